This design comes from an exercise in tuning for small area on the open sky130 flow, not from production work.
Only simulation tests tie the RTL to the original design; equivalence was not proved.
The runs stand in the order in which they began. Some may have run side by side, so a run need not build on the results above it, and the first need not be the original design.
Some runs may be left out. An edit can pass the tests and still lose a function that they never use.
No activity file was given, so power comes from the tool's default toggle rates.

==> design/flow/design.v <==
`default_nettype none
package net_pkg;
  typedef struct packed {
    logic [63:0] data;
    logic [7:0]  keep;   
    logic        last;   
  } beat64_t;
  typedef struct packed {
    logic [64*8-1:0] data;
    logic [8*8-1:0]  keep;
    logic                     last;
  } word512_t;
  typedef enum logic {
    PAD_PASS,
    PAD_FILL
  } pad_state_t;
  typedef enum logic [1:0] {
    SEQ_HOLD,
    SEQ_SETTLE,
    SEQ_UP
  } seq_state_t;
endpackage
`default_nettype wire
`timescale 1ns/1ps
`default_nettype none
module net_reset_seq (
  input  wire  sys_reset,
  input  wire  net_clk,
  input  wire  user_rx_reset,
  input  wire  user_tx_reset,
  output logic link_up
);
  localparam int CNT_W = $clog2(2 + 1);
  localparam logic [CNT_W-1:0] SETTLE_END = 2;
  net_pkg::seq_state_t       state_q;
  logic [CNT_W-1:0] cnt_q;
  logic             mac_reset;
  assign mac_reset = user_rx_reset | user_tx_reset;   
  assign link_up = (state_q == net_pkg::SEQ_UP);
  always_ff @(posedge sys_reset or posedge net_clk) begin
    if (net_clk) begin
      state_q <= net_pkg::SEQ_HOLD;
      cnt_q <= '0;
    end else begin
      case (state_q)
        net_pkg::SEQ_HOLD: begin
          cnt_q <= '0;
          if (!mac_reset) state_q <= net_pkg::SEQ_SETTLE;
        end
        net_pkg::SEQ_SETTLE: begin
          if (mac_reset) state_q <= net_pkg::SEQ_HOLD;   
          else if (cnt_q == SETTLE_END) state_q <= net_pkg::SEQ_UP;
          else cnt_q <= cnt_q + 1'b1;
        end
        default: begin
          if (mac_reset) state_q <= net_pkg::SEQ_HOLD;   
        end
      endcase
    end
  end
endmodule
`default_nettype wire
`timescale 1ns/1ps
`default_nettype none
module tx_width_down (
  input  wire                    sys_reset,
  input  wire                    net_clk,
  input  wire net_pkg::word512_t in_word,
  input  wire                    in_valid,
  output logic                   in_ready,
  output net_pkg::beat64_t       out_beat,
  output logic                   out_valid,
  input  wire                    out_ready
);
  localparam int LANE_W = $clog2(8);
  net_pkg::word512_t          word_q;
  logic [LANE_W-1:0] lane_q;      
  logic [LANE_W-1:0] last_lane;
  logic              at_final;
  logic              ready_en;    
  always_comb begin
    last_lane = '0;
    for (int i = 0; i < 8; i++) begin
      if (word_q.keep[8*i]) last_lane = i[LANE_W-1:0];
    end
  end
  assign at_final = (lane_q == last_lane);
  assign out_beat.data = word_q.data[64*lane_q +: 64];
  assign out_beat.keep = word_q.keep[8*lane_q +: 8];
  assign out_beat.last = word_q.last & at_final;
  assign in_ready = ready_en & (~out_valid | (out_ready & at_final));
  always_ff @(posedge sys_reset or posedge net_clk) begin
    if (net_clk) begin
      ready_en <= 1'b0;
      out_valid <= 1'b0;
      lane_q <= '0;
    end else begin
      ready_en <= 1'b1;
      if (in_valid && in_ready) begin
        out_valid <= 1'b1;
        lane_q <= '0;
      end else if (out_valid && out_ready) begin
        if (at_final) out_valid <= 1'b0;
        else lane_q <= lane_q + 1'b1;
      end
    end
  end
  always_ff @(posedge sys_reset) begin
    if (in_valid && in_ready) word_q <= in_word;   
  end
endmodule
`default_nettype wire
`timescale 1ns/1ps
`default_nettype none
module tx_frame_pad (
  input  wire                   sys_reset,
  input  wire                   net_clk,
  input  wire                   link_up,
  input  wire net_pkg::beat64_t in_beat,
  input  wire                   in_valid,
  output logic                  in_ready,
  output net_pkg::beat64_t      mac_beat,
  output logic                  mac_valid,
  input  wire                   mac_ready
);
  localparam int CNT_W = $clog2(60 + 1);
  localparam logic [CNT_W:0] MIN_BYTES = 60;
  net_pkg::pad_state_t       state_q;
  logic [CNT_W-1:0] cnt_q;        
  logic [CNT_W:0]   rem;          
  logic [CNT_W:0]   sent;
  logic [3:0]       in_bytes;
  logic [3:0]       fill_n;
  logic [7:0]       fill_keep;
  logic [63:0]      byte_mask;
  logic             short_last;   
  assign in_bytes = 4'($countones(in_beat.keep));
  assign rem = MIN_BYTES - {1'b0, cnt_q};
  assign fill_n = (rem >= 8) ? 4'd8 : rem[3:0];
  assign fill_keep = ~(8'hFF << fill_n);
  assign short_last = in_beat.last && (({1'b0, cnt_q} + in_bytes) < MIN_BYTES);
  always_comb begin
    for (int i = 0; i < 8; i++) begin
      byte_mask[8*i +: 8] = {8{in_beat.keep[i] & (state_q == net_pkg::PAD_PASS)}};
    end
  end
  always_comb begin
    mac_beat = in_beat;
    if (state_q == net_pkg::PAD_FILL || short_last) begin
      mac_beat.data = in_beat.data & byte_mask;
      mac_beat.keep = fill_keep;
      mac_beat.last = (rem <= 8);   
    end
  end
  assign mac_valid = link_up & ((state_q == net_pkg::PAD_FILL) | in_valid);
  assign in_ready = link_up & (state_q == net_pkg::PAD_PASS) & mac_ready;
  assign sent = {1'b0, cnt_q} + 4'($countones(mac_beat.keep));
  always_ff @(posedge sys_reset or posedge net_clk) begin
    if (net_clk) begin
      state_q <= net_pkg::PAD_PASS;
      cnt_q <= '0;
    end else if (mac_valid && mac_ready) begin
      if (mac_beat.last) begin
        state_q <= net_pkg::PAD_PASS;
        cnt_q <= '0;
      end else begin
        if (short_last) state_q <= net_pkg::PAD_FILL;   
        cnt_q <= (sent >= MIN_BYTES) ? MIN_BYTES[CNT_W-1:0] : sent[CNT_W-1:0];
      end
    end
  end
endmodule
`default_nettype wire
`timescale 1ns/1ps
`default_nettype none
module rx_beat_fifo (
  input  wire                   sys_reset,
  input  wire                   net_clk,
  input  wire                   link_up,
  input  wire net_pkg::beat64_t in_beat,
  input  wire                   in_valid,
  output net_pkg::beat64_t      out_beat,
  output logic                  out_valid,
  input  wire                   out_ready,
  output logic                  overflow
);
  localparam int PTR_W = $clog2(16);
  logic [72:0] mem [16];   
  logic [PTR_W:0] wr_ptr;   
  logic [PTR_W:0] rd_ptr;
  logic           empty;
  logic           full;
  logic           arrive;
  logic           wr_en;
  logic           rd_en;
  assign empty = (wr_ptr == rd_ptr);
  assign full = (wr_ptr[PTR_W] != rd_ptr[PTR_W]) &&
                (wr_ptr[PTR_W-1:0] == rd_ptr[PTR_W-1:0]);
  assign arrive = in_valid & link_up;   
  assign wr_en = arrive & ~full;
  assign rd_en = out_valid & out_ready;
  assign out_valid = ~empty;
  assign out_beat = mem[rd_ptr[PTR_W-1:0]];
  always_ff @(posedge sys_reset or posedge net_clk) begin
    if (net_clk) begin
      wr_ptr <= '0;
      rd_ptr <= '0;
      overflow <= 1'b0;
    end else begin
      if (wr_en) wr_ptr <= wr_ptr + 1'b1;
      if (rd_en) rd_ptr <= rd_ptr + 1'b1;
      if (arrive && full) overflow <= 1'b1;   
    end
  end
  always_ff @(posedge sys_reset) begin
    if (wr_en) mem[wr_ptr[PTR_W-1:0]] <= in_beat;
  end
endmodule
`default_nettype wire
`timescale 1ns/1ps
`default_nettype none
module rx_width_up (
  input  wire                   sys_reset,
  input  wire                   net_clk,
  input  wire net_pkg::beat64_t in_beat,
  input  wire                   in_valid,
  output logic                  in_ready,
  output net_pkg::word512_t     out_word,
  output logic                  out_valid,
  input  wire                   out_ready
);
  localparam int LANE_W = $clog2(8);
  localparam logic [LANE_W-1:0] TOP_LANE = 8 - 1;
  net_pkg::word512_t          word_q;
  net_pkg::word512_t          word_next;
  logic [LANE_W-1:0] lane_q;    
  logic              accept;
  logic              closing;
  assign in_ready = ~out_valid;   
  assign accept = in_valid & in_ready;
  assign closing = in_beat.last | (lane_q == TOP_LANE);
  assign out_word = word_q;
  always_comb begin
    if (lane_q == '0) begin
      word_next = '0;   
    end else begin
      word_next = word_q;
    end
    word_next.data[64*lane_q +: 64] = in_beat.data;
    word_next.keep[8*lane_q +: 8] = in_beat.keep;
    word_next.last = in_beat.last;
  end
  always_ff @(posedge sys_reset or posedge net_clk) begin
    if (net_clk) begin
      lane_q <= '0;
      out_valid <= 1'b0;
    end else if (accept) begin
      if (closing) begin
        out_valid <= 1'b1;
        lane_q <= '0;
      end else begin
        lane_q <= lane_q + 1'b1;
      end
    end else if (out_valid && out_ready) begin
      out_valid <= 1'b0;
    end
  end
  always_ff @(posedge sys_reset) begin
    if (accept) word_q <= word_next;
  end
endmodule
`default_nettype wire
`timescale 1ns/1ps
`default_nettype none
module net_stack_top (
  input  wire               sys_reset,
  input  wire               net_clk,
  input  wire               user_rx_reset,
  input  wire               user_tx_reset,
  output logic              network_init_done,
  output logic              rx_overflow,
  input  wire net_pkg::word512_t tx_word,
  input  wire               tx_valid,
  output logic              tx_ready,
  output net_pkg::word512_t rx_word,
  output logic              rx_valid,
  input  wire               rx_ready,
  output net_pkg::beat64_t  mac_tx_beat,
  output logic              mac_tx_valid,
  input  wire               mac_tx_ready,
  input  wire net_pkg::beat64_t mac_rx_beat,
  input  wire               mac_rx_valid
);
  net_pkg::beat64_t tx_mid_beat;   
  logic    tx_mid_valid;
  logic    tx_mid_ready;
  net_pkg::beat64_t rx_mid_beat;   
  logic    rx_mid_valid;
  logic    rx_mid_ready;
  net_reset_seq i_reset_seq (
    .sys_reset     (sys_reset),
    .net_clk       (net_clk),
    .user_rx_reset (user_rx_reset),
    .user_tx_reset (user_tx_reset),
    .link_up       (network_init_done)
  );
  tx_width_down i_tx_width_down (
    .sys_reset (sys_reset),
    .net_clk   (net_clk),
    .in_word   (tx_word),
    .in_valid  (tx_valid),
    .in_ready  (tx_ready),
    .out_beat  (tx_mid_beat),
    .out_valid (tx_mid_valid),
    .out_ready (tx_mid_ready)
  );
  tx_frame_pad i_tx_frame_pad (
    .sys_reset (sys_reset),
    .net_clk   (net_clk),
    .link_up   (network_init_done),
    .in_beat   (tx_mid_beat),
    .in_valid  (tx_mid_valid),
    .in_ready  (tx_mid_ready),
    .mac_beat  (mac_tx_beat),
    .mac_valid (mac_tx_valid),
    .mac_ready (mac_tx_ready)
  );
  rx_beat_fifo i_rx_beat_fifo (
    .sys_reset (sys_reset),
    .net_clk   (net_clk),
    .link_up   (network_init_done),
    .in_beat   (mac_rx_beat),
    .in_valid  (mac_rx_valid),
    .out_beat  (rx_mid_beat),
    .out_valid (rx_mid_valid),
    .out_ready (rx_mid_ready),
    .overflow  (rx_overflow)
  );
  rx_width_up i_rx_width_up (
    .sys_reset (sys_reset),
    .net_clk   (net_clk),
    .in_beat   (rx_mid_beat),
    .in_valid  (rx_mid_valid),
    .in_ready  (rx_mid_ready),
    .out_word  (rx_word),
    .out_valid (rx_valid),
    .out_ready (rx_ready)
  );
endmodule
`default_nettype wire
==> design/flow/run.sh <==
#!/bin/bash
# synth_recipe.tcl (not shown) runs the flow's synth.tcl, then flattens the netlist and writes it again
# the make line also repeats each setting of config.mk as NAME=value (left out here)
make -C /OpenROAD-flow-scripts/flow DESIGN_CONFIG=/design/flow/config.mk WORK_HOME=/design/flow/orfs CLKGATE_MAP_FILE= SYNTH_SCRIPT=/design/flow/synth_recipe.tcl finish
==> design/flow/config.mk <==
export PLATFORM = sky130hd
export DESIGN_NAME = net_stack_top
export DESIGN_NICKNAME = net_stack_top
export VERILOG_FILES = /design/flow/design.v
export SDC_FILE = /design/flow/constraint.sdc
export NUM_CORES = 4
export LEC_CHECK = 0
export CAP_MARGIN = 20
export CORE_MARGIN = 2
export CORE_UTILIZATION = 40
export SLEW_MARGIN = 20
==> design/flow/constraint.sdc <==
create_clock -name core_clock -period 12.0 [get_ports {sys_reset}]
set_input_delay 2.4000 -clock core_clock [delete_from_list [all_inputs] [get_ports {sys_reset}]]
set_output_delay 2.4000 -clock core_clock [all_outputs]
set_load 0.01 [all_outputs]
==> results.ini, run 1 <==
[status]
status = no timing/DRC/antenna violations

[global_route]
grt_pass1_vias = 50603
grt_usage = 0.255
use_met1 = 0.348
top_usage_layer = met2
use_met2 = 0.399
antenna_found_initial = 114
grt_max_degree = 191
grt-ovfl-total = 0
gr-usage-met3 = 0.0685
grt_pass1_wl_um = 420000

[worst_setup_path]
cp_slowest_stage_delay_ns = 0.83
worstPathArrival_ns = 8.14
reg2regPathDepth = 26
cp_common_cell = fa_1
cp_slowest_cell = dfrtp_4
rrSetupSlack_ns = 1.76
critical_path.startpoint_type = register
cp_max_fo = 31
crit_path_end_kind = primary output
path_cells = mux4_2 -> mux2i_1 -> fa_1 -> fa_1 -> fa_1 -> fa_1 -> xnor2_1 -> ha_1 -> or4_1 -> o221a_2 -> a41o_1 -> nor4b_4 -> a21o_2 -> nor2_1 -> clkdlybuf4s50_1
startpoint = i_tx_width_down.lane_q[0]
cp-endpoint = mac_tx_beat[55]
reg2reg_from = i_tx_width_down.lane_q[0]
reg2reg_to = i_tx_frame_pad.cnt_q[1]
crit_type = register to primary output
cp.required_ns = 9.60

[flow_run]
drv_cap = 0

[detailed_routing]
postRouteAntennaNets = 0
post_drt_wl_per_cell_um = 34.1
remaining_drc_errors = 0
via_per_inst = 5.84
finalWirelength_um = 310000
drt_pass1_iterations = 5
drtIter0Drc = 6755
vias = 52974

[clock_tree]
clkSlewWorstSetupHoldPaths_ns = 0.07
numCtsBuffers = 241
cts_setup_buffers = 0
clockBufferDepth = 3
cts_resized = 0
tritoncts = built
root_buffer = clkbuf_16
cts.sinks = 2353
htreeDepth = 4
clock_latency_ns = 0.92
ctsHoldBuffers = 0

[sta]
final_hold_viol_count = 0
max_freq_mhz = 94.9
rsz0062_at_grt = no
tns_ns = 0
max_slew_margin = 0.180
clock_skew_ns = 0.0752
tightest_slew_ns = 1.23
fin_crit_ns = 10.54
setup_viol = 0
finalCritPeriodShare = 0.878
slew_viol_final = 0

[synth]
syn_avg_cell_area_sq_um = 21.0
post_synth_num_cell_types = 64
async_flop_share = 0.0132
yosys_warnings = 5
ys_seq_area_frac = 0.762
synthCells = 4400
syn-cell-area_sq_mm = 0.0926
synth_edf_count = 2322
ys.flop_type = edfxtp_1
ys_ff_latch = 2353

[power]
clkPwrFrac = 0.250
power.switching_w = 0.0111
pwr-share-comb = 0.374
pwr-share-seq = 0.377
p_sw_frac = 0.362
ir_drop_mv = 0.336
p_int_w = 0.0196
p_leak_nw = 38.7
power_w = 0.0307
power.density_mw_per_mm2 = 260

[cells_and_area]
layout.nets = 6493
layout_common_cells = 2,322 x edfxtp_1, 1,312 x clkdlybuf4s50_1, 581 x a22o_1, 436 x mux4_2, 242 x clkbuf_16
synthToLayoutAreaGrowth_pct = 27.7
layout_commonest_cell = edfxtp_1
layout-drive-gt1-share = 0.180

[floorplanning]
ios = 1313
die_w_um = 485
die_h_um = 485
core_area_sq_mm = 0.230
die_area_sq_mm = 0.235
rows = 176
start_util = 0.402

[place]
hpwlAfterDp_um = 207000
port_buffers = 1312
gp_congestion = 0.993

[worst_hold_path]
hp-class = register to register

-- state kept, by name, indices dropped and copies added (netlist names) --
name,flops
i_reset_seq.cnt_q,2
i_rx_width_up.out_valid,1
i_tx_width_down.ready_en,1
i_tx_width_down.lane_q,3
i_rx_beat_fifo.overflow,1
i_rx_beat_fifo.mem,1168
i_tx_width_down.word_q,577
i_tx_frame_pad.state_q,1
i_rx_width_up.lane_q,3
i_tx_frame_pad.cnt_q,6
i_rx_width_up.word_q,577
i_reset_seq.state_q,2
i_tx_width_down.out_valid,1
i_rx_beat_fifo.rd_ptr,5
i_rx_beat_fifo.wr_ptr,5
-- cells in the mapped netlist (17+ instances only) --
cell	number	share of area
a211oi_1	74	0.0060
a211oi_2	72	0.0097
a21oi_1	17	0.00092
a22o_1	581	0.055
buf_1	39	0.0016
buf_2	46	0.0025
clkbuf_1	172	0.0070
dfrtp_1	31	0.0084
edfxtp_1	2322	0.75
ha_1	27	0.0037
inv_1	40	0.0016
mux2i_1	151	0.016
mux4_2	436	0.11
nand2_1	26	0.0011
nor2_1	99	0.0040
nor2b_1	81	0.0055
xnor2_1	19	0.0018
-- worst max-delay path: cells and delay by family (launching register included) --
kind	cells	cell delay [ns]
buffers and inverters	1	0.54
xor gates and xnor gates	1	0.14
DFF	1	0.83
AOI/OAI and AO/OA	3	1.04
and+or+nand+nor	3	1.27
adders and majority gates	5	2.21
muxes	2	1.18
-- final cells by class --
type	count	area, sq um
fill	18290	112000
clock buffer	287	6300
antenna	35	87.6
sequential	2353	70500
clock inverter	170	1860
tap	3026	3790
timing repair buffer	1441	14300
multi-input combinational	1722	21100
inverter	40	153
-- worst min path at each step --
stage          cells past startpoint  slack, ns                  endpoint                startpoint
3_5_place_dp                       1       0.49  i_rx_beat_fifo.wr_ptr[4]  i_rx_beat_fifo.wr_ptr[4]
4_1_cts                            1       0.50  i_rx_beat_fifo.wr_ptr[4]  i_rx_beat_fifo.wr_ptr[4]
6_report                           1       0.50  i_rx_beat_fifo.wr_ptr[4]  i_rx_beat_fifo.wr_ptr[4]
2_1_floorplan                      1       0.47  i_rx_beat_fifo.rd_ptr[4]  i_rx_beat_fifo.rd_ptr[4]
5_1_grt                            1       0.51  i_rx_beat_fifo.wr_ptr[4]  i_rx_beat_fifo.wr_ptr[4]
3_3_place_gp                       1       0.49  i_rx_beat_fifo.wr_ptr[4]  i_rx_beat_fifo.wr_ptr[4]
-- cells by family after synthesis --
group	count (synthesis)	share of synthesized area
flip-flops	2353	0.762
AO/OA/AOI/OAI	797	0.0763
multiplexers	600	0.124
buffers and inverters	325	0.0155
AND/OR/NAND/NOR	262	0.0143
adder cells (fa/ha/maj)	36	0.00560
XOR/XNOR	26	0.00246
other	1	0.0000405
-- layer usage --
layer  vias up  share of wire
li1      21496              -
met1     28029           0.40
met3       506          0.099
met5         -         0.0011
met2      2891           0.47
met4        52          0.034
-- stage by stage --
stage / hold WS [ns] / cells / util / worst slack [ns] / area, sq um
detailed placement: 0.486 / 8576 / 0.477 / 1.76 / 110000
finish: 0.498 / 9074 / 0.514 / 1.46 / 118000
global route: 0.513 / 9058 / 0.513 / 1.20 / 118000
global placement: 0.486 / 8573 / 0.477 / 1.73 / 110000
CTS: 0.497 / 9033 / 0.512 / 1.43 / 118000
floorplan: 0.466 / 4400 / - / 0.0132 / 92600
-- power by group through the flow --
stage               combinational (W)  sequential (W)  clock (W)
floorplan                     0.00491          0.0122          0
global placement               0.0112          0.0117          0
global route                   0.0119          0.0117    0.00811
finish                         0.0115          0.0116    0.00768
detailed placement             0.0113          0.0117          0
CTS                            0.0114          0.0115    0.00780
==> run 2, diff against run 1 <==
==> design/flow/design.v (replaced) <==
`default_nettype none
package net_pkg;
  typedef struct packed {
    logic [63:0] data;
    logic [7:0]  keep;   
    logic        last;   
  } beat64_t;
  typedef struct packed {
    logic [64*8-1:0] data;
    logic [8*8-1:0]  keep;
    logic                     last;
  } word512_t;
  typedef enum logic {
    PAD_PASS,
    PAD_FILL
  } pad_state_t;
  typedef enum logic [1:0] {
    SEQ_HOLD,
    SEQ_SETTLE,
    SEQ_UP
  } seq_state_t;
endpackage
`default_nettype wire
`timescale 1ns/1ps
`default_nettype none
module net_reset_seq (
  input  wire  sys_reset,
  input  wire  net_clk,
  input  wire  user_rx_reset,
  input  wire  user_tx_reset,
  output logic link_up
);
  localparam int UP = 2 + 2;
  localparam int CNT_W = $clog2(UP + 1);
  localparam logic [CNT_W-1:0] UP_V = UP;
  logic [CNT_W-1:0] cnt_q;
  logic             mac_reset;
  assign mac_reset = user_rx_reset | user_tx_reset;
  assign link_up = (cnt_q == UP_V);
  always_ff @(posedge sys_reset or posedge net_clk) begin
    if (net_clk) begin
      cnt_q <= '0;
    end else if (mac_reset) begin
      cnt_q <= '0;
    end else if (!link_up) begin
      cnt_q <= cnt_q + 1'b1;
    end
  end
endmodule
`default_nettype wire
`timescale 1ns/1ps
`default_nettype none
module tx_width_down (
  input  wire                    sys_reset,
  input  wire                    net_clk,
  input  wire net_pkg::word512_t in_word,
  input  wire                    in_valid,
  output logic                   in_ready,
  output logic [63:0]            out_data,    
  output logic                   out_final,   
  output logic [2:0]             out_code,    
  output logic                   out_last,    
  output logic                   out_valid,
  input  wire                    out_ready
);
  logic [63:0]       data_q [8];
  logic [2:0]        last_lane_q;
  logic [2:0]        code_q;
  logic              last_q;
  logic [2:0]        lane_q;
  logic              ready_en;
  logic              load;
  logic [2:0]        in_last_lane;
  logic [7:0]        in_tail_keep;
  logic [2:0]        in_code;
  logic [7:0]        lane_sel;
  always_comb begin
    in_last_lane = '0;
    for (int i = 1; i < 8; i++) begin
      if (in_word.keep[8*i]) in_last_lane = i[2:0];
    end
  end
  always_comb begin
    in_tail_keep = '0;
    for (int i = 0; i < 8; i++) begin
      if (in_last_lane == i[2:0]) in_tail_keep = in_word.keep[8*i +: 8];
    end
  end
  always_comb begin
    in_code = '0;
    for (int i = 1; i < 8; i++) begin
      if (in_tail_keep[i]) in_code = i[2:0];
    end
  end
  assign out_final = (lane_q == last_lane_q);
  assign out_code = code_q;
  assign out_last = last_q;
  always_comb begin
    for (int i = 0; i < 8; i++) lane_sel[i] = (lane_q == i[2:0]);
  end
  always_comb begin
    out_data = '0;
    for (int i = 0; i < 8; i++) out_data = out_data | (data_q[i] & {64{lane_sel[i]}});
  end
  assign in_ready = ready_en & (~out_valid | (out_ready & out_final));
  assign load = in_valid & in_ready;
  always_ff @(posedge sys_reset or posedge net_clk) begin
    if (net_clk) begin
      ready_en <= 1'b0;
      out_valid <= 1'b0;
      lane_q <= '0;
    end else begin
      ready_en <= 1'b1;
      if (load) begin
        out_valid <= 1'b1;
        lane_q <= '0;
      end else if (out_valid && out_ready) begin
        if (out_final) out_valid <= 1'b0;
        else lane_q <= lane_q + 1'b1;
      end
    end
  end
  always_ff @(posedge sys_reset) begin
    if (load) begin
      for (int i = 0; i < 8; i++) data_q[i] <= in_word.data[64*i +: 64];
      last_lane_q <= in_last_lane;
      code_q <= in_code;
      last_q <= in_word.last;
    end
  end
endmodule
`default_nettype wire
`timescale 1ns/1ps
`default_nettype none
module tx_frame_pad (
  input  wire                   sys_reset,
  input  wire                   net_clk,
  input  wire                   link_up,
  input  wire [63:0]            in_data,
  input  wire                   in_final,
  input  wire [2:0]             in_code,
  input  wire                   in_last,
  input  wire                   in_valid,
  output logic                  in_ready,
  output net_pkg::beat64_t      mac_beat,
  output logic                  mac_valid,
  input  wire                   mac_ready
);
  logic       fill_q;      
  logic [3:0] beats_q;     
  logic       beat_last;   
  logic       at7;         
  logic       short_last;  
  logic       pad;
  logic [7:0] in_keep;
  logic [7:0] byte_en;
  assign beat_last = in_last & in_final;
  assign at7 = (beats_q == 4'd7);
  assign short_last = beat_last & ~beats_q[3] & (~at7 | ~in_code[2] & ~(in_code[1] & in_code[0]));
  assign pad = fill_q | short_last;
  always_comb begin
    for (int i = 0; i < 8; i++) in_keep[i] = ~in_final | (in_code >= i[2:0]);
  end
  assign byte_en = in_keep & {8{~fill_q}};
  always_comb begin
    for (int i = 0; i < 8; i++) mac_beat.data[8*i +: 8] = in_data[8*i +: 8] & {8{byte_en[i]}};
    mac_beat.keep = pad ? (at7 ? 8'h0F : 8'hFF) : in_keep;
    mac_beat.last = pad ? at7 : beat_last;
  end
  assign mac_valid = link_up & (fill_q | in_valid);
  assign in_ready = link_up & ~fill_q & mac_ready;
  always_ff @(posedge sys_reset or posedge net_clk) begin
    if (net_clk) begin
      fill_q <= 1'b0;
      beats_q <= '0;
    end else if (mac_valid && mac_ready) begin
      if (mac_beat.last) begin
        fill_q <= 1'b0;
        beats_q <= '0;
      end else begin
        if (short_last) fill_q <= 1'b1;
        if (!beats_q[3]) beats_q <= beats_q + 1'b1;
      end
    end
  end
endmodule
`default_nettype wire
`timescale 1ns/1ps
`default_nettype none
module rx_beat_fifo (
  input  wire                   sys_reset,
  input  wire                   net_clk,
  input  wire                   link_up,
  input  wire net_pkg::beat64_t in_beat,
  input  wire                   in_valid,
  output logic [63:0]           out_data,
  output logic [2:0]            out_code,
  output logic                  out_last,
  output logic                  out_valid,
  input  wire                   out_ready,
  output logic                  overflow
);
  localparam int DEPTH = 16;
  localparam int PTR_W = $clog2(DEPTH);
  logic [63:0]    data_mem [DEPTH];
  logic [3:0]     meta_mem [DEPTH];   
  logic [PTR_W:0] wr_ptr;   
  logic [PTR_W:0] rd_ptr;
  logic           empty;
  logic           full;
  logic           arrive;
  logic           wr_en;
  logic           rd_en;
  logic [2:0]     in_code;
  logic [DEPTH-1:0] rd_sel;
  logic [DEPTH-1:0] wr_sel;
  logic [3:0]     meta;
  assign empty = (wr_ptr == rd_ptr);
  assign full = (wr_ptr[PTR_W] != rd_ptr[PTR_W]) &&
                (wr_ptr[PTR_W-1:0] == rd_ptr[PTR_W-1:0]);
  assign arrive = in_valid & link_up;   
  assign wr_en = arrive & ~full;
  assign rd_en = out_valid & out_ready;
  always_comb begin
    in_code = '0;
    for (int i = 1; i < 8; i++) begin
      if (in_beat.keep[i]) in_code = i[2:0];
    end
  end
  always_comb begin
    for (int i = 0; i < DEPTH; i++) begin
      rd_sel[i] = (rd_ptr[PTR_W-1:0] == i[PTR_W-1:0]);
      wr_sel[i] = wr_en & (wr_ptr[PTR_W-1:0] == i[PTR_W-1:0]);
    end
  end
  always_comb begin
    out_data = '0;
    meta = '0;
    for (int i = 0; i < DEPTH; i++) begin
      out_data = out_data | (data_mem[i] & {64{rd_sel[i]}});
      meta = meta | (meta_mem[i] & {4{rd_sel[i]}});
    end
  end
  assign out_valid = ~empty;
  assign out_last = meta[3];
  assign out_code = meta[2:0];
  always_ff @(posedge sys_reset or posedge net_clk) begin
    if (net_clk) begin
      wr_ptr <= '0;
      rd_ptr <= '0;
      overflow <= 1'b0;
    end else begin
      if (wr_en) wr_ptr <= wr_ptr + 1'b1;
      if (rd_en) rd_ptr <= rd_ptr + 1'b1;
      if (arrive && full) overflow <= 1'b1;   
    end
  end
  always_ff @(posedge sys_reset) begin
    for (int i = 0; i < DEPTH; i++) begin
      if (wr_sel[i]) begin
        data_mem[i] <= in_beat.data;
        meta_mem[i] <= {in_beat.last, in_code};
      end
    end
  end
endmodule
`default_nettype wire
`timescale 1ns/1ps
`default_nettype none
module rx_width_up (
  input  wire                   sys_reset,
  input  wire                   net_clk,
  input  wire [63:0]            in_data,
  input  wire [2:0]             in_code,
  input  wire                   in_last,
  input  wire                   in_valid,
  output logic                  in_ready,
  output net_pkg::word512_t     out_word,
  output logic                  out_valid,
  input  wire                   out_ready
);
  logic [63:0] data_q [8];
  logic [2:0]  code_q;
  logic        last_q;
  logic [2:0]  lane_q;    
  logic        accept;
  logic        closing;
  assign in_ready = ~out_valid;   
  assign accept = in_valid & in_ready;
  assign closing = in_last | (lane_q == 3'd7);
  always_comb begin
    for (int k = 0; k < 8; k++) begin
      out_word.data[64*k +: 64] = data_q[k];
      for (int j = 0; j < 8; j++) begin
        out_word.keep[8*k + j] = (lane_q > k[2:0]) | ((lane_q == k[2:0]) & (code_q >= j[2:0]));
      end
    end
    out_word.last = last_q;
  end
  always_ff @(posedge sys_reset or posedge net_clk) begin
    if (net_clk) begin
      lane_q <= '0;
      out_valid <= 1'b0;
    end else if (accept) begin
      if (closing) out_valid <= 1'b1;
      else lane_q <= lane_q + 1'b1;
    end else if (out_valid && out_ready) begin
      out_valid <= 1'b0;
      lane_q <= '0;
    end
  end
  always_ff @(posedge sys_reset) begin
    if (accept) begin
      for (int k = 0; k < 8; k++) begin
        if (lane_q == k[2:0]) data_q[k] <= in_data;
      end
      code_q <= in_code;
      last_q <= in_last;
    end
  end
endmodule
`default_nettype wire
`timescale 1ns/1ps
`default_nettype none
module net_stack_top (
  input  wire               sys_reset,
  input  wire               net_clk,
  input  wire               user_rx_reset,
  input  wire               user_tx_reset,
  output logic              network_init_done,
  output logic              rx_overflow,
  input  wire net_pkg::word512_t tx_word,
  input  wire               tx_valid,
  output logic              tx_ready,
  output net_pkg::word512_t rx_word,
  output logic              rx_valid,
  input  wire               rx_ready,
  output net_pkg::beat64_t  mac_tx_beat,
  output logic              mac_tx_valid,
  input  wire               mac_tx_ready,
  input  wire net_pkg::beat64_t mac_rx_beat,
  input  wire               mac_rx_valid
);
  logic [63:0] tx_mid_data;   
  logic        tx_mid_final;
  logic [2:0]  tx_mid_code;
  logic        tx_mid_last;
  logic        tx_mid_valid;
  logic        tx_mid_ready;
  logic [63:0] rx_mid_data;   
  logic [2:0]  rx_mid_code;
  logic        rx_mid_last;
  logic        rx_mid_valid;
  logic        rx_mid_ready;
  net_reset_seq i_reset_seq (
    .sys_reset     (sys_reset),
    .net_clk       (net_clk),
    .user_rx_reset (user_rx_reset),
    .user_tx_reset (user_tx_reset),
    .link_up       (network_init_done)
  );
  tx_width_down i_tx_width_down (
    .sys_reset (sys_reset),
    .net_clk   (net_clk),
    .in_word   (tx_word),
    .in_valid  (tx_valid),
    .in_ready  (tx_ready),
    .out_data  (tx_mid_data),
    .out_final (tx_mid_final),
    .out_code  (tx_mid_code),
    .out_last  (tx_mid_last),
    .out_valid (tx_mid_valid),
    .out_ready (tx_mid_ready)
  );
  tx_frame_pad i_tx_frame_pad (
    .sys_reset (sys_reset),
    .net_clk   (net_clk),
    .link_up   (network_init_done),
    .in_data   (tx_mid_data),
    .in_final  (tx_mid_final),
    .in_code   (tx_mid_code),
    .in_last   (tx_mid_last),
    .in_valid  (tx_mid_valid),
    .in_ready  (tx_mid_ready),
    .mac_beat  (mac_tx_beat),
    .mac_valid (mac_tx_valid),
    .mac_ready (mac_tx_ready)
  );
  rx_beat_fifo i_rx_beat_fifo (
    .sys_reset (sys_reset),
    .net_clk   (net_clk),
    .link_up   (network_init_done),
    .in_beat   (mac_rx_beat),
    .in_valid  (mac_rx_valid),
    .out_data  (rx_mid_data),
    .out_code  (rx_mid_code),
    .out_last  (rx_mid_last),
    .out_valid (rx_mid_valid),
    .out_ready (rx_mid_ready),
    .overflow  (rx_overflow)
  );
  rx_width_up i_rx_width_up (
    .sys_reset (sys_reset),
    .net_clk   (net_clk),
    .in_data   (rx_mid_data),
    .in_code   (rx_mid_code),
    .in_last   (rx_mid_last),
    .in_valid  (rx_mid_valid),
    .in_ready  (rx_mid_ready),
    .out_word  (rx_word),
    .out_valid (rx_valid),
    .out_ready (rx_ready)
  );
endmodule
`default_nettype wire
==> run 2 against run 1 <==
  * Register-to-register slack improved by 5.0 ns
  * Highest routed layer unchanged
  * Largest cell class unchanged
  * Largest power group unchanged
  * Clock skew increased by 0.012 ns
  * Hold slack got worse by 0.027 ns
  * Critical path type unchanged
  * First-iteration DRC count increased by 12%
  * Critical endpoint is now mac_tx_beat[61]
  * Sequential share of layout area increased by 4.8 points
==> results.ini, run 2 <==
[status]
status = no timing/DRC/antenna violations

[detailed_routing]
via_per_inst = 5.89
drtIter0Drc = 7581
drt_pass1_iterations = 13
finalWirelength_um = 307000
top_layer_used = met5
wl_met3_um = 38300
wl_met2_um = 141000
postRouteAntennaNets = 0
vias = 47846
wl_met1_um = 115000
remaining_drc_errors = 0
post_drt_wl_per_cell_um = 37.8

[synth]
synth_edf_count = 2123
synth.top_cell.area_share = 0.830
yosys_warnings = 9
synth_area_leaders = edfxtp_1 83%, a222oi_1 2.3%, a22oi_1 2.1%, a221oi_1 1.6%, mux2i_1 1.1%
ys_ff_latch = 2151
netlist.top_cell.by_area = edfxtp_1
syn_avg_cell_area_sq_um = 19.2
syn-cell-area_sq_mm = 0.0768
ys.flop_type = edfxtp_1
post_synth_num_cell_types = 61
yosys-top-cells-count = 2,123 x edfxtp_1, 212 x a22oi_1, 177 x a222oi_1
async_flop_share = 0.0130
yosysMostFrequentCell = edfxtp_1
synthCells = 4000
ys_seq_area_frac = 0.839

[global_route]
grt_usage = 0.305
grt_max_degree = 175
grt_pass1_wl_um = 402000
antenna_found_initial = 135
grt-ovfl-total = 0
grt_pass1_vias = 44317

[worst_setup_path]
rrSetupSlack_ns = 6.76
cp_slowest_cell = buf_4
crit_buf_inv = 4
critPathTopFamily = buffers and inverters
cp_slowest_stage_delay_ns = 0.85
cp.required_ns = 9.60
worstPathArrival_ns = 4.93
cp_common_cell = buf_4
crit_path_end_kind = primary output
cp_max_fo = 79
critical_path.startpoint_type = register
path_cells = inv_1 -> ha_4 -> buf_4 -> nor2b_2 -> buf_4 -> a222oi_1 -> a21oi_1 -> clkdlybuf4s50_1
crit_type = register to primary output

[cells_and_area]
synthToLayoutAreaGrowth_pct = 30.2
layout.nets = 6045
fillers = 15311
layout_commonest_cell = edfxtp_1
regArea_sq_mm = 0.0645
layout-drive-gt1-share = 0.0864
multi_input_area_sq_mm = 0.0114
post-route-util = 0.525
layout_common_cells = 2,123 x edfxtp_1, 1,308 x clkdlybuf4s50_1, 216 x clkbuf_16, 212 x a22oi_1, 177 x a222oi_1
largest_register_ff_count = 1024

[clock_tree]
clockBufferDepth = 3
clkSlewWorstSetupHoldPaths_ns = 0.07
numCtsBuffers = 216
tritoncts = built
clock_latency_ns = 0.87
cts_resized = 0
cts_setup_buffers = 0
htreeDepth = 4
ctsHoldBuffers = 0
root_buffer = clkbuf_16
cts.sinks = 2151

[sta]
clock_skew_ns = 0.0875
max_slew_margin = 0.124
final_hold_viol_count = 0
slew_viol_final = 0
max_freq_mhz = 136
rsz0062_at_grt = no
fin_ws_ns = 4.67
setup_viol = 0
tns_ns = 0
fin_crit_ns = 7.33
finalCritPeriodShare = 0.611
tightest_slew_ns = 1.31

[place]
pre_cts_ws_ns = 5.49
hpwlAfterDp_um = 209000
port_buffers = 1308
gp_congestion = 0.979

[floorplanning]
rows = 160
die_w_um = 442
start_util = 0.403
core_area_sq_mm = 0.190
die_area_sq_mm = 0.195
ios = 1313
die_h_um = 442

[power]
p_leak_nw = 32.5
ir_drop_mv = 0.138
power.density_mw_per_mm2 = 217

[worst_hold_path]
hp-class = register to register

[flow_run]
drv_cap = 0

[run 2: changes by cell type in the layout (fill, tap and decap cells not counted), sizes merged, moves of 79 or more]
cell    previous run  this run
a211oi           146        15
a21oi             17       137
a221oi             1       137
a222oi             0       177
a22o             581        65
a22oi              2       212
edfxtp          2322      2123
mux4             436         0
nand2             26       160
o21ai              7        86
[run 2: cell type report]
type                       count  share of cell area
antenna                       66             0.00165
clock inverter               134              0.0136
multi-input combinational   1575               0.114
inverter                      35             0.00135
timing repair buffer        1385               0.137
tap                         2511              0.0314
sequential                  2151               0.645
clock buffer                 262              0.0561
[run 2: kinds of logic after synthesis]
kind of cell,synth area share
AO/OA/AOI/OAI,0.0967
multiplexers,0.0135
other,0.0000488
flip-flops,0.839
buffers and inverters,0.0145
adder cells (fa/ha/maj),0.00375
XOR/XNOR,0.00205
AND/OR/NAND/NOR,0.0301
[run 2: power by group]
group          internal [W]  leakage [nW]  switching [W]
clock               0.00367          3.37        0.00296
sequential          0.00952          19.6       0.000222
combinational       0.00186          9.54        0.00349
[run 2: path summary, 6_finish.rpt]
path / to / cells after the start / startpoint
max: mac_tx_beat[61] / 8 / i_tx_width_down.lane_q[0]
min: i_rx_beat_fifo.overflow / 1 / i_rx_beat_fifo.overflow
max reg2reg: i_rx_width_up.data_q[7][49] / 9 / i_rx_beat_fifo.rd_ptr[3]
min reg2reg: i_rx_beat_fifo.overflow / 1 / i_rx_beat_fifo.overflow
max in group asynchronous: i_rx_beat_fifo.rd_ptr[3] / 3 / net_clk
min in group asynchronous: i_tx_frame_pad.beats_q[1] / 3 / net_clk
[run 2: through the flow]
step           instance area [sq um]  cells  hold slack, ns  power, W
2_1_floorplan                  76800   4002           0.462    0.0121
3_3_place_gp                   92900   7657           0.457    0.0152
3_5_place_dp                   92900   7657           0.461    0.0153
4_1_cts                        99800   8053           0.476    0.0218
5_1_grt                        99900   8088           0.512    0.0224
6_report                      100000   8119           0.471    0.0217
[run 2: routing by layer]
| metal | track usage | up-vias |
|---|---|---|
| li1 | - | 19437 |
| met2 | 0.466 | 3128 |
| met3 | 0.114 | 535 |
| met4 | 0.135 | 52 |
| met5 | 0 | - |
| met1 | 0.390 | 24694 |
==> run 3, diff against run 2 <==
--- a/design/flow/design.v
+++ b/design/flow/design.v
@@ -64,8 +64,8 @@
   input  wire                    out_ready
 );
   logic [63:0]       data_q [8];
-  logic [2:0]        last_lane_q;
-  logic [2:0]        code_q;
+  logic              part_q;
+  logic [2:0]        last_lane;
   logic              last_q;
   logic [2:0]        lane_q;
   logic              ready_en;
@@ -92,8 +92,9 @@
       if (in_tail_keep[i]) in_code = i[2:0];
     end
   end
-  assign out_final = (lane_q == last_lane_q);
-  assign out_code = code_q;
+  assign last_lane = part_q ? data_q[7][61:59] : 3'd7;
+  assign out_final = (lane_q == last_lane);
+  assign out_code = part_q ? data_q[7][58:56] : 3'd7;
   assign out_last = last_q;
   always_comb begin
     for (int i = 0; i < 8; i++) lane_sel[i] = (lane_q == i[2:0]);
@@ -123,8 +124,8 @@
   always_ff @(posedge sys_reset) begin
     if (load) begin
       for (int i = 0; i < 8; i++) data_q[i] <= in_word.data[64*i +: 64];
-      last_lane_q <= in_last_lane;
-      code_q <= in_code;
+      if (!in_word.keep[63]) data_q[7][61:56] <= {in_last_lane, in_code};
+      part_q <= ~in_word.keep[63];
       last_q <= in_word.last;
     end
   end
@@ -203,7 +204,7 @@
   localparam int DEPTH = 16;
   localparam int PTR_W = $clog2(DEPTH);
   logic [63:0]    data_mem [DEPTH];
-  logic [3:0]     meta_mem [DEPTH];   
+  logic [1:0]     meta_mem [DEPTH];   
   logic [PTR_W:0] wr_ptr;   
   logic [PTR_W:0] rd_ptr;
   logic           empty;
@@ -214,7 +215,10 @@
   logic [2:0]     in_code;
   logic [DEPTH-1:0] rd_sel;
   logic [DEPTH-1:0] wr_sel;
-  logic [3:0]     meta;
+  logic [1:0]     meta;
+  logic           in_part;
+  logic [63:0]    in_data;
+  logic [63:0]    rd_data;
   assign empty = (wr_ptr == rd_ptr);
   assign full = (wr_ptr[PTR_W] != rd_ptr[PTR_W]) &&
                 (wr_ptr[PTR_W-1:0] == rd_ptr[PTR_W-1:0]);
@@ -227,6 +231,11 @@
       if (in_beat.keep[i]) in_code = i[2:0];
     end
   end
+  assign in_part = ~in_beat.keep[7];
+  always_comb begin
+    in_data = in_beat.data;
+    if (in_part) in_data[58:56] = in_code;
+  end
   always_comb begin
     for (int i = 0; i < DEPTH; i++) begin
       rd_sel[i] = (rd_ptr[PTR_W-1:0] == i[PTR_W-1:0]);
@@ -234,16 +243,17 @@
     end
   end
   always_comb begin
-    out_data = '0;
+    rd_data = '0;
     meta = '0;
     for (int i = 0; i < DEPTH; i++) begin
-      out_data = out_data | (data_mem[i] & {64{rd_sel[i]}});
-      meta = meta | (meta_mem[i] & {4{rd_sel[i]}});
+      rd_data = rd_data | (data_mem[i] & {64{rd_sel[i]}});
+      meta = meta | (meta_mem[i] & {2{rd_sel[i]}});
     end
   end
   assign out_valid = ~empty;
-  assign out_last = meta[3];
-  assign out_code = meta[2:0];
+  assign out_data = rd_data;
+  assign out_last = meta[1];
+  assign out_code = meta[0] ? rd_data[58:56] : 3'd7;
   always_ff @(posedge sys_reset or posedge net_clk) begin
     if (net_clk) begin
       wr_ptr <= '0;
@@ -258,8 +268,8 @@
   always_ff @(posedge sys_reset) begin
     for (int i = 0; i < DEPTH; i++) begin
       if (wr_sel[i]) begin
-        data_mem[i] <= in_beat.data;
-        meta_mem[i] <= {in_beat.last, in_code};
+        data_mem[i] <= in_data;
+        meta_mem[i] <= {in_beat.last, in_part};
       end
     end
   end
==> design/flow/flow/run.sh (new file) <==
#!/bin/bash
# The standard layout (standard.sh, the standard flow's own ORFS run, synthesis included
# and unchanged) with one change: the buffers placed on the ports are the
# smallest buffer, sky130_fd_sc_hd__buf_1, instead of the cell buffer_ports
# picks by itself. make's full output goes to standard.log; ORFS keeps each
# step's log under orfs/logs/.
set -euo pipefail
cd "$(dirname "$0")/.."
export BUFFER_PORTS_ARGS="-buffer_cell sky130_fd_sc_hd__buf_1"
bash standard.sh > standard.log 2>&1
==> design/flow/standard.sh (new file) <==
#!/bin/bash
# synth_recipe.tcl (not shown) runs the flow's synth.tcl, then flattens the netlist and writes it again
# the make line also repeats each setting of config.mk as NAME=value (left out here)
make -C /OpenROAD-flow-scripts/flow DESIGN_CONFIG=/design/flow/config.mk WORK_HOME=/design/flow/orfs CLKGATE_MAP_FILE= SYNTH_SCRIPT=/design/flow/synth_recipe.tcl "${@:-finish}"
removed: design/flow/run.sh
==> run 3 against run 2 <==
  * Routed wire length fell by 3.3%
  * Combinational power fell by 19%
  * Utilization fell by 4.1 points
  * Synthesized cell count fell by 2.8%
  * Setup slack improved by 0.32 ns
  * Design area fell by 9.2%
  * First-iteration DRC count fell by 11%
  * Cell count fell by 1.0%
  * Register-to-register slack got worse by 0.18 ns
  * Non-clock buffer count rose by 37
  * Via count fell by 0.84%
  * Critical endpoint is now mac_tx_beat[15]
  * Largest power group unchanged
==> results.ini, run 3 <==
[worst_setup_path]
cp_max_fo = 51
critical_path.startpoint_type = register
cp_common_cell = buf_4
path_cells = inv_1 -> ha_4 -> buf_4 -> nor2b_1 -> buf_4 -> a22oi_1 -> a31oi_1 -> buf_1
rrSetupSlack_ns = 6.58
reg2reg_to = i_rx_width_up.data_q[0][0]
cp_slowest_stage_delay_ns = 0.74
worstPathArrival_ns = 4.61
cp_slowest_cell = ha_4
crit_path_end_kind = primary output
crit_type = register to primary output
reg2reg_from = i_rx_beat_fifo.rd_ptr[3]
reg2regPathDepth = 7
cp.required_ns = 9.60

[detailed_routing]
remaining_drc_errors = 0
drtIter0Drc = 6761
vias = 47445
finalWirelength_um = 297000
postRouteAntennaNets = 0
drt_pass1_iterations = 14
wl_met2_um = 140000
top_layer_used = met5
via_per_inst = 5.91
wl_met3_um = 36200
wl_met1_um = 108000
post_drt_wl_per_cell_um = 37.0

[floorplanning]
ios = 1313
die_w_um = 438
die_h_um = 438
core_area_sq_mm = 0.188
start_util = 0.402
die_area_sq_mm = 0.192
rows = 159

[cells_and_area]
largest_register_ff_count = 1024
layout_commonest_cell = edfxtp_1
layout-drive-gt1-share = 0.0931
multi_input_area_sq_mm = 0.0113
synthToLayoutAreaGrowth_pct = 20.3
fillers = 15941
layout_common_cells = 2,086 x edfxtp_1, 1,308 x buf_1, 214 x clkbuf_16, 203 x a222oi_1, 160 x a221oi_1
regArea_sq_mm = 0.0634
layout.nets = 5966

[clock_tree]
htreeDepth = 4
ctsHoldBuffers = 0
clkSlewWorstSetupHoldPaths_ns = 0.06
numCtsBuffers = 213
cts_setup_buffers = 0
cts.sinks = 2114
root_buffer = clkbuf_16
cts_resized = 0
clock_latency_ns = 0.86
tritoncts = built
clockBufferDepth = 3

[synth]
ys_ff_latch = 2114
synth.top_cell.area_share = 0.830
yosys_warnings = 9
synth_mux_area_frac = 0.00750
syn_avg_cell_area_sq_um = 19.4
synth_area_leaders = edfxtp_1 83%, a222oi_1 2.7%, a221oi_1 1.9%, a22oi_1 1.3%, a22o_1 1.3%
synth_compound_area_frac = 0.103
synth_xor_area_frac = 0.00209
synth_comb_area_leader = compound AO/OA/AOI/OAI gates
post_synth_num_cell_types = 74
synth_fa_ha_area_frac = 0.00365
synthCells = 3890
async_flop_share = 0.0132
synthSimpleGateAreaFrac = 0.0291
netlist.top_cell.by_area = edfxtp_1
yosysMostFrequentCell = edfxtp_1
ys.flop_type = edfxtp_1
synth_edf_count = 2086
yosys-top-cells-count = 2,086 x edfxtp_1, 203 x a222oi_1, 170 x clkbuf_1
syn-cell-area_sq_mm = 0.0754
ys_seq_area_frac = 0.840

[sta]
fin_crit_ns = 7.01
fin_ws_ns = 4.99
tightest_slew_ns = 1.42
tns_ns = 0
max_freq_mhz = 143
max_slew_margin = 0.0557
rsz0062_at_grt = no
hold_slack_ns = 0.463
slew_viol_final = 0
final_hold_viol_count = 0
setup_viol = 0
clock_skew_ns = 0.0724
finalCritPeriodShare = 0.584

[global_route]
grt_pass1_vias = 44221
grt_max_degree = 169
grt_usage = 0.301
grt_pass1_wl_um = 390000
grt-ovfl-total = 0
antenna_found_initial = 111

[power]
power.density_mw_per_mm2 = 224
p_leak_nw = 28.5
ir_drop_mv = 0.198

[place]
gp_congestion = 1.01
pre_cts_ws_ns = 5.90
port_buffers = 1308
hpwlAfterDp_um = 200000

[flow_run]
drv_cap = 0

[worst_hold_path]
hp-class = register to register
holdPathStages = 1
hold_start = i_rx_beat_fifo.overflow
hold_path_end = i_rx_beat_fifo.overflow

[status]
status = no timing/DRC/antenna violations

-- run 3: how the worst max path moves through the flow --
stage,startpoint,endpoint,slack (ns),cells past startpoint
after global routing,i_tx_width_down.lane_q[0],mac_tx_beat[15],4.87,8
after global placement,i_tx_width_down.lane_q[0],mac_tx_beat[15],5.97,8
after floorplan,mac_tx_ready,i_tx_width_down.data_q[0][0],0.85,3
after detailed placement,i_tx_width_down.lane_q[0],mac_tx_beat[15],5.90,8
after CTS,i_tx_width_down.lane_q[0],mac_tx_beat[15],4.98,8
final,i_tx_width_down.lane_q[0],mac_tx_beat[15],4.99,8
-- run 3: area by class of cell --
cell class | instances | share of cell area
Multi-Input combinational cell | 1494 | 0.124
Clock buffer | 258 | 0.0608
Inverter | 41 | 0.00170
Antenna cell | 72 | 0.00198
Sequential cell | 2114 | 0.698
Timing Repair Buffer | 1422 | 0.0641
Clock inverter | 138 | 0.0151
Tap cell | 2495 | 0.0344
-- run 3: per-layer routing --
| metal | up-vias | global-route usage |
|---|---|---|
| met5 | - | 0 |
| met4 | 22 | 0.129 |
| met3 | 528 | 0.110 |
| met2 | 3105 | 0.473 |
| met1 | 24573 | 0.375 |
| li1 | 19217 | - |
-- run 3: critical path: cells and delay by family (launching register included) --
family | cells | cell delay [ns]
simple gates | 1 | 0.62
buf+inv | 4 | 1.46
fa+ha+maj | 1 | 0.74
flops | 1 | 0.46
compound gates | 2 | 0.43
-- run 3: kinds of logic (layout without fill, tap and decap cells) --
logic type	count (synthesis)	count (layout)
flops	2114	2114
compound gates	971	971
simple gates	425	425
buf+inv	284	1859
mux	55	55
fa+ha+maj	22	22
xor+xnor	18	18
other cells	1	75
-- run 3: stage by stage --
step           cells   util  instance area [sq um]  total power, W
6_report        8034  0.484                  90800          0.0203
5_1_grt         8002  0.483                  90700          0.0209
4_1_cts         7956  0.483                  90500          0.0204
3_5_place_dp    7560  0.446                  83600          0.0139
3_3_place_gp    7558  0.446                  83600          0.0138
2_1_floorplan   3892      -                  75500          0.0116
-- run 3: report_power, final --
part / switching [W] / total [W] / internal, W
sequential: 0.000172 / 0.00939 / 0.00922
clock: 0.00287 / 0.00657 / 0.00370
combinational: 0.00332 / 0.00435 / 0.00103
==> run 4, diff against run 3 <==
--- a/design/flow/design.v
+++ b/design/flow/design.v
@@ -56,6 +56,7 @@
   input  wire net_pkg::word512_t in_word,
   input  wire                    in_valid,
   output logic                   in_ready,
+  input  wire  [7:0]             out_mask_n,  
   output logic [63:0]            out_data,    
   output logic                   out_final,   
   output logic [2:0]             out_code,    
@@ -99,9 +100,12 @@
   always_comb begin
     for (int i = 0; i < 8; i++) lane_sel[i] = (lane_q == i[2:0]);
   end
-  always_comb begin
-    out_data = '0;
-    for (int i = 0; i < 8; i++) out_data = out_data | (data_q[i] & {64{lane_sel[i]}});
+  for (genvar b = 0; b < 64; b++) begin : g_out
+    logic [7:0] col;
+    for (genvar i = 0; i < 8; i++) begin : g_col
+      assign col[i] = data_q[i][b];
+    end
+    ns_sel8m u_sel (.d(col), .s(lane_sel), .mn(out_mask_n[b/8]), .y(out_data[b]));
   end
   assign in_ready = ready_en & (~out_valid | (out_ready & out_final));
   assign load = in_valid & in_ready;
@@ -137,13 +141,14 @@
   input  wire                   sys_reset,
   input  wire                   net_clk,
   input  wire                   link_up,
-  input  wire [63:0]            in_data,
+  output logic [7:0]            in_mask_n,   
   input  wire                   in_final,
   input  wire [2:0]             in_code,
   input  wire                   in_last,
   input  wire                   in_valid,
   output logic                  in_ready,
-  output net_pkg::beat64_t      mac_beat,
+  output logic [7:0]            mac_keep,    
+  output logic                  mac_last,
   output logic                  mac_valid,
   input  wire                   mac_ready
 );
@@ -163,11 +168,9 @@
     for (int i = 0; i < 8; i++) in_keep[i] = ~in_final | (in_code >= i[2:0]);
   end
   assign byte_en = in_keep & {8{~fill_q}};
-  always_comb begin
-    for (int i = 0; i < 8; i++) mac_beat.data[8*i +: 8] = in_data[8*i +: 8] & {8{byte_en[i]}};
-    mac_beat.keep = pad ? (at7 ? 8'h0F : 8'hFF) : in_keep;
-    mac_beat.last = pad ? at7 : beat_last;
-  end
+  assign in_mask_n = ~byte_en;
+  assign mac_keep = pad ? (at7 ? 8'h0F : 8'hFF) : in_keep;
+  assign mac_last = pad ? at7 : beat_last;
   assign mac_valid = link_up & (fill_q | in_valid);
   assign in_ready = link_up & ~fill_q & mac_ready;
   always_ff @(posedge sys_reset or posedge net_clk) begin
@@ -175,7 +178,7 @@
       fill_q <= 1'b0;
       beats_q <= '0;
     end else if (mac_valid && mac_ready) begin
-      if (mac_beat.last) begin
+      if (mac_last) begin
         fill_q <= 1'b0;
         beats_q <= '0;
       end else begin
@@ -242,12 +245,19 @@
       wr_sel[i] = wr_en & (wr_ptr[PTR_W-1:0] == i[PTR_W-1:0]);
     end
   end
-  always_comb begin
-    rd_data = '0;
-    meta = '0;
-    for (int i = 0; i < DEPTH; i++) begin
-      rd_data = rd_data | (data_mem[i] & {64{rd_sel[i]}});
-      meta = meta | (meta_mem[i] & {2{rd_sel[i]}});
+  for (genvar b = 0; b < 66; b++) begin : g_rd
+    logic [DEPTH-1:0] col;
+    for (genvar i = 0; i < DEPTH; i++) begin : g_col
+      if (b < 64) begin : g_d
+        assign col[i] = data_mem[i][b];
+      end else begin : g_m
+        assign col[i] = meta_mem[i][b-64];
+      end
+    end
+    if (b < 64) begin : g_od
+      ns_sel16 u_sel (.d(col), .s(rd_sel), .y(rd_data[b]));
+    end else begin : g_om
+      ns_sel16 u_sel (.d(col), .s(rd_sel), .y(meta[b-64]));
     end
   end
   assign out_valid = ~empty;
@@ -352,6 +362,7 @@
   input  wire               mac_rx_valid
 );
   logic [63:0] tx_mid_data;   
+  logic [7:0]  tx_mid_mask_n;
   logic        tx_mid_final;
   logic [2:0]  tx_mid_code;
   logic        tx_mid_last;
@@ -375,6 +386,7 @@
     .in_word   (tx_word),
     .in_valid  (tx_valid),
     .in_ready  (tx_ready),
+    .out_mask_n(tx_mid_mask_n),
     .out_data  (tx_mid_data),
     .out_final (tx_mid_final),
     .out_code  (tx_mid_code),
@@ -382,17 +394,19 @@
     .out_valid (tx_mid_valid),
     .out_ready (tx_mid_ready)
   );
+  assign mac_tx_beat.data = tx_mid_data;   
   tx_frame_pad i_tx_frame_pad (
     .sys_reset (sys_reset),
     .net_clk   (net_clk),
     .link_up   (network_init_done),
-    .in_data   (tx_mid_data),
+    .in_mask_n (tx_mid_mask_n),
     .in_final  (tx_mid_final),
     .in_code   (tx_mid_code),
     .in_last   (tx_mid_last),
     .in_valid  (tx_mid_valid),
     .in_ready  (tx_mid_ready),
-    .mac_beat  (mac_tx_beat),
+    .mac_keep  (mac_tx_beat.keep),
+    .mac_last  (mac_tx_beat.last),
     .mac_valid (mac_tx_valid),
     .mac_ready (mac_tx_ready)
   );
@@ -423,3 +437,70 @@
   );
 endmodule
 `default_nettype wire
+`default_nettype none
+module ns_aoi222 (
+  input  wire a0, b0, a1, b1, a2, b2,
+  output wire y
+);
+  assign y = ~((a0 & b0) | (a1 & b1) | (a2 & b2));
+endmodule
+module ns_nand2 (
+  input  wire a, b,
+  output wire y
+);
+  assign y = ~(a & b);
+endmodule
+module ns_nand3 (
+  input  wire a, b, c,
+  output wire y
+);
+  assign y = ~(a & b & c);
+endmodule
+module ns_or2 (
+  input  wire a, b,
+  output wire y
+);
+  assign y = a | b;
+endmodule
+module ns_aoi22 (
+  input  wire a0, b0, a1, b1,
+  output wire y
+);
+  assign y = ~((a0 & b0) | (a1 & b1));
+endmodule
+module ns_a31oi (
+  input  wire a0, a1, a2, b,
+  output wire y
+);
+  assign y = ~((a0 & a1 & a2) | b);
+endmodule
+module ns_sel16 (
+  input  wire [15:0] d,
+  input  wire [15:0] s,
+  output wire        y
+);
+  wire [5:0] x;
+  wire [1:0] z;
+  ns_aoi222 u_x0 (.a0(d[0]),  .b0(s[0]),  .a1(d[1]),  .b1(s[1]),  .a2(d[2]),  .b2(s[2]),  .y(x[0]));
+  ns_aoi222 u_x1 (.a0(d[3]),  .b0(s[3]),  .a1(d[4]),  .b1(s[4]),  .a2(d[5]),  .b2(s[5]),  .y(x[1]));
+  ns_aoi222 u_x2 (.a0(d[6]),  .b0(s[6]),  .a1(d[7]),  .b1(s[7]),  .a2(d[8]),  .b2(s[8]),  .y(x[2]));
+  ns_aoi222 u_x3 (.a0(d[9]),  .b0(s[9]),  .a1(d[10]), .b1(s[10]), .a2(d[11]), .b2(s[11]), .y(x[3]));
+  ns_aoi222 u_x4 (.a0(d[12]), .b0(s[12]), .a1(d[13]), .b1(s[13]), .a2(d[14]), .b2(s[14]), .y(x[4]));
+  ns_nand2  u_x5 (.a(d[15]), .b(s[15]), .y(x[5]));
+  ns_nand3  u_z0 (.a(x[0]), .b(x[1]), .c(x[2]), .y(z[0]));
+  ns_nand3  u_z1 (.a(x[3]), .b(x[4]), .c(x[5]), .y(z[1]));
+  ns_or2    u_y  (.a(z[0]), .b(z[1]), .y(y));
+endmodule
+module ns_sel8m (
+  input  wire [7:0] d,
+  input  wire [7:0] s,
+  input  wire       mn,
+  output wire       y
+);
+  wire [2:0] x;
+  ns_aoi222 u_x0 (.a0(d[0]), .b0(s[0]), .a1(d[1]), .b1(s[1]), .a2(d[2]), .b2(s[2]), .y(x[0]));
+  ns_aoi222 u_x1 (.a0(d[3]), .b0(s[3]), .a1(d[4]), .b1(s[4]), .a2(d[5]), .b2(s[5]), .y(x[1]));
+  ns_aoi22  u_x2 (.a0(d[6]), .b0(s[6]), .a1(d[7]), .b1(s[7]), .y(x[2]));
+  ns_a31oi  u_y  (.a0(x[0]), .a1(x[1]), .a2(x[2]), .b(mn), .y(y));
+endmodule
+`default_nettype wire
==> design/flow/flow/run.sh (replaced) <==
#!/bin/bash
# The standard layout (standard.sh: the standard flow's own ORFS run, its synthesis
# unchanged) with two changes:
#  - the buffers put on the ports are sky130_fd_sc_hd__buf_1, the smallest
#    buffer, rather than the cell buffer_ports picks by itself;
#  - clock tree synthesis clusters up to 15 flip-flops within 60 um on each
#    clkbuf_8 leaf buffer and inserts no dummy loads;
#  - after global routing, repair_timing -recover_power downsizes gates on
#    paths with positive slack (ORFS's RECOVER_POWER).
# make's full output goes to standard.log; ORFS keeps each step's own log
# under orfs/logs/.
set -euo pipefail
cd "$(dirname "$0")/.."
export BUFFER_PORTS_ARGS="-buffer_cell sky130_fd_sc_hd__buf_1"
export CTS_ARGS="-sink_clustering_enable -repair_clock_nets -dont_use_dummy_load -buf_list sky130_fd_sc_hd__clkbuf_8 -sink_clustering_size 15 -sink_clustering_max_diameter 60"
export RECOVER_POWER=100
bash standard.sh > standard.log 2>&1
--- a/design/flow/config.mk
+++ b/design/flow/config.mk
@@ -9,3 +9,5 @@
 export CORE_MARGIN = 2
 export CORE_UTILIZATION = 40
 export SLEW_MARGIN = 20
+export SYNTH_HIERARCHICAL = 1
+export SYNTH_MINIMUM_KEEP_SIZE = 0
==> run 4 against run 3 <==
  * Now fails the layout checks on max-capacitance violations, max-slew violations
  * Register-to-register slack lost 3.0 ns
  * Clock skew grew 0.064 ns
  * Cell count shrank 6.3%
  * First-iteration DRC count grew 7.6%
  * Critical path type unchanged
==> results.ini, run 4 <==
[synth]
netlist.top_cell.by_area = edfxtp_1
syn-cell-area_sq_mm = 0.0736
ys.flop_type = edfxtp_1
synth.top_cell.area_share = 0.851
yosys-top-cells-count = 2,086 x edfxtp_1, 458 x a222oi_1, 142 x nand3_1
syn_avg_cell_area_sq_um = 21.4
synthCells = 3445
ys_seq_area_frac = 0.860
synth_edf_count = 2086
post_synth_num_cell_types = 91
async_flop_share = 0.0132
ys_ff_latch = 2114
yosysMostFrequentCell = edfxtp_1
yosys_warnings = 15
synth_area_leaders = edfxtp_1 85%, a222oi_1 6.2%, a22oi_2 1.1%, nand3_1 0.97%, dfrtp_1 0.95%

[sta]
max_freq_mhz = 116
tns_ns = 0
clock_skew_ns = 0.136
tightest_slew_ns = 4.88
setup_viol = 0
final_hold_viol_count = 0
max_slew_margin = -2.26
fin_crit_ns = 8.59
rsz0062_at_grt = no
finalCritPeriodShare = 0.716
hold_slack_ns = 0.482
slew_viol_final = 2084

[clock_tree]
tritoncts = built
cts_setup_buffers = 0
numCtsBuffers = 178
clockBufferDepth = 3
clkSlewWorstSetupHoldPaths_ns = 0.08
cts_resized = 0
cts.sinks = 2114
htreeDepth = 4
clock_latency_ns = 0.98
ctsHoldBuffers = 0
root_buffer = clkbuf_8

[status]
violations = max-capacitance violations, max-slew violations
status = complete, but fails checks

[floorplanning]
die_area_sq_mm = 0.188
core_area_sq_mm = 0.183
ios = 1313
die_w_um = 433
die_h_um = 433
rows = 157
start_util = 0.402

[cells_and_area]
layout.nets = 5672
layout_common_cells = 2,086 x edfxtp_1, 1,194 x buf_1, 458 x a222oi_1, 178 x clkbuf_8, 159 x clkbuf_1
synthToLayoutAreaGrowth_pct = 14.5
final-instance-count-excl-fill = 7531
post-route-util = 0.461
layout_commonest_cell = edfxtp_1
largest_register_ff_count = 1024
fillers = 15969
layout-drive-gt1-share = 0.0579

[detailed_routing]
postRouteAntennaNets = 0
post_drt_wl_per_cell_um = 35.8
vias = 44443
via_per_inst = 5.90
remaining_drc_errors = 0
drtIter0Drc = 7274
finalWirelength_um = 270000
drt_pass1_iterations = 13

[worst_setup_path]
worstPathArrival_ns = 6.19
cp.required_ns = 9.60
crit_path_end_kind = primary output
critical_path.startpoint_type = register
crit_type = register to primary output
cp_max_fo = 34

[flow_run]
drv_cap = 60

[global_route]
antenna_found_initial = 113
grt_pass1_wl_um = 351000
grt_max_degree = 159
grt_pass1_vias = 41358
grt-ovfl-total = 0
grt_usage = 0.275

[worst_hold_path]
hp-class = register to register

[place]
place_inst = 7276
port_buffers = 1308
hpwlAfterDp_um = 183000
gp_congestion = 0.948

[power]
power.density_mw_per_mm2 = 201
ir_drop_mv = 0.136
p_leak_nw = 25.4

-- run 4: kinds of logic after synthesis --
family / synth area share
AO/OA/AOI/OAI: 0.0924
adder cells (fa/ha/maj): 0.00374
multiplexers: 0.00299
other: 0.000153
XOR/XNOR: 0.00199
buffers and inverters: 0.00449
AND/OR/NAND/NOR: 0.0340
flip-flops: 0.860
-- run 4: metrics by stage --
step	total power, W	setup WS, ns	cell area [sq um]
final	0.0170	3.41	84300
after global routing	0.0175	2.83	84300
after CTS	0.0171	5.24	84800
after detailed placement	0.0136	5.95	82300
after global placement	0.0136	5.95	82300
after floorplan	0.0115	0.816	73600
-- run 4: cell type report --
class / count / area, sq um / share of cell area
Sequential cell: 2114 / 63300 / 0.751
Multi-Input combinational cell: 1265 / 9740 / 0.116
Timing Repair Buffer: 1395 / 5390 / 0.0639
Tap cell: 2464 / 3080 / 0.0366
Clock buffer: 178 / 2450 / 0.0290
Antenna cell: 77 / 193 / 0.00228
Inverter: 38 / 143 / 0.00169
-- run 4: Yosys stat by module, one instance, submodules excluded, a selection --
module         cells inside  cell area [sq um]
net_reset_seq            18                188
ns_a31oi                  1               6.26
ns_aoi22                  1               12.5
ns_aoi222                 1               10.0
ns_nand2                  1               3.75
ns_nand3                  1               5.00
ns_or2                    1               6.26
rx_beat_fifo           1178              32800
rx_width_up             658              16300
tx_frame_pad             67                563
tx_width_down           674              16700
-- run 4: final timing paths --
path                                                  to                       from  depth (start not counted)  slack [ns]
max                                      mac_tx_beat[54]  i_tx_width_down.lane_q[2]                          5        3.41
min                              i_rx_beat_fifo.overflow    i_rx_beat_fifo.overflow                          1        0.48
max reg2reg                i_tx_width_down.data_q[0][11]       i_reset_seq.cnt_q[0]                         10        3.54
min reg2reg                      i_rx_beat_fifo.overflow    i_rx_beat_fifo.overflow                          1        0.48
max in group asynchronous       i_rx_beat_fifo.wr_ptr[1]                    net_clk                          2        9.75
min in group asynchronous        i_rx_width_up.out_valid                    net_clk                          2        1.76
-- run 4: power breakdown --
part / leakage [nW] / internal (W) / switching, W
clock: 1.28 / 0.00132 / 0.00222
sequential: 19.2 / 0.00934 / 0.000159
combinational: 4.95 / 0.000882 / 0.00306
-- run 4: metal layers --
metal,global-route usage,up-vias,routed length (um)
li1,-,18126,-
met1,0.345,23027,97600
met2,0.437,2796,131000
met3,0.0906,460,31200
met4,0.117,34,10400
met5,0,-,206
-- run 4: critical path: stages, from the launching register on --
cell	delay (ns)
dfrtp_1	0.71
and2_0	2.25
buf_4	0.69
a22oi_1	0.39
a31oi_1	1.00
buf_1	0.23
==> run 5, diff against run 4 <==
==> design/flow/flow/run.sh (replaced) <==
#!/bin/bash
# The standard layout (standard.sh: the standard flow's own ORFS run, its synthesis
# unchanged) with two changes:
#  - the buffers put on the ports are sky130_fd_sc_hd__buf_1, the smallest
#    buffer, rather than the cell buffer_ports picks by itself;
#  - clock tree synthesis clusters up to 15 flip-flops within 60 um on each
#    clkbuf_8 leaf buffer and inserts no dummy loads.
# make's full output goes to standard.log; ORFS keeps each step's own log
# under orfs/logs/.
set -euo pipefail
cd "$(dirname "$0")/.."
export BUFFER_PORTS_ARGS="-buffer_cell sky130_fd_sc_hd__buf_1"
export CTS_ARGS="-sink_clustering_enable -repair_clock_nets -dont_use_dummy_load -buf_list sky130_fd_sc_hd__clkbuf_8 -sink_clustering_size 15 -sink_clustering_max_diameter 60"
bash standard.sh > standard.log 2>&1
==> run 5 against run 4 <==
  * Now clean on timing, DRC and antenna
  * Via count is 0.29% higher
  * Die area stayed put
  * Register-to-register slack better by 3.8 ns
  * Design area is 0.75% higher
  * Clock power hardly changed
  * Sequential share of layout area is 0.56 points lower
  * Clock-buffer cell count stayed put
  * Routed wire length hardly changed
  * Fmax is 23% higher
  * Critical path depth stayed put
  * Synthesized cell count stayed put
  * Non-clock buffer count stayed put
  * Largest cell class unchanged
==> results.ini, run 5 <==
[worst_setup_path]
reg2regPathDepth = 10
cp-endpoint = mac_tx_beat[54]
rrSetupSlack_ns = 7.34
critical_path.startpoint_type = register
cp_max_fo = 34
reg2reg_from = i_reset_seq.cnt_q[0]
cp.required_ns = 9.60
crit_path_end_kind = primary output
worstPathArrival_ns = 4.59
crit_type = register to primary output
reg2reg_to = i_tx_width_down.data_q[3][22]
startpoint = i_tx_width_down.lane_q[2]

[power]
power.switching_w = 0.00545
ir_drop_mv = 0.136
p_int_w = 0.0116
power.density_mw_per_mm2 = 200
pwr-share-seq = 0.557
clkPwrFrac = 0.208
pwr-share-comb = 0.235
p_leak_nw = 25.8
p_sw_frac = 0.321

[place]
gp_congestion = 0.948
hpwlAfterDp_um = 183000
port_buffers = 1308
dpl_cell_area_sq_mm = 0.0823

[global_route]
antenna_found_initial = 115
grt_pass1_wl_um = 351000
grt-ovfl-total = 0
grt_max_degree = 159
grt_pass1_vias = 41358
grt_usage = 0.275

[clock_tree]
clock_latency_ns = 0.99
clockBufferDepth = 3
numCtsBuffers = 178
clkSlewWorstSetupHoldPaths_ns = 0.08
cts_setup_buffers = 0
cts.sinks = 2114
htreeDepth = 4
tritoncts = built
cts_resized = 0
ctsHoldBuffers = 0
root_buffer = clkbuf_8

[flow_run]
drv_cap = 0

[cells_and_area]
final_area_sq_mm = 0.0850
layout.nets = 5672
layout_common_cells = 2,086 x edfxtp_1, 1,308 x buf_1, 458 x a222oi_1, 178 x clkbuf_8, 142 x nand3_1
largest_register_ff_count = 1024
synthToLayoutAreaGrowth_pct = 15.4
layout_commonest_cell = edfxtp_1
layout-drive-gt1-share = 0.0842

[synth]
synth.top_cell.area_share = 0.851
ys.flop_type = edfxtp_1
ys_seq_area_frac = 0.860
ys_ff_latch = 2114
yosys-top-cells-count = 2,086 x edfxtp_1, 458 x a222oi_1, 142 x nand3_1
netlist.top_cell.by_area = edfxtp_1
synthCells = 3445
async_flop_share = 0.0132
synth_area_leaders = edfxtp_1 85%, a222oi_1 6.2%, a22oi_2 1.1%, nand3_1 0.97%, dfrtp_1 0.95%
syn-cell-area_sq_mm = 0.0736
synth_edf_count = 2086
syn_avg_cell_area_sq_um = 21.4
post_synth_num_cell_types = 91
yosysMostFrequentCell = edfxtp_1
yosys_warnings = 15

[sta]
slew_viol_final = 0
setup_viol = 0
tns_ns = 0
clock_skew_ns = 0.137
max_slew_margin = 0.103
fin_crit_ns = 6.99
finalCritPeriodShare = 0.583
rsz0062_at_grt = no
max_freq_mhz = 143
final_hold_viol_count = 0
tightest_slew_ns = 1.34
hold_slack_ns = 0.481

[floorplanning]
die_w_um = 433
die_area_sq_mm = 0.188
die_h_um = 433
rows = 157
ios = 1313
start_util = 0.402
core_area_sq_mm = 0.183

[status]
status = no timing/DRC/antenna violations

[detailed_routing]
drtIter0Drc = 7607
finalWirelength_um = 270000
via_per_inst = 5.92
postRouteAntennaNets = 0
remaining_drc_errors = 0
post_drt_wl_per_cell_um = 35.8
vias = 44574
drt_pass1_iterations = 13

[worst_hold_path]
hp-class = register to register

run 5: how the worst min path moves through the flow:
| stage | cells past startpoint | slack [ns] | end | startpoint |
|---|---|---|---|---|
| after floorplan | 1 | 0.50 | i_tx_frame_pad.beats_q[1] | i_tx_frame_pad.beats_q[1] |
| after global placement | 1 | 0.46 | i_rx_beat_fifo.overflow | i_rx_beat_fifo.overflow |
| after detailed placement | 1 | 0.46 | i_rx_beat_fifo.overflow | i_rx_beat_fifo.overflow |
| after CTS | 1 | 0.48 | i_rx_beat_fifo.overflow | i_rx_beat_fifo.overflow |
| after global routing | 1 | 0.51 | i_rx_beat_fifo.overflow | i_rx_beat_fifo.overflow |
| final | 1 | 0.48 | i_rx_beat_fifo.overflow | i_rx_beat_fifo.overflow |
run 5: power by group through the flow:
stage	sequential [W]	combinational (W)	clock, W
4_1_cts	0.00946	0.00403	0.00361
3_5_place_dp	0.00963	0.00402	0
3_3_place_gp	0.00961	0.00396	0
5_1_grt	0.00950	0.00422	0.00383
2_1_floorplan	0.00981	0.00167	0
6_report	0.00946	0.00400	0.00354
run 5: layout make-up:
type | count | area (sq um)
Antenna cell | 76 | 190
Clock buffer | 178 | 2450
Fill cell | 15859 | 98100
Inverter | 38 | 143
Multi-Input combinational cell | 1265 | 10200
Sequential cell | 2114 | 63300
Tap cell | 2464 | 3080
Timing Repair Buffer | 1395 | 5580
run 5: cells by family (layout without fill, tap and decap cells):
| logic type | after synthesis | in the layout | share of synthesized area |
|---|---|---|---|
| DFF | 2114 | 2114 | 0.860 |
| AOI/OAI and AO/OA | 733 | 733 | 0.0924 |
| and+or+nand+nor | 475 | 475 | 0.0340 |
| buffers and inverters | 66 | 1611 | 0.00449 |
| adders and majority gates | 22 | 22 | 0.00374 |
| muxes | 17 | 17 | 0.00299 |
| xor gates and xnor gates | 15 | 15 | 0.00199 |
| other | 3 | 79 | 0.000153 |
run 5: layer usage:
layer	GRT usage	up-vias	part of all wire
li1	-	18125	-
met1	0.345	23026	0.36
met2	0.437	2914	0.48
met3	0.0906	477	0.12
met4	0.117	32	0.039
met5	0	-	0.00071
run 5: per-module statistics from Yosys, one instance, submodules excluded, a selection:
module         cells  copies in the design  area [sq um]  flops+latches
ns_nand2           1                    66          3.75              0
ns_or2             1                    66          6.26              0
tx_frame_pad      67                     1           563              5
rx_beat_fifo    1178                     1         32800           1067
net_reset_seq     18                     1           188              3
ns_aoi22           1                    64          12.5              0
ns_a31oi           1                    64          6.26              0
ns_nand3           1                   132          5.00              0
rx_width_up      658                     1         16300            520
ns_aoi222          1                   458          10.0              0
run 5: stage by stage:
| stage | utilization | total power (W) | setup WS (ns) | std cells |
|---|---|---|---|---|
| 6_report | 0.464 | 0.0170 | 5.01 | 7530 |
| 5_1_grt | 0.464 | 0.0176 | 4.97 | 7509 |
| 4_1_cts | 0.463 | 0.0171 | 5.24 | 7454 |
| 3_5_place_dp | 0.450 | 0.0136 | 5.95 | 7276 |
| 3_3_place_gp | 0.450 | 0.0136 | 5.95 | 7275 |
| 2_1_floorplan | - | 0.0115 | 0.816 | 3445 |
run 5: critical path, stage by stage, from the launching register on:
cell and delay (ns):
dfrtp_1 0.71, and2_4 0.74, buf_4 0.62, a22oi_2 0.31
a31oi_1 1.05, buf_1 0.24
==> run 6, diff against run 5 <==
--- a/design/flow/design.v
+++ b/design/flow/design.v
@@ -444,52 +444,31 @@
 );
   assign y = ~((a0 & b0) | (a1 & b1) | (a2 & b2));
 endmodule
-module ns_nand2 (
-  input  wire a, b,
-  output wire y
-);
-  assign y = ~(a & b);
-endmodule
-module ns_nand3 (
-  input  wire a, b, c,
-  output wire y
-);
-  assign y = ~(a & b & c);
-endmodule
-module ns_or2 (
-  input  wire a, b,
-  output wire y
-);
-  assign y = a | b;
-endmodule
-module ns_aoi22 (
-  input  wire a0, b0, a1, b1,
-  output wire y
+module ns_fin16 (
+  input  wire [4:0] x,
+  input  wire       d, s,
+  output wire       y
 );
-  assign y = ~((a0 & b0) | (a1 & b1));
+  assign y = ~(&x & ~(d & s));
 endmodule
-module ns_a31oi (
-  input  wire a0, a1, a2, b,
+module ns_fin8m (
+  input  wire x0, x1, d6, s6, d7, s7, mn,
   output wire y
 );
-  assign y = ~((a0 & a1 & a2) | b);
+  assign y = ~((x0 & x1 & ~((d6 & s6) | (d7 & s7))) | mn);
 endmodule
 module ns_sel16 (
   input  wire [15:0] d,
   input  wire [15:0] s,
   output wire        y
 );
-  wire [5:0] x;
-  wire [1:0] z;
+  wire [4:0] x;
   ns_aoi222 u_x0 (.a0(d[0]),  .b0(s[0]),  .a1(d[1]),  .b1(s[1]),  .a2(d[2]),  .b2(s[2]),  .y(x[0]));
   ns_aoi222 u_x1 (.a0(d[3]),  .b0(s[3]),  .a1(d[4]),  .b1(s[4]),  .a2(d[5]),  .b2(s[5]),  .y(x[1]));
   ns_aoi222 u_x2 (.a0(d[6]),  .b0(s[6]),  .a1(d[7]),  .b1(s[7]),  .a2(d[8]),  .b2(s[8]),  .y(x[2]));
   ns_aoi222 u_x3 (.a0(d[9]),  .b0(s[9]),  .a1(d[10]), .b1(s[10]), .a2(d[11]), .b2(s[11]), .y(x[3]));
   ns_aoi222 u_x4 (.a0(d[12]), .b0(s[12]), .a1(d[13]), .b1(s[13]), .a2(d[14]), .b2(s[14]), .y(x[4]));
-  ns_nand2  u_x5 (.a(d[15]), .b(s[15]), .y(x[5]));
-  ns_nand3  u_z0 (.a(x[0]), .b(x[1]), .c(x[2]), .y(z[0]));
-  ns_nand3  u_z1 (.a(x[3]), .b(x[4]), .c(x[5]), .y(z[1]));
-  ns_or2    u_y  (.a(z[0]), .b(z[1]), .y(y));
+  ns_fin16  u_y  (.x(x), .d(d[15]), .s(s[15]), .y(y));
 endmodule
 module ns_sel8m (
   input  wire [7:0] d,
@@ -497,10 +476,9 @@
   input  wire       mn,
   output wire       y
 );
-  wire [2:0] x;
+  wire [1:0] x;
   ns_aoi222 u_x0 (.a0(d[0]), .b0(s[0]), .a1(d[1]), .b1(s[1]), .a2(d[2]), .b2(s[2]), .y(x[0]));
   ns_aoi222 u_x1 (.a0(d[3]), .b0(s[3]), .a1(d[4]), .b1(s[4]), .a2(d[5]), .b2(s[5]), .y(x[1]));
-  ns_aoi22  u_x2 (.a0(d[6]), .b0(s[6]), .a1(d[7]), .b1(s[7]), .y(x[2]));
-  ns_a31oi  u_y  (.a0(x[0]), .a1(x[1]), .a2(x[2]), .b(mn), .y(y));
+  ns_fin8m  u_y  (.x0(x[0]), .x1(x[1]), .d6(d[6]), .s6(s[6]), .d7(d[7]), .s7(s[7]), .mn(mn), .y(y));
 endmodule
 `default_nettype wire
==> run 6 against run 5 <==
  * Still clean on timing, DRC and antenna
  * Routed wire length rose by 0.88%
  * First-iteration DRC count shrank 5.5%
  * Clock power barely moved
  * Highest routed layer unchanged
==> results.ini, run 6 <==
[detailed_routing]
remaining_drc_errors = 0
drt_pass1_iterations = 11
finalWirelength_um = 272000
post_drt_wl_per_cell_um = 37.0
drtIter0Drc = 7188
postRouteAntennaNets = 0
vias = 44412
via_per_inst = 6.04

[global_route]
grt_usage = 0.281
grt_max_degree = 177
grt_pass1_vias = 41826
grt-ovfl-total = 0
grt_pass1_wl_um = 357000
antenna_found_initial = 121

[sta]
max_freq_mhz = 151
final_hold_viol_count = 0
setup_viol = 0
fin_crit_ns = 6.64
tns_ns = 0
finalCritPeriodShare = 0.553
rsz0062_at_grt = no
tightest_slew_ns = 1.20
clock_skew_ns = 0.119
slew_viol_final = 0
max_slew_margin = 0.199

[synth]
yosysMostFrequentCell = edfxtp_1
synth_area_leaders = edfxtp_1 86%, a222oi_1 6.3%, dfrtp_1 0.96%, a22oi_1 0.68%, and3_1 0.67%
async_flop_share = 0.0132
synth.top_cell.area_share = 0.857
yosys_warnings = 15
syn-cell-area_sq_mm = 0.0731
synth_edf_count = 2086
synthCells = 3379
ys_ff_latch = 2114
syn_avg_cell_area_sq_um = 21.6
post_synth_num_cell_types = 89
ys_seq_area_frac = 0.867
netlist.top_cell.by_area = edfxtp_1
yosys-top-cells-count = 2,086 x edfxtp_1, 458 x a222oi_1, 106 x nand2_1
ys.flop_type = edfxtp_1

[worst_setup_path]
crit_path_end_kind = primary output
worstPathArrival_ns = 4.24
crit_type = register to primary output
path_cells = nand4bb_1 -> o31ai_1 -> a32oi_1 -> nor2_1 -> nand2b_1 -> nand2b_1 -> a21o_1 -> a31oi_1 -> buf_1
critPathTopFamily = simple AND/OR/NAND/NOR gates
cp_max_fo = 12
cp.required_ns = 9.60
cp_common_cell = nand2b_1
critical_path.startpoint_type = register
crit_buf_inv = 1
cp_slowest_cell = dfrtp_1
cp_slowest_stage_delay_ns = 0.70

[clock_tree]
htreeDepth = 4
cts_resized = 0
ctsHoldBuffers = 0
clock_latency_ns = 0.98
clockBufferDepth = 3
root_buffer = clkbuf_8
clkSlewWorstSetupHoldPaths_ns = 0.09
cts_setup_buffers = 0
cts.sinks = 2114
numCtsBuffers = 175
tritoncts = built

[place]
hpwlAfterDp_um = 186000
gp_congestion = 0.986
port_buffers = 1308

[cells_and_area]
synthToLayoutAreaGrowth_pct = 15.3
layout-drive-gt1-share = 0.0712
layout_common_cells = 2,086 x edfxtp_1, 1,308 x buf_1, 458 x a222oi_1, 175 x clkbuf_8, 106 x nand2_1
layout.nets = 5600
layout_commonest_cell = edfxtp_1
largest_register_ff_count = 1024
fillers = 15656

[floorplanning]
ios = 1313
start_util = 0.403
rows = 156
core_area_sq_mm = 0.181
die_area_sq_mm = 0.186
die_w_um = 431
die_h_um = 431

[power]
power.density_mw_per_mm2 = 201
p_leak_nw = 25.2
power_w = 0.0169
ir_drop_mv = 0.156

[status]
status = no timing/DRC/antenna violations

[worst_hold_path]
hp-class = register to register

[flow_run]
drv_cap = 0

## run 6: cell types whose count changed after synthesis
cell and change:
nand3_1 -132, and3_1 +66, nand4_1 +66, or2_1 -66, a22oi_1 +64, a22oi_2 -64
## run 6: stage by stage
step	instances	area [sq um]	setup WS [ns]	hold slack, ns	utilization
after CTS	7284	84000	5.29	0.481	0.464
final	7352	84200	5.36	0.476	0.465
after floorplan	3379	73100	0.816	0.500	-
after global placement	7109	81600	5.92	0.457	0.451
after global routing	7320	84200	5.08	0.514	0.465
after detailed placement	7109	81600	5.97	0.460	0.451
## run 6: worst register-to-register path: cells and delay by family, from the launching register on
kind	cells	cell delay [ns]
flip-flops	1	0.41
buffers and inverters	4	1.78
AND/OR/NAND/NOR	4	1.49
adder cells (fa/ha/maj)	1	0.25
AO/OA/AOI/OAI	1	0.36
## run 6: routing by layer
metal | up-vias | global-route usage | wire length, um
met5 | - | 0 | 318
met4 | 48 | 0.128 | 13900
met3 | 520 | 0.0885 | 31400
met2 | 2884 | 0.446 | 128000
met1 | 22986 | 0.355 | 98100
li1 | 17974 | - | -
## run 6: Yosys stat by module (local to each module, per instance), a selection
module	cell area (sq um)	flip-flops and latches	cells
rx_beat_fifo	32800	1067	1178
tx_width_down	16700	519	674
rx_width_up	16300	520	658
tx_frame_pad	563	5	67
net_reset_seq	188	3	18
ns_fin16	16.3	0	3
ns_fin8m	13.8	0	2
ns_aoi222	10.0	0	1
## run 6: where the power goes
part	leakage, nW	switching [W]	internal, W
clock	1.26	0.00222	0.00130
combinational	4.76	0.00303	0.000926
sequential	19.2	0.000156	0.00932
## run 6: cell type report
type / count / area (sq um) / share of cell area
flip-flops and latches: 2114 / 63300 / 0.752
multi-input cells: 1199 / 9650 / 0.115
repair buffers: 1392 / 5570 / 0.0661
well taps: 2370 / 2970 / 0.0352
clock buffers: 175 / 2410 / 0.0286
diodes: 64 / 160 / 0.00190
inverters: 38 / 143 / 0.00169
## run 6: cells by family after synthesis
logic type / count (synthesis) / share of synthesized area
other cells: 3 / 0.000154
xor+xnor: 15 / 0.00200
fa+ha+maj: 22 / 0.00377
compound gates: 733 / 0.0888
flops: 2114 / 0.867
buf+inv: 66 / 0.00452
simple gates: 409 / 0.0308
mux: 17 / 0.00301
## run 6: path summary, 6_finish.rpt
path / from / cells past startpoint / slack (ns) / endpoint
min in group asynchronous: net_clk / 2 / 1.69 / i_rx_width_up.out_valid
worst max register to register: i_reset_seq.cnt_q[0] / 10 / 7.27 / i_tx_width_down.data_q[6][0]
worst max-delay path: i_tx_width_down.lane_q[2] / 9 / 5.36 / mac_tx_beat[53]
worst min-delay path: i_rx_beat_fifo.overflow / 1 / 0.48 / i_rx_beat_fifo.overflow
worst min register to register: i_rx_beat_fifo.overflow / 1 / 0.48 / i_rx_beat_fifo.overflow
max in group asynchronous: net_clk / 2 / 9.88 / i_rx_beat_fifo.rd_ptr[2]
==> run 7, diff against run 6 <==
--- a/design/flow/config.mk
+++ b/design/flow/config.mk
@@ -7,7 +7,7 @@
 export LEC_CHECK = 0
 export CAP_MARGIN = 20
 export CORE_MARGIN = 2
-export CORE_UTILIZATION = 40
+export CORE_UTILIZATION = 55
 export SLEW_MARGIN = 20
 export SYNTH_HIERARCHICAL = 1
 export SYNTH_MINIMUM_KEEP_SIZE = 0
==> run 7 against run 6 <==
  * Design area down 1.0%
  * Synthesized cell count unchanged
  * Cell count down 8.3%
  * Setup slack better by 0.043 ns
  * Area after synthesis unchanged
  * Via count up 0.35%
  * Hold slack better by 0.021 ns
  * Global-route usage up 7.9 points
  * Largest power group unchanged
  * Non-clock buffer count up 8
  * Still clean
  * Power down 2.2%
  * Clock power down 4%
==> results.ini, run 7 <==
[status]
status = no timing/DRC/antenna violations

[sta]
slew_viol_final = 0
rsz0062_at_grt = no
setup_viol = 0
clock_skew_ns = 0.0569
max_freq_mhz = 152
fin_ws_ns = 5.41
max_slew_margin = 0.0957
tns_ns = 0
final_hold_viol_count = 0
finalCritPeriodShare = 0.550
fin_crit_ns = 6.59
tightest_slew_ns = 1.36

[global_route]
grt_usage = 0.361
grt-ovfl-total = 0
grt_pass1_wl_um = 332000
antenna_found_initial = 117
grt_pass1_vias = 40537
grt_max_degree = 172

[synth]
synth_edf_count = 2086
ys_ff_latch = 2114
ys.flop_type = edfxtp_1
syn-cell-area_sq_mm = 0.0731
synth.top_cell.area_share = 0.857
post_synth_num_cell_types = 89
netlist.top_cell.by_area = edfxtp_1
async_flop_share = 0.0132
ys_seq_area_frac = 0.867
synthCells = 3379
yosys_warnings = 15
yosysMostFrequentCell = edfxtp_1
yosys-top-cells-count = 2,086 x edfxtp_1, 458 x a222oi_1, 106 x nand2_1
syn_avg_cell_area_sq_um = 21.6
synth_area_leaders = edfxtp_1 86%, a222oi_1 6.3%, dfrtp_1 0.96%, a22oi_1 0.68%, and3_1 0.67%

[floorplanning]
die_area_sq_mm = 0.136
ios = 1313
start_util = 0.555
die_h_um = 368
core_area_sq_mm = 0.132
die_w_um = 368
rows = 133

[cells_and_area]
fillers = 9626
layout.nets = 5597
final-instance-count-excl-fill = 6741
largest_register_ff_count = 1024
final_area_sq_mm = 0.0834
layout_common_cells = 2,086 x edfxtp_1, 1,308 x buf_1, 458 x a222oi_1, 164 x clkbuf_8, 106 x nand2_1
layout_commonest_cell = edfxtp_1
layout-drive-gt1-share = 0.0706
synthToLayoutAreaGrowth_pct = 14.1

[power]
power.density_mw_per_mm2 = 199
p_leak_nw = 25.2
power_w = 0.0166
power.switching_w = 0.00514
pwr-share-comb = 0.224
ir_drop_mv = 0.131
pwr-share-seq = 0.572
p_sw_frac = 0.310
clkPwrFrac = 0.204
p_int_w = 0.0114

[worst_setup_path]
crit_type = register to primary output
cp_max_fo = 37
cp.required_ns = 9.60
crit_path_end_kind = primary output
critical_path.startpoint_type = register
worstPathArrival_ns = 4.19

[clock_tree]
root_buffer = clkbuf_8
clockBufferDepth = 3
htreeDepth = 4
tritoncts = built
clkSlewWorstSetupHoldPaths_ns = 0.09
numCtsBuffers = 164
cts_setup_buffers = 0
ctsHoldBuffers = 0
clock_latency_ns = 0.92
cts_resized = 0
cts.sinks = 2114

[detailed_routing]
wl_met3_um = 35900
remaining_drc_errors = 0
vias = 44568
wl_met1_um = 93400
via_per_inst = 6.61
postRouteAntennaNets = 0
drtIter0Drc = 8543
finalWirelength_um = 251000
top_layer_used = met5
wl_met2_um = 111000
post_drt_wl_per_cell_um = 37.2
drt_pass1_iterations = 11

[flow_run]
drv_cap = 0

[place]
gp_congestion = 0.990
pre_cts_ws_ns = 5.47
dpl_cell_area_sq_mm = 0.0808
hpwlAfterDp_um = 169000
place_inst = 6495
port_buffers = 1308

[worst_hold_path]
hp-class = register to register

run 7: cell count changes in the layout (fill, tap and decap cells not counted), sizes merged:
| cell | delta |
|---|---|
| clkbuf | -11 |
| buf | +8 |
| diode | +7 |
run 7: modules after synthesis, one instance, submodules excluded, excerpt:
module	times used	flip-flops and latches	area [sq um]	cells
rx_width_up	1	520	16300	658
ns_aoi222	458	0	10.0	1
net_reset_seq	1	3	188	18
tx_frame_pad	1	5	563	67
tx_width_down	1	519	16700	674
ns_fin16	66	0	16.3	3
run 7: critical path, cell delays in order (launching register included):
cell     delay (ns)
dfrtp_1        0.71
ha_4           0.55
buf_4          0.62
a22oi_1        0.54
a31oi_1        0.49
buf_1          0.28
run 7: kinds of logic after synthesis:
kind of cell	Yosys count	synth area share
other	3	0.000154
adder cells (fa/ha/maj)	22	0.00377
multiplexers	17	0.00301
AO/OA/AOI/OAI	733	0.0888
XOR/XNOR	15	0.00200
buffers and inverters	66	0.00452
flip-flops	2114	0.867
AND/OR/NAND/NOR	409	0.0308
run 7: metal layers:
metal  vias to the layer above  track usage
met3                       461        0.130
met1                     22633        0.504
met2                      3449        0.522
li1                      17991            -
met5                         -            0
met4                        34        0.139
run 7: final cells by class:
class                      instances  area (sq um)  share of cell area
tap                             1755          2200              0.0263
timing repair buffer            1400          5640              0.0677
clock buffer                     164          2260              0.0271
multi-input combinational       1199          9620               0.115
antenna                           71           178             0.00213
sequential                      2114         63300               0.760
inverter                          38           143             0.00171
run 7: stage by stage:
| stage | hold slack (ns) | util |
|---|---|---|
| global placement | 0.458 | 0.614 |
| global route | 0.518 | 0.633 |
| CTS | 0.489 | 0.631 |
| finish | 0.497 | 0.633 |
| detailed placement | 0.469 | 0.614 |
| floorplan | 0.500 | - |
run 7: path summary, 6_finish.rpt:
check | start | depth (start not counted) | endpoint | slack, ns
worst max-delay path | i_tx_width_down.lane_q[2] | 5 | mac_tx_beat[15] | 5.41
min in group asynchronous | net_clk | 2 | i_reset_seq.cnt_q[2] | 1.68
worst min-delay path | i_rx_beat_fifo.overflow | 1 | i_rx_beat_fifo.overflow | 0.50
max in group asynchronous | net_clk | 2 | i_rx_beat_fifo.wr_ptr[1] | 9.85
worst min register to register | i_rx_beat_fifo.overflow | 1 | i_rx_beat_fifo.overflow | 0.50
worst max register to register | i_reset_seq.cnt_q[0] | 10 | i_tx_width_down.data_q[6][26] | 7.68
run 7: power by group through the flow:
stage               logic, W  clock network (W)  registers (W)
finish               0.00371            0.00338        0.00948
floorplan            0.00160                  0        0.00982
global route         0.00390            0.00366        0.00952
CTS                  0.00366            0.00342        0.00948
global placement     0.00364                  0        0.00964
detailed placement   0.00366                  0        0.00965

-- separate check: timing with driven ports --
How much do the figures lean on ideal ports? The routed layouts below were timed once more, with nothing changed but the port constraints.
Step 1 sets driving cells, clkbuf_16 on the clock port and buf_2 on the other inputs (assumed; they add their load-dependent delay and slew).
Step 2 moves the port delays by t, midway between the first and last clock arrival at a register: inputs arrive t later, outputs are due t later. That takes back most of the time a late clock gives input paths.
a / b / c = ideal ports / drivers / drivers and shift; a / b = the first two.
run | t (ns) | slack for setup (ns) | worst setup path at the end | worst register clock-pin slew, ns
run 1 | 0.966 | 1.462 / 1.375 / 1.762 | register to register | 0.07 / 0.07
run 2 | 0.923 | 4.673 / 4.585 / 5.364 | input to output | 0.07 / 0.07
run 3 | 0.927 | 4.994 / 4.894 / 5.821 | register to output | 0.07 / 0.07
run 4 | 1.008 | 3.409 / 3.316 / 2.533 | input to register | 0.10 / 0.10
run 5 | 1.012 | 5.007 / 4.913 / 5.873 | input to register | 0.10 / 0.10
run 6 | 1.016 | 5.362 / 5.269 / 5.818 | input to register | 0.11 / 0.11
run 7 | 0.974 | 5.405 / 5.318 / 5.905 | input to output | 0.10 / 0.10
For run 4, which loses most, drivers alone change the setup slack by -0.093 ns; drivers and shift together by -0.876 ns.
